Context: an optimization exercise on an open-source flow, tuned for small area and a short achievable clock period. The choices shown serve that exercise and are no tape-out recipe. Function was checked by simulation only, so behaviour that the tests miss may differ from the original. The runs stand in the order in which they began. Some may have run side by side, so a run need not build on the results above it, and the first need not be the original design. Some runs may be left out. An edit can pass the tests and still lose a function that they never use. Power is estimated from default activity; no workload was simulated.

==> design/flow/design.v <==
`timescale 1ns/1ps
`default_nettype none
package mips_pkg;
  localparam logic [3:0] alu_add  = 4'd0;
  localparam logic [3:0] alu_sub  = 4'd1;
  localparam logic [3:0] alu_and  = 4'd2;
  localparam logic [3:0] alu_or   = 4'd3;
  localparam logic [3:0] alu_xor  = 4'd4;
  localparam logic [3:0] alu_nor  = 4'd5;
  localparam logic [3:0] alu_slt  = 4'd6;
  localparam logic [3:0] alu_sltu = 4'd7;
  localparam logic [3:0] alu_sll  = 4'd8;
  localparam logic [3:0] alu_srl  = 4'd9;
  localparam logic [3:0] alu_sra  = 4'd10;
endpackage
`default_nettype wire
`timescale 1ns/1ps
`default_nettype none
module alu (
  input  logic        sel_sum,     
  input  logic        sel_slt,
  input  logic        sel_sltu,
  input  logic        sel_and,
  input  logic        sel_or,
  input  logic        sel_xor,
  input  logic        sel_nor,
  input  logic        sel_shr,     
  input  logic        sel_shl,     
  input  logic        sub,         
  input  logic        sh_arith,
  input  logic [31:0] a,
  input  logic [31:0] b,
  input  logic [31:0] sh_in,       
  input  logic [4:0]  shamt,
  output logic [31:0] result
);
  logic [33:0] sum;
  logic        lt_signed;
  logic        lt_unsigned;
  logic [32:0] sh_out;
  logic [31:0] sh_rev;
  assign sum = {1'b0, a, 1'b1} + {1'b0, b, sub};
  assign lt_unsigned = ~sum[33];
  assign lt_signed   = (a[31] == b[31]) ? a[31] : sum[32];
  assign sh_out = $signed({sh_arith & sh_in[31], sh_in}) >>> shamt;
  always_comb begin
    for (int i = 0; i < 32; i++) sh_rev[i] = sh_out[31-i];
  end
  assign result = ({32{sel_sum}}   & sum[32:1])
                | ({32{sel_and}}   & (a & b))
                | ({32{sel_or}}    & (a | b))
                | ({32{sel_xor}}   & (a ^ b))
                | ({32{sel_nor}}   & ~(a | b))
                | ({32{sel_shr}}   & sh_out[31:0])
                | ({32{sel_shl}}   & sh_rev)
                | {31'd0, (sel_slt & lt_signed) | (sel_sltu & lt_unsigned)};
endmodule
`default_nettype wire
`timescale 1ns/1ps
`default_nettype none
module rf_aoi222 (
  input  logic [2:0] s,
  input  logic [2:0] d,
  output logic       y_n
);
  assign y_n = ~|(s & d);
endmodule
module rf_nand2 (
  input  logic a,
  input  logic b,
  output logic y_n
);
  assign y_n = ~(a & b);
endmodule
module rf_and4 (
  input  logic [3:0] a,
  output logic       y
);
  assign y = &a;
endmodule
module rf_and3 (
  input  logic [2:0] a,
  output logic       y
);
  assign y = &a;
endmodule
module rf_nand4 (
  input  logic [3:0] a,
  output logic       y_n
);
  assign y_n = ~&a;
endmodule
module rf_read_bit (
  input  logic [31:1] s,      
  input  logic [31:1] d,      
  input  logic        byp,    
  input  logic        wd,     
  output logic        y
);
  logic [10:0] n;
  logic [2:0]  p;
  logic        m;
  for (genvar g = 0; g < 10; g++) begin : g_aoi
    rf_aoi222 u_aoi (.s(s[3*g+1 +: 3]), .d(d[3*g+1 +: 3]), .y_n(n[g]));
  end
  rf_nand2 u_nand_31  (.a(s[31]), .b(d[31]), .y_n(n[10]));
  rf_nand2 u_nand_byp (.a(byp), .b(wd), .y_n(m));
  rf_and4  u_and_0 (.a(n[3:0]),  .y(p[0]));
  rf_and4  u_and_1 (.a(n[7:4]),  .y(p[1]));
  rf_and3  u_and_2 (.a(n[10:8]), .y(p[2]));
  rf_nand4 u_out   (.a({m, p}), .y_n(y));
endmodule
`default_nettype wire
`timescale 1ns/1ps
`timescale 1ns/1ps
`timescale 1ns/1ps
`timescale 1ns/1ps
`timescale 1ns/1ps
`default_nettype none
module mips_datapath (
  input  logic             clk,
  input  logic             rst_n,
  input  logic             run,
  output logic [29:0]      inst_mem_addr,
  input  logic [31:0]      inst_mem_data,
  output logic [5:0]       opcode,
  output logic [5:0]       fcode,
  input  logic [13:0]      ctrl,
  output logic             data_mem_we,
  output logic [3:0]       data_mem_be,
  output logic [29:0]      data_mem_addr,
  output logic [31:0]      data_mem_wdata,
  input  logic [31:0]      data_mem_rdata
);
  logic       c_write_reg, c_write_mem, c_alu_or_mem, c_mem_partial;
  logic [1:0] c_mem_op;
  logic       c_alu_src_b;
  logic [3:0] c_alu_op;
  logic       c_reg_dst;
  logic [1:0] c_imm_ext;
  assign {c_write_reg, c_write_mem, c_alu_or_mem, c_mem_partial, c_mem_op,
          c_alu_src_b, c_alu_op, c_reg_dst, c_imm_ext} = ctrl;
  logic [29:0] pc;
  logic [31:0] inst_d;
  logic        stall;
  logic        advance;
  assign advance       = run && !stall;
  assign inst_mem_addr = pc;
  always_ff @(posedge clk) begin
    if (!rst_n) begin
      pc     <= '0;
      inst_d <= '0;
    end else if (advance) begin
      pc     <= pc + 30'd1;
      inst_d <= inst_mem_data;
    end
  end
  logic [4:0]  rs_d, rt_d, rd_d;
  assign opcode = inst_d[31:26];
  assign fcode  = inst_d[5:0];
  assign rs_d   = inst_d[25:21];
  assign rt_d   = inst_d[20:16];
  assign rd_d   = inst_d[15:11];
  logic        ex_write_reg, ex_write_mem, ex_alu_or_mem, ex_mem_partial;
  logic [1:0]  ex_mem_op;
  logic [15:0] ex_imm;                       
  logic [31:0] ex_a;
  logic [4:0]  ex_dst;
  logic        ex_a_fwd;                     
  logic        ex_b_fwd;                     
  logic        ex_b_res, ex_b_res_n;         
  logic        ex_b_reg;                     
  logic        ex_b_imm_lo, ex_b_imm_hi;     
  logic        ex_b_fill_lo, ex_b_fill_hi;   
  logic [31:0] ex_bx;                        
  logic        ex_sel_sum, ex_sel_slt, ex_sel_sltu, ex_sel_and, ex_sel_or;
  logic        ex_sel_xor, ex_sel_nor, ex_sel_shr, ex_sel_shl;
  logic        ex_sub, ex_sh_arith;
  logic        ex_sh_res, ex_sh_res_rev;     
  logic        ex_sh_reg, ex_sh_reg_rev;     
  logic        mem_write_reg, mem_write_mem, mem_alu_or_mem, mem_mem_partial;
  logic [1:0]  mem_mem_op;
  logic [31:0] mem_result;
  logic [31:0] mem_store_data;               
  logic [3:0]  mem_be;
  logic [4:0]  mem_dst;
  logic [31:0] mem_wdata;                    
  logic [31:0] regs [1:31];
  logic [31:1] sel_1, sel_2;                 
  logic        byp_1, byp_2;                 
  logic [31:0] rd_data_1, rd_data_2;
  always_ff @(posedge clk) begin
    for (int k = 1; k < 32; k++) begin
      if (mem_write_reg && (mem_dst == 5'(k))) regs[k] <= mem_wdata;
    end
  end
  logic [4:0] rs_next, rt_next;
  assign rs_next = stall ? rs_d : inst_mem_data[25:21];
  assign rt_next = stall ? rt_d : inst_mem_data[20:16];
  always_ff @(posedge clk) begin
    if (!rst_n) begin
      byp_1 <= 1'b0;
      byp_2 <= 1'b0;
    end else if (run) begin
      byp_1 <= ex_write_reg && (ex_dst == rs_next) && (rs_next != 5'd0);
      byp_2 <= ex_write_reg && (ex_dst == rt_next) && (rt_next != 5'd0);
    end
  end
  always_comb begin
    for (int k = 1; k < 32; k++) begin
      sel_1[k] = (rs_d == 5'(k)) && !byp_1;
      sel_2[k] = (rt_d == 5'(k)) && !byp_2;
    end
  end
  for (genvar i = 0; i < 32; i++) begin : g_rd
    logic [31:1] col;
    for (genvar k = 1; k < 32; k++) begin : g_col
      assign col[k] = regs[k][i];
    end
    rf_read_bit u_rd_1 (.s(sel_1), .d(col), .byp(byp_1), .wd(mem_wdata[i]), .y(rd_data_1[i]));
    rf_read_bit u_rd_2 (.s(sel_2), .d(col), .byp(byp_2), .wd(mem_wdata[i]), .y(rd_data_2[i]));
  end
  assign stall = run && ex_alu_or_mem && ex_write_reg &&
                 ((ex_dst == rs_d) || (ex_dst == rt_d));
  logic a_fwd_d, b_fwd_d;
  assign a_fwd_d = (rs_d != 5'd0) && ex_write_reg && (ex_dst == rs_d);
  assign b_fwd_d = (rt_d != 5'd0) && ex_write_reg && (ex_dst == rt_d);
  logic c_lui;
  assign c_lui = c_imm_ext == 2'd2;
  logic c_sll, c_sh_b;
  assign c_sll  = c_alu_op == mips_pkg::alu_sll;
  assign c_sh_b = !c_alu_src_b;
  logic c_sub;
  assign c_sub = (c_alu_op == mips_pkg::alu_sub) || (c_alu_op == mips_pkg::alu_slt) ||
                 (c_alu_op == mips_pkg::alu_sltu);
  always_ff @(posedge clk) begin
    if (!rst_n) begin
      ex_write_reg  <= 1'b0;
      ex_write_mem  <= 1'b0;
      ex_alu_or_mem <= 1'b0;
      ex_a_fwd      <= 1'b0;
      ex_b_fwd      <= 1'b0;
    end else if (run) begin
      ex_write_reg  <= c_write_reg  && !stall;
      ex_write_mem  <= c_write_mem  && !stall;
      ex_alu_or_mem <= c_alu_or_mem && !stall;
      ex_a_fwd      <= a_fwd_d      && !stall;
      ex_b_fwd      <= b_fwd_d      && !stall;
    end
  end
  always_ff @(posedge clk) begin
    if (run) begin
      ex_mem_partial <= c_mem_partial;
      ex_mem_op      <= c_mem_op;
      ex_imm         <= inst_d[15:0] ^ {16{c_sub}};
      ex_a           <= rd_data_1;
      ex_bx          <= rd_data_2 ^ {32{c_sub}};
      ex_dst         <= c_reg_dst ? rd_d : rt_d;
      ex_b_res       <= !c_alu_src_b && b_fwd_d && !c_sub;
      ex_b_res_n     <= !c_alu_src_b && b_fwd_d && c_sub;
      ex_b_reg       <= !c_alu_src_b && !b_fwd_d;
      ex_b_imm_lo    <= c_alu_src_b && !c_lui;
      ex_b_imm_hi    <= c_alu_src_b && c_lui;
      ex_b_fill_lo   <= c_alu_src_b && c_lui && c_sub;
      ex_b_fill_hi   <= c_alu_src_b && !c_lui && (c_imm_ext == 2'd1 ? c_sub : inst_d[15] ^ c_sub);
      ex_sel_sum     <= (c_alu_op == mips_pkg::alu_add) || (c_alu_op == mips_pkg::alu_sub);
      ex_sel_slt     <= c_alu_op == mips_pkg::alu_slt;
      ex_sel_sltu    <= c_alu_op == mips_pkg::alu_sltu;
      ex_sel_and     <= c_alu_op == mips_pkg::alu_and;
      ex_sel_or      <= c_alu_op == mips_pkg::alu_or;
      ex_sel_xor     <= c_alu_op == mips_pkg::alu_xor;
      ex_sel_nor     <= c_alu_op == mips_pkg::alu_nor;
      ex_sel_shr     <= (c_alu_op == mips_pkg::alu_srl) || (c_alu_op == mips_pkg::alu_sra);
      ex_sel_shl     <= c_alu_op == mips_pkg::alu_sll;
      ex_sub         <= c_sub;
      ex_sh_arith    <= c_alu_op == mips_pkg::alu_sra;
      ex_sh_res      <= c_sh_b && b_fwd_d && !c_sll;
      ex_sh_res_rev  <= c_sh_b && b_fwd_d && c_sll;
      ex_sh_reg      <= c_sh_b && !b_fwd_d && !c_sll;
      ex_sh_reg_rev  <= c_sh_b && !b_fwd_d && c_sll;
    end
  end
  logic [31:0] src_a, src_b, alu_b, alu_result;
  assign src_a = ex_a_fwd ? mem_result : ex_a;
  assign src_b = ex_b_fwd ? mem_result : ex_bx;   
  assign alu_b = ({32{ex_b_res}}   & mem_result)
               | ({32{ex_b_res_n}} & ~mem_result)
               | ({32{ex_b_reg}}   & ex_bx)
               | {({16{ex_b_imm_hi}} & ex_imm) | {16{ex_b_fill_hi}},
                  ({16{ex_b_imm_lo}} & ex_imm) | {16{ex_b_fill_lo}}};
  logic [31:0] store_data;
  logic [3:0]  store_be;
  logic [1:0]  store_lo;
  assign store_lo = src_a[1:0] + alu_b[1:0];
  always_comb begin
    store_be   = 4'b1111;
    store_data = src_b;
    if (ex_mem_partial) begin
      if (!ex_mem_op[0]) begin
        store_be   = 4'b0001 << store_lo;
        store_data = {4{src_b[7:0]}};
      end else begin
        store_be   = store_lo[1] ? 4'b1100 : 4'b0011;
        store_data = {2{src_b[15:0]}};
      end
    end
  end
  logic [31:0] sh_in;
  always_comb begin
    for (int i = 0; i < 32; i++) begin
      sh_in[i] = (ex_sh_res     & mem_result[i]) | (ex_sh_res_rev & mem_result[31-i])
               | (ex_sh_reg     & ex_bx[i])      | (ex_sh_reg_rev & ex_bx[31-i]);
    end
  end
  alu alu_unit (
    .sel_sum   (ex_sel_sum),
    .sel_slt   (ex_sel_slt),
    .sel_sltu  (ex_sel_sltu),
    .sel_and   (ex_sel_and),
    .sel_or    (ex_sel_or),
    .sel_xor   (ex_sel_xor),
    .sel_nor   (ex_sel_nor),
    .sel_shr   (ex_sel_shr),
    .sel_shl   (ex_sel_shl),
    .sub       (ex_sub),
    .sh_arith  (ex_sh_arith),
    .a         (src_a),
    .b         (alu_b),
    .sh_in     (sh_in),
    .shamt     (ex_imm[10:6]),
    .result    (alu_result)
  );
  always_ff @(posedge clk) begin
    if (!rst_n) begin
      mem_write_reg  <= 1'b0;
      mem_write_mem  <= 1'b0;
      mem_alu_or_mem <= 1'b0;
    end else if (run) begin
      mem_write_reg  <= ex_write_reg;
      mem_write_mem  <= ex_write_mem;
      mem_alu_or_mem <= ex_alu_or_mem;
    end
  end
  always_ff @(posedge clk) begin
    if (run) begin
      mem_mem_partial <= ex_mem_partial;
      mem_mem_op      <= ex_mem_op;
      mem_result      <= alu_result;
      mem_store_data  <= store_data;
      mem_be          <= store_be;
      mem_dst         <= ex_dst;
    end
  end
  logic [1:0]  lo_addr;
  logic [7:0]  load_byte;
  logic [15:0] load_half;
  logic [31:0] load_data;
  assign lo_addr       = mem_result[1:0];
  assign data_mem_we   = run && mem_write_mem;
  assign data_mem_addr = mem_result[31:2];
  assign data_mem_be    = mem_be;
  assign data_mem_wdata = mem_store_data;
  assign load_byte = data_mem_rdata[8*lo_addr +: 8];
  assign load_half = lo_addr[1] ? data_mem_rdata[31:16] : data_mem_rdata[15:0];
  always_comb begin
    load_data = data_mem_rdata;
    if (mem_mem_partial) begin
      case (mem_mem_op)
        2'b00: load_data = {24'd0, load_byte};
        2'b01: load_data = {16'd0, load_half};
        2'b10: load_data = {{24{load_byte[7]}}, load_byte};
        2'b11: load_data = {{16{load_half[15]}}, load_half};
      endcase
    end
  end
  assign mem_wdata = mem_alu_or_mem ? load_data : mem_result;
endmodule
`default_nettype wire
==> design/flow/run.sh <==
#!/bin/bash
# synth_recipe.tcl (not shown) runs the flow's synth.tcl, then flattens the netlist and writes it again
# the make line also repeats each setting of config.mk as NAME=value (left out here)
make -C /OpenROAD-flow-scripts/flow DESIGN_CONFIG=/design/flow/config.mk WORK_HOME=/design/flow/orfs CLKGATE_MAP_FILE= SYNTH_SCRIPT=/design/flow/synth_recipe.tcl finish
==> design/flow/config.mk <==
export PLATFORM = sky130hd
export DESIGN_NAME = mips_datapath
export DESIGN_NICKNAME = mips_datapath
export VERILOG_FILES = /design/flow/design.v
export SDC_FILE = /design/flow/constraint.sdc
export NUM_CORES = 4
export LEC_CHECK = 0
export ABC_CLOCK_PERIOD_IN_PS = 2000
export CAP_MARGIN = 20
export CORE_MARGIN = 2
export CORE_UTILIZATION = 55
export CTS_CLUSTER_DIAMETER = 100
export CTS_CLUSTER_SIZE = 30
export SETUP_SLACK_MARGIN = 2.6
export SLEW_MARGIN = 20
export SYNTH_HIERARCHICAL = 1
export SYNTH_MINIMUM_KEEP_SIZE = 0
==> design/flow/constraint.sdc <==
create_clock -name core_clock -period 6.0 [get_ports {clk}]
set_input_delay 1.2000 -clock core_clock [delete_from_list [all_inputs] [get_ports {clk}]]
set_output_delay 1.2000 -clock core_clock [all_outputs]
set_load 0.01 [all_outputs]
==> metrics.md, run 1 <==
| Metric | Value |
|---|---|
| Worst r2r src | `ex_bx[28]` |
| Worst hold margin | `0.447 ns` |
| Syn Area/Cell | `13.8 sq um` |
| Crit end category | `flop` |
| Status | `timing/DRC/antenna clean` |
| FP Rows | `119` |
| Cells after DPL | `5786` |
| CP bufs+invs | `0` |
| Growth of design area from synthesis to finish | `14.3%` |
| Final #Nets | `4701` |
| CP delay by family, top | `compound AO/OA/AOI/OAI gates` |
| Slowest stage delay, CP | `0.74 ns` |
| Synth unique cells | `85` |
| R2r endpoint | `mem_result[17]` |
| Critical path fanouts, max | `4` |
| Worst Reg-to-Reg Cells | `8` |
| Die span in x | `329 um` |
| CP max-delay cell | `edfxtp_1` |
| Main synth FF type | `edfxtp_1` |
| Bufs on Longest Clock Path | `3` |
| Initial antenna violation count | `15` |
| Routed via count | `48400` |
| Flop-to-flop setup slack | `2.54 ns` |
| Post-route setup TNS | `0 ns` |
| # fillers | `7921` |
| Final setup fails | `0` |
| Gr usage total | `47.0%` |
| Power Density | `263 nW/um^2` |
| Register area share after synthesis | `63.5%` |
| Largest Register | `regs` |
| Max FFs per register | `992` |
| CTS tree | `built` |
| Share of cells above drive strength 1 | `15.1%` |
| Worst path required time | `6.48 ns` |
| Worst Hold Launch | `ex_mem_op[1]` |
| FMAX | `289 MHz` |
| EDFF count, synth | `1178` |
| Die Ht | `329 um` |
| Clock root cell | `clkbuf_16` |
| Gr ovfl total | `0` |
| H-tree depth | `2` |
| Synthesis-stage register bit count | `1250` |
| Final HPWL DP | `160 mm` |
| First-pass GRT wire length | `349 mm` |
| Largest net degree at the start of global routing | `75` |
| Post-Syn Area | `58000 sq um` |
| Slew margin rel. | `22.9%` |
| Post-Syn Instances | `4191` |
| Worst-path cell chain | `a22oi_1 -> nand2_1 -> mux4_2 -> mux2i_1 -> nand2b_1 -> a31oi_1 -> a2bb2oi_1 -> o211ai_1` |
| Initial core utilization | `55.3%` |
| Slew Limit Fails | `0` |
| Worst hold stages | `0` |
| Crit path DAT | `3.93 ns` |
| Die area | `108000 sq um` |
| Max cap viols | `0` |
| Clk sink count | `1250` |
| Hold EP | `mem_mem_op[1]` |
| Yosys warns | `9` |
| Syn Nets | `4339` |
| DRC marker count from the first detailed-route iteration | `11800` |
| Async set-or-reset flop fraction in the synthesized netlist | `0%` |
| Non-filler cells, final | `5962` |
| Post-DR vias/cell | `8.11` |
| Core area | `105000 sq um` |
| Worst Max-Slew Pin Slew | `1.16 ns` |
| Vias in the first global route | `44100` |
| Drt wl/cell | `43.7 um` |
| Final min period | `3.46 ns` |
| Cts bufs inserted | `50` |
| Reg clk slew, reported paths | `0.12 ns` |
| CTS hold repair buffers | `0` |
| Crit path kind | `reg2reg` |
| Peak VDD IR | `0.000311 V` |
| GPL Wtd Cong | `1.07` |
| Drt pass-1 iters | `14` |
| Post-route clock period utilization | `57.6%` |
| Clk_skew | `0.0378 ns` |
| Hold crit path type | `reg2reg` |
| Drc violations | `0` |
| Final count of hold timing violations | `0` |
| Worst skew pair latency | `0.75 ns` |
| Port Buffers | `189` |
| Post-route ant nets | `0` |
| CP Launch Type | `flop` |
| Routed WL | `260 mm` |
| Leakage | `20.7 nW` |
| RSZ-0062 raised after global routing | `yes` |
| Io pins | `190` |
==> repair_timing <==
item                       in CTS  in global routing
setup endpoints to repair     309                 64
setup buffers                  57                 38
resized for setup              41                 75
cloned                          6                  1
pin swaps                      21                 41
==> Yosys stat by module (local to each module, per instance), a selection <==
module,cells,copies in the design
rf_nand2,1,128
mips_datapath,2392,1
rf_aoi222,1,640
rf_and3,1,64
rf_nand4,1,64
rf_and4,1,128
alu,775,1
==> metal layers <==
| layer | global-route usage [%] | vias up | routed length [um] |
|---|---|---|---|
| met5 | 0.665 | - | 205 |
| met4 | 33.4 | 18 | 24800 |
| met3 | 21.1 | 1212 | 47300 |
| met2 | 65.4 | 4971 | 105000 |
| met1 | 58.0 | 23400 | 83100 |
| li1 | - | 18700 | - |
==> cells in the mapped netlist (39+ instances only) <==
library cell | instances | area share [%]
and4_1 | 132 | 2.0
inv_1 | 122 | 0.79
dfxtp_1 | 72 | 2.5
nand3_1 | 46 | 0.40
a21boi_0 | 40 | 0.52
edfxtp_1 | 1178 | 61
o21ai_0 | 69 | 0.60
ha_1 | 66 | 1.4
xor2_1 | 72 | 1.1
and3_1 | 78 | 0.84
nor2_1 | 173 | 1.1
clkbuf_1 | 136 | 0.88
a222oi_1 | 671 | 12
mux2_2 | 64 | 1.2
nand2_1 | 403 | 2.6
mux2i_1 | 68 | 1.2
nand4_1 | 82 | 0.88
a22oi_1 | 97 | 1.3
a21oi_1 | 130 | 1.1
xnor2_1 | 39 | 0.59
==> per-stage QoR <==
stage | power (W) | setup slack, ns | area [sq um] | utilization, %
finish | 0.0175 | 2.54 | 66300 | 63.2
global route | 0.0178 | 2.45 | 66300 | 63.2
CTS | 0.0172 | 2.55 | 65600 | 62.5
detailed placement | 0.0130 | 1.41 | 63300 | 60.3
global placement | 0.0130 | 1.41 | 63300 | 60.3
floorplan | 0.0117 | 2.54 | 58100 | -
==> how the worst max path moves through the flow <==
stage / end / startpoint / cells past startpoint
after detailed placement: ex_bx[13] / data_mem_rdata[15] / 9
after global routing: mem_result[31] / ex_b_res / 13
after floorplan: ex_bx[22] / data_mem_rdata[23] / 7
after global placement: ex_bx[24] / data_mem_rdata[15] / 7
after CTS: mem_result[0] / mem_result[22] / 12
final: mem_result[17] / ex_bx[28] / 8
==> worst register-to-register path: stages (launching register included) <==
cell	delay [ns]
edfxtp_1	0.74
a22oi_1	0.35
nand2_1	0.18
mux4_2	0.52
mux2i_1	0.36
nand2b_1	0.09
a31oi_1	0.56
a2bb2oi_1	0.29
o211ai_1	0.11
==> area by class of cell <==
type	instances	area [sq um]	share of cell area, %
multi-input combinational	2642	21200	32.0
sequential	1250	36800	55.6
clock inverter	12	160	0.242
tap	1391	1740	2.62
antenna	3	7.51	0.0113
timing repair inverter	1	5.00	0.00755
clock buffer	55	1290	1.95
inverter	123	479	0.723
timing repair buffer	485	4570	6.90
==> layout by cell type (no fill, tap or decap), types with 10 or more instances in the layout <==
master | Yosys | layout
xor2_1 | 72 | 72
o21ai_2 | 0 | 13
and2_1 | 33 | 32
clkbuf_16 | 0 | 51
nor2_1 | 173 | 86
nor2_4 | 0 | 74
o211ai_1 | 20 | 20
dfxtp_1 | 72 | 64
a222oi_1 | 671 | 671
o21ai_0 | 69 | 53
buf_4 | 12 | 250
o21ai_1 | 31 | 32
mux2_2 | 64 | 64
mux2i_1 | 68 | 67
buf_12 | 0 | 29
mux4_2 | 34 | 34
nor2_2 | 0 | 13
a22oi_1 | 97 | 85
nand4_1 | 82 | 82
a31oi_1 | 15 | 10
a211oi_1 | 17 | 13
a21oi_2 | 0 | 16
clkdlybuf4s50_1 | 0 | 186
ha_1 | 66 | 51
a21oi_1 | 130 | 113
nand2_1 | 403 | 400
nand3_1 | 46 | 46
buf_6 | 6 | 12
a221oi_1 | 34 | 34
a22oi_2 | 0 | 15
a21boi_0 | 40 | 40
nor3_1 | 34 | 25
and4_1 | 132 | 127
a21o_1 | 23 | 23
xnor2_1 | 39 | 38
inv_1 | 122 | 115
edfxtp_1 | 1178 | 1178
and3_1 | 78 | 75
nand2b_1 | 27 | 24
nor2b_1 | 33 | 32
==> where the power goes <==
group          internal (W)  switching, W
Sequential          0.00987      0.000318
Combinational       0.00104       0.00191
Clock               0.00160       0.00273
Total                0.0125       0.00496
==> kinds of logic (layout without fill, tap and decap cells) <==
logic type,count (synthesis),count (layout),synth area share [%]
xor gates and xnor gates,111,111,1.68
buffers and inverters,303,676,2.15
DFF,1250,1250,63.5
muxes,172,172,3.85
other,0,3,0
AOI/OAI and AO/OA,1217,1221,17.9
and+or+nand+nor,1071,1071,9.56
adders and majority gates,67,67,1.46
==> run 2: changes to the inputs <==
--- a/design/flow/design.v
+++ b/design/flow/design.v
@@ -18,10 +18,101 @@
 `default_nettype none
+module alu_a21oi (input logic a1, a2, b1, output logic y);
+  assign y = ~((a1 & a2) | b1);
+endmodule
+module alu_o21ai (input logic a1, a2, b1, output logic y);
+  assign y = ~((a1 | a2) & b1);
+endmodule
+module alu_nand2 (input logic a, b, output logic y);
+  assign y = ~(a & b);
+endmodule
+module alu_nor2 (input logic a, b, output logic y);
+  assign y = ~(a | b);
+endmodule
+module alu_mux2i (input logic a0, a1, s, output logic y);
+  assign y = ~(s ? a1 : a0);
+endmodule
+module alu_carry (
+  input  logic        cin,
+  input  logic [31:0] g,
+  input  logic [31:0] t,
+  output logic [32:0] c
+);
+  logic [32:0] gl [0:6];
+  logic [32:0] tl [0:6];
+  assign gl[0] = {g, cin};
+  assign tl[0] = {t, 1'b0};
+  for (genvar k = 1; k <= 6; k++) begin : g_lvl
+    localparam int S = 1 << (k - 1);
+    for (genvar e = 0; e < 33; e++) begin : g_e
+      if (e < S) begin : g_done
+        assign gl[k][e] = ~gl[k-1][e];
+        assign tl[k][e] = 1'b0;
+      end else if (k % 2 == 1) begin : g_odd
+        alu_a21oi u_g (.a1(tl[k-1][e]), .a2(gl[k-1][e-S]), .b1(gl[k-1][e]), .y(gl[k][e]));
+        if (e >= 2 * S) begin : g_t
+          alu_nand2 u_t (.a(tl[k-1][e]), .b(tl[k-1][e-S]), .y(tl[k][e]));
+        end else begin : g_not
+          assign tl[k][e] = 1'b0;
+        end
+      end else begin : g_even
+        alu_o21ai u_g (.a1(tl[k-1][e]), .a2(gl[k-1][e-S]), .b1(gl[k-1][e]), .y(gl[k][e]));
+        if (e >= 2 * S) begin : g_t
+          alu_nor2 u_t (.a(tl[k-1][e]), .b(tl[k-1][e-S]), .y(tl[k][e]));
+        end else begin : g_not
+          assign tl[k][e] = 1'b0;
+        end
+      end
+    end
+  end
+  assign c = gl[6];
+endmodule
+module alu_shift (
+  input  logic [31:0] d,
+  input  logic        fill,
+  input  logic [4:0]  shamt,
+  output logic [31:0] y_n
+);
+  logic [31:0] v [0:5];
+  logic        f [0:5];
+  assign v[0] = d;
+  assign f[0] = fill;
+  for (genvar j = 0; j < 5; j++) begin : g_lvl
+    localparam int S = 1 << j;
+    assign f[j+1] = ~f[j];
+    for (genvar i = 0; i < 32; i++) begin : g_i
+      if (i + S < 32) begin : g_in
+        alu_mux2i u_m (.a0(v[j][i]), .a1(v[j][i+S]), .s(shamt[j]), .y(v[j+1][i]));
+      end else begin : g_fill
+        alu_mux2i u_m (.a0(v[j][i]), .a1(f[j]), .s(shamt[j]), .y(v[j+1][i]));
+      end
+    end
+  end
+  assign y_n = v[5];
+endmodule
+module alu_xbit (
+  input  logic a0, b0, c0,     
+  input  logic a1, b1, c1,     
+  input  logic g,
+  input  logic p,
+  input  logic nt,
+  output logic x0_n,
+  output logic x1_n
+);
+  assign x0_n = ~((g & a0) | (p & b0) | (nt & c0));
+  assign x1_n = ~((g & a1) | (p & b1) | (nt & c1));
+endmodule
+module alu_rbit (
+  input  logic x0_n,
+  input  logic x1_n,
+  input  logic c,
+  input  logic sh_n,           
+  output logic r
+);
+  assign r = ~((c ? x1_n : x0_n) & sh_n);
+endmodule
 module alu (
-  input  logic        sel_sum,     
+  input  logic [2:0]  x0_sel,      
+  input  logic [2:0]  x1_sel,      
   input  logic        sel_slt,
   input  logic        sel_sltu,
-  input  logic        sel_and,
-  input  logic        sel_or,
-  input  logic        sel_xor,
-  input  logic        sel_nor,
   input  logic        sel_shr,     
@@ -36,22 +127,31 @@
 );
-  logic [33:0] sum;
-  logic        lt_signed;
-  logic        lt_unsigned;
-  logic [32:0] sh_out;
-  logic [31:0] sh_rev;
-  assign sum = {1'b0, a, 1'b1} + {1'b0, b, sub};
-  assign lt_unsigned = ~sum[33];
-  assign lt_signed   = (a[31] == b[31]) ? a[31] : sum[32];
-  assign sh_out = $signed({sh_arith & sh_in[31], sh_in}) >>> shamt;
-  always_comb begin
-    for (int i = 0; i < 32; i++) sh_rev[i] = sh_out[31-i];
+  logic [31:0] g, t, p, nt;
+  logic [32:0] c;
+  logic [31:0] sh_n;
+  logic [31:0] shb_n;
+  logic [31:0] x0_n, x1_n;
+  assign g = a & b;
+  assign t = a | b;
+  assign p = a ^ b;
+  assign nt = ~t;
+  alu_carry u_carry (.cin(sub), .g(g), .t(t), .c(c));
+  alu_shift u_shift (.d(sh_in), .fill(sh_arith & sh_in[31]), .shamt(shamt), .y_n(sh_n));
+  for (genvar i = 0; i < 32; i++) begin : g_bit
+    assign shb_n[i] = ~((sel_shr & ~sh_n[i]) | (sel_shl & ~sh_n[31-i]));
+    alu_xbit u_x (
+      .a0(x0_sel[2]), .b0(x0_sel[1]), .c0(x0_sel[0]),
+      .a1(x1_sel[2]), .b1(x1_sel[1]), .c1(x1_sel[0]),
+      .g(g[i]), .p(p[i]), .nt(nt[i]),
+      .x0_n(x0_n[i]), .x1_n(x1_n[i])
+    );
+  end
+  logic base0, k_s, y0_1_n, y0_0_n;
+  assign base0  = sub ? ~x1_n[0] : ~x0_n[0];
+  assign k_s    = a[31] ^ b[31];
+  assign y0_1_n = ~(base0 | (sel_slt & ~k_s));
+  assign y0_0_n = ~(base0 | (sel_slt & k_s) | sel_sltu);
+  alu_rbit u_r0 (.x0_n(y0_0_n), .x1_n(y0_1_n), .c(c[32]), .sh_n(shb_n[0]), .r(result[0]));
+  for (genvar i = 1; i < 32; i++) begin : g_res
+    alu_rbit u_r (.x0_n(x0_n[i]), .x1_n(x1_n[i]), .c(c[i]), .sh_n(shb_n[i]), .r(result[i]));
   end
-  assign result = ({32{sel_sum}}   & sum[32:1])
-                | ({32{sel_and}}   & (a & b))
-                | ({32{sel_or}}    & (a | b))
-                | ({32{sel_xor}}   & (a ^ b))
-                | ({32{sel_nor}}   & ~(a | b))
-                | ({32{sel_shr}}   & sh_out[31:0])
-                | ({32{sel_shl}}   & sh_rev)
-                | {31'd0, (sel_slt & lt_signed) | (sel_sltu & lt_unsigned)};
 endmodule
@@ -175,4 +275,4 @@
   logic [31:0] ex_bx;                        
-  logic        ex_sel_sum, ex_sel_slt, ex_sel_sltu, ex_sel_and, ex_sel_or;
-  logic        ex_sel_xor, ex_sel_nor, ex_sel_shr, ex_sel_shl;
+  logic [2:0]  ex_x0_sel, ex_x1_sel;          
+  logic        ex_sel_slt, ex_sel_sltu, ex_sel_shr, ex_sel_shl;
   logic        ex_sub, ex_sh_arith;
@@ -180,4 +280,7 @@
   logic        ex_sh_reg, ex_sh_reg_rev;     
-  logic        mem_write_reg, mem_write_mem, mem_alu_or_mem, mem_mem_partial;
-  logic [1:0]  mem_mem_op;
+  logic        mem_write_reg, mem_write_mem, mem_alu_or_mem;
+  logic [3:0]  mem_ld_b0;
+  logic        mem_ld_b1_l1, mem_ld_b1_l3;
+  logic        mem_ld_word;
+  logic [3:0]  mem_ld_sign, mem_ld_sign_b;
   logic [31:0] mem_result;
@@ -232,2 +335,8 @@
   assign c_sh_b = !c_alu_src_b;
+  logic c_op_sum, c_op_and, c_op_or, c_op_xor, c_op_nor;
+  assign c_op_sum = (c_alu_op == mips_pkg::alu_add) || (c_alu_op == mips_pkg::alu_sub);
+  assign c_op_and = c_alu_op == mips_pkg::alu_and;
+  assign c_op_or  = c_alu_op == mips_pkg::alu_or;
+  assign c_op_xor = c_alu_op == mips_pkg::alu_xor;
+  assign c_op_nor = c_alu_op == mips_pkg::alu_nor;
   logic c_sub;
@@ -265,9 +374,6 @@
       ex_b_fill_hi   <= c_alu_src_b && !c_lui && (c_imm_ext == 2'd1 ? c_sub : inst_d[15] ^ c_sub);
-      ex_sel_sum     <= (c_alu_op == mips_pkg::alu_add) || (c_alu_op == mips_pkg::alu_sub);
+      ex_x0_sel      <= {c_op_and || c_op_or, c_op_or || c_op_xor || c_op_sum, c_op_nor};
+      ex_x1_sel      <= {c_op_and || c_op_or || c_op_sum, c_op_or || c_op_xor, c_op_nor || c_op_sum};
       ex_sel_slt     <= c_alu_op == mips_pkg::alu_slt;
       ex_sel_sltu    <= c_alu_op == mips_pkg::alu_sltu;
-      ex_sel_and     <= c_alu_op == mips_pkg::alu_and;
-      ex_sel_or      <= c_alu_op == mips_pkg::alu_or;
-      ex_sel_xor     <= c_alu_op == mips_pkg::alu_xor;
-      ex_sel_nor     <= c_alu_op == mips_pkg::alu_nor;
       ex_sel_shr     <= (c_alu_op == mips_pkg::alu_srl) || (c_alu_op == mips_pkg::alu_sra);
@@ -294,2 +400,16 @@
   assign store_lo = src_a[1:0] + alu_b[1:0];
+  logic       ld_byte, ld_half;
+  logic [3:0] ld_b0, ld_sign, lane;
+  logic       ld_b1_l1, ld_b1_l3, ld_word;
+  assign ld_byte  = ex_alu_or_mem && ex_mem_partial && !ex_mem_op[0];
+  assign ld_half  = ex_alu_or_mem && ex_mem_partial && ex_mem_op[0];
+  assign ld_word  = ex_alu_or_mem && !ex_mem_partial;
+  assign lane     = 4'b0001 << store_lo;
+  assign ld_b0    = ({4{ld_byte}} & lane)
+                  | ({4{ld_half}} & (store_lo[1] ? 4'b0100 : 4'b0001))
+                  | {3'b000, ld_word};
+  assign ld_b1_l1 = ld_word || (ld_half && !store_lo[1]);
+  assign ld_b1_l3 = ld_half && store_lo[1];
+  assign ld_sign  = {4{ex_mem_op[1]}} &
+                    (({4{ld_byte}} & lane) | ({4{ld_half}} & (store_lo[1] ? 4'b1000 : 4'b0010)));
   always_comb begin
@@ -315,9 +435,6 @@
   alu alu_unit (
-    .sel_sum   (ex_sel_sum),
+    .x0_sel    (ex_x0_sel),
+    .x1_sel    (ex_x1_sel),
     .sel_slt   (ex_sel_slt),
     .sel_sltu  (ex_sel_sltu),
-    .sel_and   (ex_sel_and),
-    .sel_or    (ex_sel_or),
-    .sel_xor   (ex_sel_xor),
-    .sel_nor   (ex_sel_nor),
     .sel_shr   (ex_sel_shr),
@@ -345,4 +462,8 @@
     if (run) begin
-      mem_mem_partial <= ex_mem_partial;
-      mem_mem_op      <= ex_mem_op;
+      mem_ld_b0       <= ld_b0;
+      mem_ld_b1_l1    <= ld_b1_l1;
+      mem_ld_b1_l3    <= ld_b1_l3;
+      mem_ld_word     <= ld_word;
+      mem_ld_sign     <= ld_sign;
+      mem_ld_sign_b   <= ld_sign & {4{ld_byte}};
       mem_result      <= alu_result;
@@ -353,7 +474,3 @@
   end
-  logic [1:0]  lo_addr;
-  logic [7:0]  load_byte;
-  logic [15:0] load_half;
-  logic [31:0] load_data;
-  assign lo_addr       = mem_result[1:0];
+  logic        ld_ext, ld_ext_b;
   assign data_mem_we   = run && mem_write_mem;
@@ -362,16 +479,18 @@
   assign data_mem_wdata = mem_store_data;
-  assign load_byte = data_mem_rdata[8*lo_addr +: 8];
-  assign load_half = lo_addr[1] ? data_mem_rdata[31:16] : data_mem_rdata[15:0];
-  always_comb begin
-    load_data = data_mem_rdata;
-    if (mem_mem_partial) begin
-      case (mem_mem_op)
-        2'b00: load_data = {24'd0, load_byte};
-        2'b01: load_data = {16'd0, load_half};
-        2'b10: load_data = {{24{load_byte[7]}}, load_byte};
-        2'b11: load_data = {{16{load_half[15]}}, load_half};
-      endcase
-    end
-  end
-  assign mem_wdata = mem_alu_or_mem ? load_data : mem_result;
+  assign ld_ext   = |(mem_ld_sign   & {data_mem_rdata[31], data_mem_rdata[23],
+                                       data_mem_rdata[15], data_mem_rdata[7]});
+  assign ld_ext_b = |(mem_ld_sign_b & {data_mem_rdata[31], data_mem_rdata[23],
+                                       data_mem_rdata[15], data_mem_rdata[7]});
+  assign mem_wdata[7:0]   = ({8{!mem_alu_or_mem}}  & mem_result[7:0])
+                          | ({8{mem_ld_b0[0]}}     & data_mem_rdata[7:0])
+                          | ({8{mem_ld_b0[1]}}     & data_mem_rdata[15:8])
+                          | ({8{mem_ld_b0[2]}}     & data_mem_rdata[23:16])
+                          | ({8{mem_ld_b0[3]}}     & data_mem_rdata[31:24]);
+  assign mem_wdata[15:8]  = ({8{!mem_alu_or_mem}}  & mem_result[15:8])
+                          | ({8{mem_ld_b1_l1}}     & data_mem_rdata[15:8])
+                          | ({8{mem_ld_b1_l3}}     & data_mem_rdata[31:24])
+                          | {8{ld_ext_b}};
+  assign mem_wdata[31:16] = ({16{!mem_alu_or_mem}} & mem_result[31:16])
+                          | ({16{mem_ld_word}}     & data_mem_rdata[31:16])
+                          | {16{ld_ext}};
 endmodule
--- a/design/flow/config.mk
+++ b/design/flow/config.mk
@@ -7,3 +7,2 @@
 export LEC_CHECK = 0
-export ABC_CLOCK_PERIOD_IN_PS = 2000
 export CAP_MARGIN = 20
@@ -11,5 +10,5 @@
 export CORE_UTILIZATION = 55
-export CTS_CLUSTER_DIAMETER = 100
-export CTS_CLUSTER_SIZE = 30
-export SETUP_SLACK_MARGIN = 2.6
+export CTS_CLUSTER_DIAMETER = 90
+export CTS_CLUSTER_SIZE = 25
+export SETUP_SLACK_MARGIN = 3.0
 export SLEW_MARGIN = 20
==> run 2 against run 1 <==
  * Flip-flop and latch count is 13 higher
  * Sequential share of layout area is 1.5 points lower
  * Highest routed layer unchanged
  * Still clean on timing, DRC and antenna
  * Total power is 10% higher
  * Critical path type unchanged
  * Core utilization is 1.5 points higher
  * Synthesized cell count is 0.95% higher
  * Final area is 4.0% higher
  * Non-clock buffer count is 107 higher
  * Clock skew is 0.060 ns higher
  * Sequential power hardly changed
  * Fmax is 13% higher
==> metrics.md, run 2 <==
| Metric | Value |
|---|---|
| Max cap viols | `0 (unchanged)` |
| Critical path fanouts, max | `37 (was 4)` |
| Yosys warns | `18 (was 9)` |
| Worst Reg-to-Reg Cells | `9 (was 8)` |
| Initial core utilization | `55.3% (about the same)` |
| Worst r2r src | `byp_1 (was ex_bx[28])` |
| Die span in x | `331 um (was 329 um)` |
| Bufs on Longest Clock Path | `3 (unchanged)` |
| Reg clk slew, reported paths | `0.10 ns (was 0.12 ns)` |
| Worst path required time | `6.39 ns (was 6.48 ns)` |
| Crit path DAT | `3.44 ns (was 3.93 ns)` |
| Initial antenna violation count | `14 (was 15)` |
| Worst hold stages | `2 (was 0)` |
| Share of cells above drive strength 1 | `20.2% (was 15.1%)` |
| Status | `timing/DRC/antenna clean (unchanged)` |
| Final #Nets | `4866 (was 4701)` |
| Crit path kind | `reg2reg (unchanged)` |
| Largest Register | `regs (unchanged)` |
| Area occupied by registers | `37200 sq um (was 36800 sq um)` |
| GPL Wtd Cong | `1.01 (was 1.07)` |
| Leakage | `22.1 nW (was 20.7 nW)` |
| CP max-delay cell | `a222oi_1 (was edfxtp_1)` |
| Post-Syn Area | `58900 sq um (was 58000 sq um)` |
| GR Util met3 | `12.9% (was 21.1%)` |
| Place WS | `1.93 ns (was 1.41 ns)` |
| Syn Area/Cell | `13.9 sq um (was 13.8 sq um)` |
| Slowest stage delay, CP | `0.47 ns (was 0.74 ns)` |
| Slew margin rel. | `32.8% (was 22.9%)` |
| Worst Max-Slew Pin Slew | `1.01 ns (was 1.16 ns)` |
| Grt met1 use | `54.1% (was 58.0%)` |
| Post-route ant nets | `0 (unchanged)` |
| Post-DR vias/cell | `7.83 (was 8.11)` |
| Max FFs per register | `992 (unchanged)` |
| Gr ovfl total | `0 (unchanged)` |
| Die area | `110000 sq um (was 108000 sq um)` |
| Post-route setup TNS | `0 ns (unchanged)` |
| Multi-input logic area | `21800 sq um (was 21200 sq um)` |
| Final count of hold timing violations | `0 (unchanged)` |
| CTS hold repair buffers | `0 (unchanged)` |
| Power Density | `279 nW/um^2 (was 263 nW/um^2)` |
| Most frequent cells in the layout | `edfxtp_1, a222oi_1, nand2_1, buf_4, clkdlybuf4s50_1 (unchanged)` |
| Final setup fails | `0 (unchanged)` |
| R2r endpoint | `ex_a[5] (was mem_result[17])` |
| CP delay by family, top | `simple AND/OR/NAND/NOR gates (was compound AO/OA/AOI/OAI gates)` |
| Final HPWL DP | `150 mm (was 160 mm)` |
| GR Util met2 | `64.1% (was 65.4%)` |
| Post-route clock period utilization | `50.8% (was 57.6%)` |
| Clock root cell | `clkbuf_16 (unchanged)` |
| FMAX | `328 MHz (was 289 MHz)` |
| Worst setup margin | `2.95 ns (was 2.54 ns)` |
| RSZ-0062 raised after global routing | `yes (unchanged)` |
| Worst hold margin | `0.478 ns (was 0.447 ns)` |
| Slew Limit Fails | `0 (unchanged)` |
| Gr usage total | `43.5% (was 47.0%)` |
| Most numerous cell on the critical path | `buf_4` |
| Die Ht | `331 um (was 329 um)` |
| CP bufs+invs | `3 (was 0)` |
| Drc violations | `0 (unchanged)` |
| Core area | `107000 sq um (was 105000 sq um)` |
| Worst skew pair latency | `0.77 ns (was 0.75 ns)` |
| Io pins | `190 (unchanged)` |
| Cts bufs inserted | `60 (was 50)` |
| Drt pass-1 iters | `15 (was 14)` |
| Port Buffers | `189 (unchanged)` |
| Final min period | `3.05 ns (was 3.46 ns)` |
| Syn Nets | `4378 (was 4339)` |
| CP Launch Type | `flop (unchanged)` |
| Total Power | `0.0192 W (was 0.0175 W)` |
| Peak VDD IR | `0.000265 V (was 0.000311 V)` |
| Worst Hold Launch | `inst_d[26] (was ex_mem_op[1])` |
| # fillers | `7960 (was 7921)` |
| CTS tree | `built (unchanged)` |
| Hold crit path type | `reg2reg (unchanged)` |
| H-tree depth | `2 (unchanged)` |
| Worst-path cell chain | `buf_12 -> nor2_1 -> nand2_2 -> nor2_4 -> buf_4 -> buf_4 -> a222oi_1 -> and4_4 -> nand4_1 (was a22oi_1 -> nand2_1 -> mux4_2 -> mux2i_1 -> nand2b_1 -> a31oi_1 -> a2bb2oi_1 -> o211ai_1)` |
| Post-Syn Instances | `4231 (was 4191)` |
| First-pass GRT wire length | `337 mm (was 349 mm)` |
| Flop-to-flop setup slack | `2.95 ns (was 2.54 ns)` |
| Vias in the first global route | `44300 (was 44100)` |
| Routed via count | `48100 (was 48400)` |
| Largest net degree at the start of global routing | `75 (unchanged)` |
| Hold EP | `inst_d[26] (was mem_mem_op[1])` |
| FP Rows | `120 (was 119)` |
| Commonest non-fill, non-tap cell in the layout | `edfxtp_1 (unchanged)` |
| Final core utilization | `64.7% (was 63.2%)` |
| Busiest grt layer | `met2 (unchanged)` |
| DRC marker count from the first detailed-route iteration | `11400 (was 11800)` |
| Crit end category | `flop (unchanged)` |
| Drt wl/cell | `40.5 um (was 43.7 um)` |
| Clk sink count | `1263 (was 1250)` |
| Growth of design area from synthesis to finish | `17.0% (was 14.3%)` |
| Clk_skew | `0.0979 ns (was 0.0378 ns)` |
| Routed WL | `249 mm (was 260 mm)` |
## run 2: worst max path at each step
stage	startpoint	end	slack (ns)	cells past startpoint
floorplan	ex_imm[10]	mem_result[0]	2.94	13
global placement	data_mem_rdata[12]	ex_bx[12]	1.59	6
detailed placement	data_mem_rdata[15]	ex_bx[15]	1.93	7
CTS	mem_result[21]	mem_result[29]	2.90	13
global route	ex_b_res	mem_result[0]	2.89	15
finish	byp_1	ex_a[5]	2.95	9
## run 2: report_power, final
group	leakage (nW)	switching, W	internal [W]	total (W)
combinational	10.2	0.00269	0.00151	0.00420
clock	0.853	0.00283	0.00191	0.00474
sequential	11.1	0.000234	0.0100	0.0103
total	22.1	0.00576	0.0135	0.0192
## run 2: layout make-up
class / count / area share, %
antenna: 5 / 0.0181
clock buffer: 65 / 2.24
clock inverter: 12 / 0.307
inverter: 200 / 1.11
multi-input combinational: 2602 / 31.6
sequential: 1263 / 54.0
tap: 1403 / 2.55
timing repair buffer: 592 / 8.17
## run 2: worst min-delay path, cell delays in order, from the launching register on
cell and delay (ns):
dfxtp_1 0.32, nand2_1 0.05, a21boi_0 0.07
## run 2: layer usage
metal | part of all wire (%) | routed length [um]
met5 | 0.087 | 216
met4 | 9.8 | 24400
met3 | 15 | 37900
met2 | 42 | 105000
met1 | 32 | 80700
## run 2: metrics by stage
stage,instances,area (sq um)
final,6142,68900
after global routing,6138,68900
after CTS,6062,67300
after detailed placement,5839,63800
after global placement,5837,63800
after floorplan,4231,59100
## run 2: timing repair
| action | 4_1_cts | 5_1_grt |
|---|---|---|
| setup buffers | 143 | 68 |
| resized for setup | 119 | 245 |
| gates cloned | 3 | 6 |
| pin swaps | 36 | 119 |
| endpoints found under the setup margin | 202 | 77 |
==> run 3: changes to the inputs <==
--- a/design/flow/config.mk
+++ b/design/flow/config.mk
@@ -10,4 +10,4 @@
 export CORE_UTILIZATION = 55
-export CTS_CLUSTER_DIAMETER = 90
-export CTS_CLUSTER_SIZE = 25
+export CTS_CLUSTER_DIAMETER = 100
+export CTS_CLUSTER_SIZE = 30
 export SETUP_SLACK_MARGIN = 3.0
==> run 3 against run 2 <==
  * Flip-flop and latch count stayed put
  * Worst hold slack better by 0.0011 ns
  * Sequential power hardly changed
  * Fmax is 2.4% lower
  * Register-to-register slack worse by 0.08 ns
  * Largest power group unchanged
  * Synthesized area stayed put
  * Total power is 2.9% lower
  * Still clean on timing, DRC and antenna
  * Highest routed layer unchanged
  * Clock power is 8.2% lower
  * Synthesized cell count stayed put
==> metrics.md, run 3 <==
| Metric | Value |
|---|---|
| Drt pass-1 iters | `15 (unchanged)` |
| CTS tree | `built (unchanged)` |
| Port Buffers | `189 (unchanged)` |
| Cts bufs inserted | `50 (was 60)` |
| Routed WL | `246 mm (was 249 mm)` |
| Worst-path cell chain | `buf_6 -> buf_6 -> buf_12 -> a222oi_1 -> nand2_1 -> inv_2 -> ha_4 -> inv_4 -> a21oi_4 -> o21ai_2 -> a21oi_2 -> o21ai_1 -> a21oi_2 -> inv_1 -> mux2_2 -> nand2_1 (was buf_12 -> nor2_1 -> nand2_2 -> nor2_4 -> buf_4 -> buf_4 -> a222oi_1 -> and4_4 -> nand4_1)` |
| Peak VDD IR | `0.000236 V (was 0.000265 V)` |
| CP delay by family, top | `compound AO/OA/AOI/OAI gates (was simple AND/OR/NAND/NOR gates)` |
| Yosys warns | `18 (unchanged)` |
| Drt wl/cell | `40.3 um (was 40.5 um)` |
| Syn Nets | `4378 (unchanged)` |
| Power Density | `274 nW/um^2 (was 279 nW/um^2)` |
| Area occupied by registers | `37200 sq um (about the same)` |
| CTS hold repair buffers | `0 (unchanged)` |
| Vias in the first global route | `44200 (was 44300)` |
| Post-DR vias/cell | `7.81 (was 7.83)` |
| Final #Nets | `4824 (was 4866)` |
| Hold crit path type | `reg2reg (unchanged)` |
| Post-route setup TNS | `0 ns (unchanged)` |
| Worst Hold Launch | `inst_d[26] (unchanged)` |
| Final min period | `3.13 ns (was 3.05 ns)` |
| Die area | `110000 sq um (unchanged)` |
| Crit end category | `flop (unchanged)` |
| Slowest stage delay, CP | `0.45 ns (was 0.47 ns)` |
| Worst Max-Slew Pin Slew | `1.01 ns (about the same)` |
| CP max-delay cell | `edfxtp_1 (was a222oi_1)` |
| Post-route clock period utilization | `52.1% (was 50.8%)` |
| Initial antenna violation count | `13 (was 14)` |
| Leakage | `21.8 nW (was 22.1 nW)` |
| Core area | `107000 sq um (unchanged)` |
| Status | `timing/DRC/antenna clean (unchanged)` |
| RSZ-0062 raised after global routing | `yes (unchanged)` |
| Final setup fails | `0 (unchanged)` |
| First-pass GRT wire length | `336 mm (was 337 mm)` |
| Clk sink count | `1263 (unchanged)` |
| Largest Register | `regs (unchanged)` |
| Worst path required time | `6.45 ns (was 6.39 ns)` |
| Place WS | `1.93 ns (unchanged)` |
| Drc violations | `0 (unchanged)` |
| Crit path DAT | `3.57 ns (was 3.44 ns)` |
| Gr usage total | `43.4% (was 43.5%)` |
| Die Ht | `331 um (unchanged)` |
| Crit path kind | `reg2reg (unchanged)` |
| Final HPWL DP | `150 mm (unchanged)` |
| CP bufs+invs | `6 (was 3)` |
| # fillers | `8046 (was 7960)` |
| Worst r2r src | `ex_b_res (was byp_1)` |
| Clock root cell | `clkbuf_16 (unchanged)` |
| Reg clk slew, reported paths | `0.11 ns (was 0.10 ns)` |
| Io pins | `190 (unchanged)` |
| FMAX | `320 MHz (was 328 MHz)` |
| Post-route ant nets | `0 (unchanged)` |
| Max cap viols | `0 (unchanged)` |
| CP Launch Type | `flop (unchanged)` |
| Clk_skew | `0.0832 ns (was 0.0979 ns)` |
| Slew Limit Fails | `0 (unchanged)` |
| Largest net degree at the start of global routing | `75 (unchanged)` |
| Worst skew pair latency | `0.76 ns (was 0.77 ns)` |
| Syn Area/Cell | `13.9 sq um (unchanged)` |
| Routed via count | `47600 (was 48100)` |
| H-tree depth | `2 (unchanged)` |
| Worst Setup SP | `ex_b_res (was byp_1)` |
| Share of cells above drive strength 1 | `18.6% (was 20.2%)` |
| Slew margin rel. | `32.2% (was 32.8%)` |
| Worst setup margin | `2.87 ns (was 2.95 ns)` |
| Most frequent cells in the layout | `edfxtp_1, a222oi_1, nand2_1, buf_4, mux2i_1 (was edfxtp_1, a222oi_1, nand2_1, buf_4, clkdlybuf4s50_1)` |
| Multi-input logic area | `21500 sq um (was 21800 sq um)` |
| FP Rows | `120 (unchanged)` |
| Bufs on Longest Clock Path | `3 (unchanged)` |
| Post-Syn Instances | `4231 (unchanged)` |
| Final count of hold timing violations | `0 (unchanged)` |
| Die span in x | `331 um (unchanged)` |
| Max FFs per register | `992 (unchanged)` |
| GPL Wtd Cong | `1.01 (unchanged)` |
| Post-Syn Area | `58900 sq um (unchanged)` |
| Commonest non-fill, non-tap cell in the layout | `edfxtp_1 (unchanged)` |
| Critical path fanouts, max | `5 (was 37)` |
| DRC marker count from the first detailed-route iteration | `11500 (was 11400)` |
| Initial core utilization | `55.3% (unchanged)` |
| Growth of design area from synthesis to finish | `15.5% (was 17.0%)` |
| Gr ovfl total | `0 (unchanged)` |
==> run 3: final timing paths <==
kind                                  endpoint  slack [ns]  depth (start not counted)
worst max-delay path            mem_result[17]        2.87                         16
worst min-delay path                inst_d[26]        0.48                          2
worst min register to register      inst_d[26]        0.48                          2
worst max register to register  mem_result[17]        2.87                         16
==> run 3: timing repair <==
action / in CTS / in global routing
pin swaps: 60 / 87
gates resized for setup: 150 / 139
cloned: 4 / 3
setup buffers: 133 / 48
setup endpoints to repair: 222 / 74
==> run 3: layout make-up <==
type	instances	share of cell area, %
antenna	5	0.0184
clock buffer	56	1.89
clock inverter	9	0.248
inverter	200	1.12
multi-input combinational	2602	31.6
sequential	1263	54.7
tap	1403	2.58
timing repair buffer	560	7.79
==> run 3: metal layers <==
metal / vias to the layer above / track usage, % / share of wire [%]
li1: 19000 / - / -
met1: 23200 / 54.4 / 33
met2: 4396 / 64.4 / 42
met3: 948 / 12.6 / 15
met4: 10 / 31.7 / 9.5
met5: - / 0 / 0.026
==> run 3: power by group <==
part / internal [W] / switching, W
Combinational: 0.00142 / 0.00257
Clock: 0.00159 / 0.00275
Sequential: 0.0100 / 0.000276
Total: 0.0131 / 0.00560
==> run 3: through the flow <==
| stage | instances | total power (W) | instance area (sq um) | hold slack [ns] | util [%] |
|---|---|---|---|---|---|
| 4_1_cts | 6041 | 0.0183 | 67100 | 0.484 | 62.9 |
| 3_3_place_gp | 5837 | 0.0138 | 63800 | 0.460 | 59.8 |
| 5_1_grt | 6093 | 0.0191 | 68000 | 0.505 | 63.8 |
| 3_5_place_dp | 5839 | 0.0138 | 63800 | 0.468 | 59.8 |
| 2_1_floorplan | 4231 | 0.0124 | 59100 | 0.421 | - |
| 6_report | 6098 | 0.0187 | 68000 | 0.480 | 63.8 |
==> run 3: worst min-delay path, cell delays in order, from the launching register on <==
cell      delay [ns]
dfxtp_1         0.33
nand2_1         0.05
a21boi_0        0.06
==> run 4: changes to the inputs <==
--- a/design/flow/config.mk
+++ b/design/flow/config.mk
@@ -9,5 +9,5 @@
 export CORE_MARGIN = 2
-export CORE_UTILIZATION = 55
-export CTS_CLUSTER_DIAMETER = 100
-export CTS_CLUSTER_SIZE = 30
+export CORE_UTILIZATION = 45
+export CTS_CLUSTER_DIAMETER = 90
+export CTS_CLUSTER_SIZE = 25
 export SETUP_SLACK_MARGIN = 3.0
==> run 4 against run 3 <==
  * Still clean
  * Total power increased by 3.2%
  * Critical path depth decreased by 3
  * Synthesized area unchanged
  * Clock power increased by 12%
  * Worst setup slack got worse by 0.0034 ns
  * Flip-flop and latch count unchanged
  * Synthesized cell count unchanged
  * Critical endpoint is now mem_result[24]
  * Largest power group unchanged
  * Highest routed layer unchanged
==> metrics.md, run 4 <==
| Metric | Value |
|---|---|
| Crit path DAT | `3.65 ns (was 3.57 ns)` |
| Die area | `134000 sq um (was 110000 sq um)` |
| Final instance area | `68700 sq um (was 68000 sq um)` |
| Yosys warns | `18 (unchanged)` |
| Initial core utilization | `45.4% (was 55.3%)` |
| Final count of hold timing violations | `0 (unchanged)` |
| Post-Syn Instances | `4231 (unchanged)` |
| Gr ovfl total | `0 (unchanged)` |
| Post-DR vias/cell | `7.57 (was 7.81)` |
| Busiest grt layer | `met2 (unchanged)` |
| Die Ht | `366 um (was 331 um)` |
| Post-route ant nets | `0 (unchanged)` |
| Die span in x | `366 um (was 331 um)` |
| Most frequent cells in the layout | `edfxtp_1, a222oi_1, nand2_1, buf_4 (was edfxtp_1, a222oi_1, nand2_1, buf_4, mux2i_1)` |
| Io pins | `190 (unchanged)` |
| Leakage | `21.8 nW (about the same)` |
| Worst Max-Slew Pin Slew | `1.08 ns (was 1.01 ns)` |
| Routed via count | `48800 (was 47600)` |
| Commonest non-fill, non-tap cell in the layout | `edfxtp_1 (unchanged)` |
| Critical path fanouts, max | `5 (unchanged)` |
| Slew margin rel. | `28.3% (was 32.2%)` |
| Area occupied by registers | `37200 sq um (about the same)` |
| Drt wl/cell | `40.9 um (was 40.3 um)` |
| Status | `timing/DRC/antenna clean (unchanged)` |
| Largest Register | `regs (unchanged)` |
| Post-Syn Area | `58900 sq um (unchanged)` |
| Core area | `130000 sq um (was 107000 sq um)` |
| CTS tree | `built (unchanged)` |
| Max FFs per register | `992 (unchanged)` |
| Port Buffers | `189 (unchanged)` |
| GR Util met3 | `15.0% (was 12.6%)` |
| Crit path kind | `reg2reg (unchanged)` |
| H-tree depth | `2 (unchanged)` |
| Hold crit path type | `reg2reg (unchanged)` |
| Crit end category | `flop (unchanged)` |
| Final min period | `3.13 ns (about the same)` |
| Growth of design area from synthesis to finish | `16.5% (was 15.5%)` |
| Cell-internal power | `0.0134 W (was 0.0131 W)` |
| Switch share | `30.1% (was 30.0%)` |
| FP Rows | `132 (was 120)` |
| Initial antenna violation count | `17 (was 13)` |
| Gate power share | `20.9% (was 21.4%)` |
| Syn Nets | `4378 (unchanged)` |
| Placement-stage cell area | `64200 sq um (was 63800 sq um)` |
| Worst path required time | `6.52 ns (was 6.45 ns)` |
| Vias in the first global route | `45500 (was 44200)` |
| Routed WL | `264 mm (was 246 mm)` |
| Final setup fails | `0 (unchanged)` |
| Worst skew pair latency | `0.77 ns (was 0.76 ns)` |
| First-pass GRT wire length | `355 mm (was 336 mm)` |
| Cells after DPL | `6160 (was 5839)` |
| Bufs on Longest Clock Path | `3 (unchanged)` |
| Multi-input logic area | `21500 sq um (about the same)` |
| Reg clk slew, reported paths | `0.10 ns (was 0.11 ns)` |
| DRC marker count from the first detailed-route iteration | `11900 (was 11500)` |
| Final #Nets | `4824 (unchanged)` |
| Share of cells above drive strength 1 | `18.3% (was 18.6%)` |
| Drt pass-1 iters | `14 (was 15)` |
| # fillers | `10900 (was 8046)` |
| Max cap viols | `0 (unchanged)` |
| Final HPWL DP | `155 mm (was 150 mm)` |
| Post-route setup TNS | `0 ns (unchanged)` |
| Post-route clock period utilization | `52.1% (about the same)` |
| GR Util met2 | `55.1% (was 64.4%)` |
| Sequential power share | `53.7% (was 55.3%)` |
| Worst hold margin | `0.473 ns (was 0.480 ns)` |
| Drc violations | `0 (unchanged)` |
| RSZ-0062 raised after global routing | `yes (unchanged)` |
| Slew Limit Fails | `0 (unchanged)` |
| Net Switching | `0.00580 W (was 0.00560 W)` |
| Syn Area/Cell | `13.9 sq um (unchanged)` |
| FMAX | `320 MHz (about the same)` |
| CP Launch Type | `flop (unchanged)` |
| Cts bufs inserted | `60 (was 50)` |
| Clk_skew | `0.0801 ns (was 0.0832 ns)` |
| Final core utilization | `53.0% (was 63.8%)` |
| Peak VDD IR | `0.000300 V (was 0.000236 V)` |
| GPL Wtd Cong | `0.963 (was 1.01)` |
| Gr usage total | `37.6% (was 43.4%)` |
| Clock root cell | `clkbuf_16 (unchanged)` |
| Non-filler cells, final | `6449 (was 6098)` |
| Clock power frac | `25.4% (was 23.3%)` |
| Largest net degree at the start of global routing | `75 (unchanged)` |
| Grt met1 use | `45.5% (was 54.4%)` |
| Power Density | `280 nW/um^2 (was 274 nW/um^2)` |
| Clk sink count | `1263 (unchanged)` |
run 4: power by group through the flow:
stage	clock, W	combinational, W	sequential, W
2_1_floorplan	0	0.00193	0.0104
3_3_place_gp	0	0.00299	0.0108
3_5_place_dp	0	0.00301	0.0108
4_1_cts	0.00489	0.00360	0.0104
5_1_grt	0.00516	0.00416	0.0103
6_report	0.00488	0.00403	0.0103
run 4: final cells by class:
type                            count  share of cell area (%)
Antenna cell                       11                  0.0401
Clock buffer                       68                    2.26
Clock inverter                     13                   0.344
Inverter                          200                    1.10
Multi-Input combinational cell   2602                    31.4
Sequential cell                  1263                    54.2
Tap cell                         1742                    3.17
Timing Repair Buffer              550                    7.49
run 4: worst paths after layout:
check / startpoint / depth (start not counted) / end / slack [ns]
max: ex_b_res / 13 / mem_result[24] / 2.87
max reg2reg: ex_b_res / 13 / mem_result[24] / 2.87
min reg2reg: inst_d[31] / 2 / inst_d[31] / 0.47
min: inst_d[31] / 2 / inst_d[31] / 0.47
run 4: worst max-delay path, cell delays in order, from the launching register on:
cell and delay [ns]:
edfxtp_1 0.46, buf_6 0.16, buf_8 0.13, a222oi_1 0.32
nand2_1 0.17, ha_1 0.30, a21oi_2 0.29, o21ai_4 0.09
a21oi_2 0.18, o21ai_2 0.10, a21oi_2 0.20, inv_1 0.08
mux2_2 0.29, nand2_1 0.07
run 4: through the flow:
| stage | worst slack [ns] | power [W] |
|---|---|---|
| 2_1_floorplan | 2.94 | 0.0124 |
| 3_3_place_gp | 1.78 | 0.0138 |
| 3_5_place_dp | 1.71 | 0.0138 |
| 4_1_cts | 2.95 | 0.0188 |
| 5_1_grt | 2.80 | 0.0197 |
| 6_report | 2.87 | 0.0192 |
run 4: repair_timing:
item | 4_1_cts | 5_1_grt
hold buffers | 0 | 0
gates resized for setup | 139 | 140
pin swaps | 43 | 46
gates cloned | 1 | 4
setup buffers | 147 | 44
setup endpoints to repair | 406 | 131
run 4: routing by layer:
metal  routed length (um)  vias up
met4                23100       18
met2               110000     4697
li1                     -    19000
met5                  168        -
met3                43900     1142
met1                86200    24000
==> run 5: changes to the inputs <==
--- a/design/flow/config.mk
+++ b/design/flow/config.mk
@@ -9,6 +9,6 @@
 export CORE_MARGIN = 2
-export CORE_UTILIZATION = 45
+export CORE_UTILIZATION = 55
 export CTS_CLUSTER_DIAMETER = 90
 export CTS_CLUSTER_SIZE = 25
-export SETUP_SLACK_MARGIN = 3.0
+export SETUP_SLACK_MARGIN = 3.1
 export SLEW_MARGIN = 20
==> run 5 against run 4 <==
  * Core utilization up 12 points
  * Clock-buffer cell count up 3
  * First-iteration DRC count down 7.8%
  * Critical path type unchanged
  * Total power increased by 2.3%
  * Flip-flop and latch count did not move
  * Fmax is 0.62% higher
==> metrics.md, run 5 <==
| Metric | Value |
|---|---|
| Most frequent cells in the layout | `edfxtp_1, a222oi_1, nand2_1, buf_4, mux2i_1 (was edfxtp_1, a222oi_1, nand2_1, buf_4)` |
| Routed via count | `48300 (was 48800)` |
| FP Rows | `120 (was 132)` |
| Hold crit path type | `reg2reg (unchanged)` |
| CTS tree | `built (unchanged)` |
| Clk sink count | `1263 (unchanged)` |
| Clock root cell | `clkbuf_16 (unchanged)` |
| CTS hold repair buffers | `0 (unchanged)` |
| Die span in x | `331 um (was 366 um)` |
| Bufs on Longest Clock Path | `3 (unchanged)` |
| Die Ht | `331 um (was 366 um)` |
| Share of cells above drive strength 1 | `21.9% (was 18.3%)` |
| Status | `timing/DRC/antenna clean (unchanged)` |
| Final min period | `3.11 ns (was 3.13 ns)` |
| Max cap viols | `0 (unchanged)` |
| Core area | `107000 sq um (was 130000 sq um)` |
| Worst Max-Slew Pin Slew | `0.954 ns (was 1.08 ns)` |
| Final setup fails | `0 (unchanged)` |
| RSZ-0062 raised after global routing | `yes (unchanged)` |
| Max FFs per register | `992 (unchanged)` |
| Final #Nets | `4883 (was 4824)` |
| Gr usage total | `43.9% (was 37.6%)` |
| Largest net degree at the start of global routing | `109 (was 75)` |
| Drt wl/cell | `40.4 um (was 40.9 um)` |
| Slew margin rel. | `36.4% (was 28.3%)` |
| Post-Syn Instances | `4231 (unchanged)` |
| Growth of design area from synthesis to finish | `17.9% (was 16.5%)` |
| Cts bufs inserted | `66 (was 60)` |
| Commonest non-fill, non-tap cell in the layout | `edfxtp_1 (unchanged)` |
| Die area | `110000 sq um (was 134000 sq um)` |
| Yosys warns | `18 (unchanged)` |
| CP Launch Type | `flop (unchanged)` |
| GPL Wtd Cong | `0.990 (was 0.963)` |
| Routed WL | `249 mm (was 264 mm)` |
| Post-Syn Area | `58900 sq um (unchanged)` |
| Worst hold margin | `0.475 ns (was 0.473 ns)` |
| Initial antenna violation count | `12 (was 17)` |
| Drt pass-1 iters | `14 (unchanged)` |
| H-tree depth | `3 (was 2)` |
| Crit path kind | `reg2reg (unchanged)` |
| Clk_skew | `0.0540 ns (was 0.0801 ns)` |
| Gr ovfl total | `0 (unchanged)` |
| FMAX | `322 MHz (was 320 MHz)` |
| Crit end category | `flop (unchanged)` |
| Largest Register | `regs (unchanged)` |
| Critical path fanouts, max | `4 (was 5)` |
| Io pins | `190 (unchanged)` |
| Syn Area/Cell | `13.9 sq um (unchanged)` |
| Drc violations | `0 (unchanged)` |
| Syn Nets | `4378 (unchanged)` |
| First-pass GRT wire length | `342 mm (was 355 mm)` |
| Power Density | `284 nW/um^2 (was 280 nW/um^2)` |
| Initial core utilization | `55.3% (was 45.4%)` |
| Final count of hold timing violations | `0 (unchanged)` |
| Worst skew pair latency | `0.71 ns (was 0.77 ns)` |
| Reg clk slew, reported paths | `0.10 ns (about the same)` |
| Slew Limit Fails | `0 (unchanged)` |
| Leakage | `22.4 nW (was 21.8 nW)` |
| Post-route setup TNS | `0 ns (unchanged)` |
| Post-DR vias/cell | `7.84 (was 7.57)` |
| DRC marker count from the first detailed-route iteration | `10900 (was 11900)` |
| Port Buffers | `189 (unchanged)` |
| Post-route clock period utilization | `51.8% (was 52.1%)` |
| Worst path required time | `6.42 ns (was 6.52 ns)` |
| Peak VDD IR | `0.000332 V (was 0.000300 V)` |
| Crit path DAT | `3.53 ns (was 3.65 ns)` |
| Vias in the first global route | `45100 (was 45500)` |
| Post-route ant nets | `0 (unchanged)` |
| Final HPWL DP | `149 mm (was 155 mm)` |
==> run 5: critical path, cell delays in order (launching register included) <==
cell and delay [ns]:
edfxtp_1 0.56, buf_4 0.24, buf_4 0.17, a22oi_1 0.16, nand2_1 0.14, mux2i_2 0.24, mux2i_1 0.13, mux2i_1 0.21
mux2i_1 0.17, mux2i_1 0.26, inv_1 0.11, a22oi_2 0.37, nand2_1 0.09
==> run 5: per-stage QoR <==
step	setup slack, ns	area (sq um)	utilization, %	power [W]	std cells
after floorplan	2.93	59200	-	0.0124	4231
after detailed placement	1.95	63900	59.9	0.0139	5839
after global placement	1.53	63800	59.9	0.0139	5836
final	2.89	69400	65.1	0.0197	6169
after CTS	2.98	68200	64.0	0.0192	6098
after global routing	2.81	69400	65.1	0.0201	6159
==> run 5: area by class of cell <==
cell class              instances  area [sq um]
inverters                     200           772
well taps                    1403          1760
flip-flops and latches       1263         37300
fillers                      7905         37200
clock buffers                  71          1690
diodes                         12          30.0
multi-input cells            2609         22000
clock inverters                15           273
repair buffers                596          5610
==> run 5: what timing repair did <==
item,CTS,global route
pin swaps,103,88
setup buffers,163,54
gates resized for setup,291,186
endpoints found under the setup margin,218,98
cloned,10,4
==> run 5: worst paths after layout <==
kind / start / end / slack [ns] / depth (start not counted)
hold / removal: inst_d[31] / inst_d[31] / 0.48 / 2
setup / recovery: mem_result[15] / mem_result[16] / 2.89 / 12
hold reg to reg: inst_d[31] / inst_d[31] / 0.48 / 2
setup reg to reg: mem_result[15] / mem_result[16] / 2.89 / 12
==> run 5: report_power, final <==
group	switching (W)	internal, W
registers	0.000267	0.0100
clock network	0.00296	0.00213
logic	0.00273	0.00157
total	0.00595	0.0137
==> run 5: routing by layer <==
| layer | share of wire, % | up-vias | GRT usage (%) | wire length [um] |
|---|---|---|---|---|
| met4 | 9.2 | 8 | 32.2 | 22900 |
| li1 | - | 19200 | - | - |
| met5 | 0.030 | - | 0.217 | 74 |
| met2 | 43 | 4497 | 64.7 | 107000 |
| met1 | 33 | 23700 | 54.1 | 81000 |
| met3 | 15 | 1014 | 14.8 | 38400 |

static timing again, ports no longer ideal:
How much do the figures lean on ideal ports? The routed layouts below were timed once more, with nothing changed but the port constraints. Step 1 assumes that a clkbuf_16 drives the clock port and a buf_2 every other input. Step 2, shift: input delay + t, output delay - t, t = (earliest + latest rising clock arrival at the registers) / 2. This alone moves slack from input paths to output paths. a / b / c = ideal ports / drivers / drivers and shift; a / b = the first two.
| run | t, ns | setup slack, ns | worst register clock-pin slew, ns | worst data-port slew with drivers (ns) |
|---|---|---|---|---|
| run 1 | 0.804 | 2.544 / 2.535 / 1.891 | 0.12 / 0.12 | 0.13 |
| run 2 | 0.796 | 2.950 / 2.663 / 2.098 | 0.11 / 0.11 | 0.39 |
| run 3 | 0.803 | 2.875 / 2.660 / 2.113 | 0.12 / 0.12 | 0.38 |
| run 4 | 0.813 | 2.871 / 2.871 / 2.157 | 0.11 / 0.11 | 0.14 |
| run 5 | 0.753 | 2.890 / 2.829 / 2.222 | 0.10 / 0.10 | 0.41 |
After both steps setup and hold are still met in every run listed. The setup slack of run 2, which loses most, moves by -0.287 ns with the drivers and by -0.852 ns with both steps.
